This design comes from an exercise in tuning for a short achievable clock period and few clock cycles on the open sky130 flow, not from production work. Function was checked by simulation only, so behaviour that the tests miss may differ from the original. The runs stand in the order in which they began. Some may have run side by side, so a run need not build on the results above it, and the first need not be the original design. The series may have gaps, and a smaller design here may also do less where the tests do not look.

==> design.v <==
`default_nettype none
package kernel_pkg;
  localparam int DATA_W     = 8;    
  localparam int GROUP_SIZE = 4;    
  localparam int NUM_LANES  = 4;
  localparam int ADDR_W     = 10;
  localparam int ITER_W     = 8;
  localparam int READS_W    = 8;
  localparam int ACC_DEPTH  = 16;   
  localparam int ACC_W      = 2 * DATA_W + ITER_W;   
  localparam int SUM_W      = 23;   
  localparam int FIFO_DEPTH = 4;    
  localparam bit COMB_READ  = 1'b1;  
  localparam int IDX_W = $clog2(ACC_DEPTH);
  localparam int CNT_W = ITER_W + READS_W;   
  typedef logic signed [DATA_W-1:0]          data_t;
  typedef logic [GROUP_SIZE*DATA_W-1:0]     group_t;         
  typedef logic [NUM_LANES*DATA_W-1:0]      weight_word_t;   
  typedef logic [GROUP_SIZE*ACC_W-1:0]      acc_group_t;     
  typedef logic [ADDR_W-1:0]                 addr_t;
  typedef logic [ITER_W-1:0]                 iter_t;
  typedef logic [READS_W-1:0]                reads_t;
  typedef logic [IDX_W-1:0]                  idx_t;
  typedef logic [CNT_W-1:0]                  count_t;
endpackage
`default_nettype wire
`default_nettype none
module mem_reader #(
  parameter int WORD_W = 32,
  parameter int DEPTH  = kernel_pkg::FIFO_DEPTH,
  parameter bit COMB   = kernel_pkg::COMB_READ
) (
  input  logic              clk,
  input  logic              arst_n,
  input  logic              configure,
  input  kernel_pkg::iter_t  outer,       
  input  kernel_pkg::reads_t inner,       
  input  kernel_pkg::addr_t  base,
  output kernel_pkg::addr_t  mem_addr,
  output logic              mem_read,
  input  logic              mem_valid,
  input  logic [WORD_W-1:0] mem_data,
  output logic              out_valid,
  input  logic              out_pop,
  output logic [WORD_W-1:0] out_data
);
  typedef kernel_pkg::addr_t addr_t;
  localparam int PW = $clog2(DEPTH);
  localparam int CW = $clog2(DEPTH + 1);
  kernel_pkg::iter_t  out_left;    
  kernel_pkg::reads_t in_left;     
  kernel_pkg::reads_t in_n;        
  logic            last_q;     
  logic            more_q;     
  addr_t           addr_q;     
  logic            outst;      
  logic            can_q;      
  logic            rd_q;       
  logic [CW-1:0]   resv;       
  logic [CW-1:0]   held;       
  logic [PW-1:0]   wp, rp;
  logic [WORD_W-1:0] fifo [DEPTH];
  logic            issue, outst_nxt, can_nxt;
  logic            more_nxt;
  logic [CW-1:0]   resv_nxt;
  if (COMB) begin : g_comb
    assign issue = can_q & (~outst | mem_valid);
  end else begin : g_reg
    assign issue = rd_q;
  end
  assign mem_read  = issue;
  assign mem_addr  = addr_q;
  assign out_valid = (held != '0);
  assign out_data  = fifo[rp];
  assign outst_nxt = issue | (outst & ~mem_valid);
  assign more_nxt  = more_q & ~(issue & last_q);
  assign resv_nxt  = resv + CW'(issue) - CW'(out_pop);
  assign can_nxt   = more_nxt && (resv_nxt < CW'(DEPTH));
  always_ff @(posedge clk or negedge arst_n) begin
    if (!arst_n) begin
      out_left <= '0;
      in_left  <= '0;
      in_n     <= '0;
      last_q   <= 1'b0;
      more_q   <= 1'b0;
      addr_q <= '0;
      outst  <= 1'b0;
      can_q  <= 1'b0;
      rd_q   <= 1'b0;
      resv   <= '0;
      held   <= '0;
      wp     <= '0;
      rp     <= '0;
    end else if (configure) begin
      out_left <= outer - kernel_pkg::iter_t'(1);
      in_left  <= inner - kernel_pkg::reads_t'(1);
      in_n     <= inner - kernel_pkg::reads_t'(1);
      last_q   <= (outer == kernel_pkg::iter_t'(1)) && (inner == kernel_pkg::reads_t'(1));
      more_q   <= 1'b1;    
      addr_q <= base;
      outst  <= 1'b0;
      can_q  <= 1'b1;
      rd_q   <= 1'b1;
      resv   <= '0;
      held   <= '0;
      wp     <= '0;
      rp     <= '0;
    end else begin
      more_q <= more_nxt;
      if (issue) begin
        if (in_left == '0) begin
          in_left  <= in_n;
          out_left <= out_left - kernel_pkg::iter_t'(1);
          last_q   <= (out_left == kernel_pkg::iter_t'(1)) && (in_n == '0);
        end else begin
          in_left  <= in_left - kernel_pkg::reads_t'(1);
          last_q   <= (out_left == '0) && (in_left == kernel_pkg::reads_t'(1));
        end
      end
      addr_q <= addr_q + addr_t'(issue);
      outst  <= outst_nxt;
      can_q  <= can_nxt;
      rd_q   <= can_nxt & ~outst_nxt;
      resv   <= resv_nxt;
      held   <= held + CW'(mem_valid) - CW'(out_pop);
      if (mem_valid) wp <= wp + PW'(1);
      if (out_pop)   rp <= rp + PW'(1);
    end
  end
  always_ff @(posedge clk) begin
    if (mem_valid) fifo[wp] <= mem_data;
  end
endmodule
`default_nettype wire
`default_nettype none
module distribute_in (
  input  logic                     clk,
  input  logic                     arst_n,
  input  logic                     configure,
  input  kernel_pkg::iter_t        num_iters,
  input  kernel_pkg::reads_t       num_reads_per_iter,
  input  logic                     act_valid,
  output logic                     act_pop,
  input  kernel_pkg::group_t       act_data,
  input  logic                     w_valid,
  output logic                     w_pop,
  input  kernel_pkg::weight_word_t w_data,
  output logic                     op_valid,
  output kernel_pkg::group_t       op_act,
  output kernel_pkg::weight_word_t op_weight,
  output logic                     op_first_iter,
  output logic                     op_last_iter
);
  typedef kernel_pkg::iter_t iter_t;
  typedef kernel_pkg::idx_t  idx_t;
  idx_t  r_q, last_r_q;     
  iter_t it_q, last_it_q;   
  logic  first_q;           
  logic  fire, wrap;
  assign fire    = act_valid & w_valid;
  assign wrap    = (r_q == last_r_q);
  assign act_pop = fire;
  assign w_pop   = fire & wrap;
  always_ff @(posedge clk or negedge arst_n) begin
    if (!arst_n) begin
      r_q       <= '0;
      last_r_q  <= '0;
      it_q      <= '0;
      last_it_q <= '0;
      first_q   <= 1'b1;
      op_valid  <= 1'b0;
    end else if (configure) begin
      r_q       <= '0;
      last_r_q  <= idx_t'(num_reads_per_iter - 8'd1);
      it_q      <= '0;
      last_it_q <= num_iters - iter_t'(1);
      first_q   <= 1'b1;
      op_valid  <= 1'b0;
    end else begin
      op_valid <= fire;
      if (fire) begin
        if (wrap) begin
          r_q     <= '0;
          it_q    <= it_q + iter_t'(1);
          first_q <= 1'b0;
        end else begin
          r_q <= r_q + idx_t'(1);
        end
      end
    end
  end
  always_ff @(posedge clk) begin
    if (fire) begin
      op_act        <= act_data;
      op_weight     <= w_data;
      op_first_iter <= first_q;
      op_last_iter  <= (it_q == last_it_q);
    end
  end
endmodule
`default_nettype wire
`default_nettype none
module mac_lane (
  input  logic                  clk,
  input  logic                  arst_n,
  input  logic [kernel_pkg::ACC_DEPTH-1:0] len_sel,   
  input  logic                  op_valid,
  input  kernel_pkg::group_t    op_act,
  input  kernel_pkg::data_t     op_weight,
  input  logic                  op_first_iter,
  input  logic                  op_last_iter,
  output logic                  res_valid,
  output logic [kernel_pkg::GROUP_SIZE*kernel_pkg::SUM_W-1:0] res_sums
);
  localparam int DATA_W     = kernel_pkg::DATA_W;
  localparam int GROUP_SIZE = kernel_pkg::GROUP_SIZE;
  localparam int SUM_W      = kernel_pkg::SUM_W;
  localparam int ACC_DEPTH  = kernel_pkg::ACC_DEPTH;
  localparam int GW         = GROUP_SIZE * SUM_W;
  logic                    s1_valid, s1_first, s1_last;
  logic [GROUP_SIZE*2*DATA_W-1:0] s1_prod;
  logic [GROUP_SIZE*2*DATA_W-1:0] prod;
  logic [GW-1:0] acc [ACC_DEPTH];
  logic [GW-1:0] sum;
  for (genvar g = 0; g < GROUP_SIZE; g++) begin : g_prod
    assign prod[g*2*DATA_W +: 2*DATA_W] =
      $signed(op_act[g*DATA_W +: DATA_W]) * $signed(op_weight);
  end
  for (genvar g = 0; g < GROUP_SIZE; g++) begin : g_sum
    logic signed [SUM_W-1:0] p;
    assign p = $signed(s1_prod[g*2*DATA_W +: 2*DATA_W]);
    assign sum[g*SUM_W +: SUM_W] = (s1_first ? '0 : acc[0][g*SUM_W +: SUM_W]) + p;
  end
  always_ff @(posedge clk or negedge arst_n) begin
    if (!arst_n) begin
      s1_valid  <= 1'b0;
      res_valid <= 1'b0;
    end else begin
      s1_valid  <= op_valid;
      res_valid <= s1_valid & s1_last;
    end
  end
  always_ff @(posedge clk) begin
    if (op_valid) begin
      s1_prod  <= prod;
      s1_first <= op_first_iter;
      s1_last  <= op_last_iter;
    end
    if (s1_valid) begin
      for (int k = 0; k < ACC_DEPTH - 1; k++)
        acc[k] <= len_sel[k] ? sum : acc[k+1];
      acc[ACC_DEPTH-1] <= sum;
    end
    if (s1_valid && s1_last) res_sums <= sum;
  end
endmodule
`default_nettype wire
`default_nettype none
module result_writer (
  input  logic               clk,
  input  logic               arst_n,
  input  logic               configure,
  input  kernel_pkg::addr_t  write_address,
  input  kernel_pkg::data_t  min_clip,
  input  kernel_pkg::data_t  max_clip,
  input  logic               res_valid,
  input  logic [kernel_pkg::GROUP_SIZE*kernel_pkg::SUM_W-1:0] res_sums,
  output kernel_pkg::group_t data_out,
  output kernel_pkg::addr_t  addr_out,
  output logic               valid_out
);
  localparam int DATA_W     = kernel_pkg::DATA_W;
  localparam int GROUP_SIZE = kernel_pkg::GROUP_SIZE;
  localparam int SUM_W      = kernel_pkg::SUM_W;
  typedef kernel_pkg::data_t  data_t;
  typedef kernel_pkg::group_t group_t;
  typedef kernel_pkg::addr_t  addr_t;
  addr_t  next_q;
  data_t  min_q, max_q;
  group_t clip;
  for (genvar g = 0; g < GROUP_SIZE; g++) begin : g_clip
    logic signed [SUM_W-1:0] s;
    assign s = $signed(res_sums[g*SUM_W +: SUM_W]);
    assign clip[g*DATA_W +: DATA_W] = (s < $signed(min_q)) ? min_q :
                                      (s > $signed(max_q)) ? max_q : s[DATA_W-1:0];
  end
  always_ff @(posedge clk or negedge arst_n) begin
    if (!arst_n) begin
      next_q    <= '0;
      min_q     <= '0;
      max_q     <= '0;
      valid_out <= 1'b0;
    end else begin
      if (configure) begin
        next_q <= write_address;
        min_q  <= min_clip;
        max_q  <= max_clip;
      end else if (res_valid) begin
        next_q <= next_q + addr_t'(1);
      end
      valid_out <= res_valid;
    end
  end
  always_ff @(posedge clk) begin
    if (res_valid) begin
      data_out <= clip;
      addr_out <= next_q;
    end
  end
endmodule
`default_nettype wire
`default_nettype none
module rtlinf_kernel (
  input  logic         clk,
  input  logic         arst_n,
  input  logic         configure,
  input  logic [kernel_pkg::ITER_W-1:0]  num_iters,
  input  logic [kernel_pkg::READS_W-1:0] num_reads_per_iter,
  input  logic [kernel_pkg::ADDR_W-1:0]  read_address,
  input  logic [kernel_pkg::ADDR_W-1:0]  write_address,
  input  logic [kernel_pkg::DATA_W-1:0]  min_clip,
  input  logic [kernel_pkg::DATA_W-1:0]  max_clip,
  output logic [kernel_pkg::ADDR_W-1:0]       act_addr,
  output logic                    act_read,
  input  logic [kernel_pkg::GROUP_SIZE*kernel_pkg::DATA_W-1:0] act_data,
  input  logic               act_valid,
  output logic [kernel_pkg::ADDR_W-1:0]       weight_addr,
  output logic                    weight_read,
  input  logic [kernel_pkg::NUM_LANES*kernel_pkg::DATA_W-1:0]  weight_data,
  input  logic               weight_valid,
  output logic [kernel_pkg::NUM_LANES*kernel_pkg::GROUP_SIZE*kernel_pkg::DATA_W-1:0] data_out,   
  output logic [kernel_pkg::NUM_LANES*kernel_pkg::ADDR_W-1:0]            addr_out,   
  output logic [kernel_pkg::NUM_LANES-1:0]                   valid_out
);
  localparam int DATA_W     = kernel_pkg::DATA_W;
  localparam int GROUP_SIZE = kernel_pkg::GROUP_SIZE;
  localparam int NUM_LANES  = kernel_pkg::NUM_LANES;
  localparam int ADDR_W     = kernel_pkg::ADDR_W;
  localparam int ACC_DEPTH  = kernel_pkg::ACC_DEPTH;
  localparam int SUM_W      = kernel_pkg::SUM_W;
  typedef kernel_pkg::group_t       group_t;
  typedef kernel_pkg::weight_word_t weight_word_t;
  logic         rd_act_valid, rd_act_pop;
  group_t       rd_act_data;
  logic         rd_w_valid, rd_w_pop;
  weight_word_t rd_w_data;
  logic         op_valid, op_first, op_last;
  group_t       op_act;
  weight_word_t op_weight;
  logic [ACC_DEPTH-1:0] len_sel;    
  logic [NUM_LANES-1:0]            res_valid;
  logic [GROUP_SIZE*SUM_W-1:0]     res_sums [NUM_LANES];
  always_ff @(posedge clk or negedge arst_n) begin
    if (!arst_n) len_sel <= '0;
    else if (configure)
      for (int k = 0; k < ACC_DEPTH; k++)
        len_sel[k] <= (num_reads_per_iter == kernel_pkg::READS_W'(k + 1));
  end
  mem_reader #(.WORD_W(GROUP_SIZE*DATA_W)) u_act_reader (
    .clk, .arst_n, .configure,
    .outer     (num_iters),
    .inner     (num_reads_per_iter),
    .base      (read_address),
    .mem_addr  (act_addr),
    .mem_read  (act_read),
    .mem_valid (act_valid),
    .mem_data  (act_data),
    .out_valid (rd_act_valid),
    .out_pop   (rd_act_pop),
    .out_data  (rd_act_data)
  );
  mem_reader #(.WORD_W(NUM_LANES*DATA_W)) u_w_reader (
    .clk, .arst_n, .configure,
    .outer     (num_iters),   
    .inner     (kernel_pkg::reads_t'(1)),
    .base      (read_address),
    .mem_addr  (weight_addr),
    .mem_read  (weight_read),
    .mem_valid (weight_valid),
    .mem_data  (weight_data),
    .out_valid (rd_w_valid),
    .out_pop   (rd_w_pop),
    .out_data  (rd_w_data)
  );
  distribute_in u_dist (
    .clk, .arst_n, .configure, .num_iters, .num_reads_per_iter,
    .act_valid     (rd_act_valid),
    .act_pop       (rd_act_pop),
    .act_data      (rd_act_data),
    .w_valid       (rd_w_valid),
    .w_pop         (rd_w_pop),
    .w_data        (rd_w_data),
    .op_valid      (op_valid),
    .op_act        (op_act),
    .op_weight     (op_weight),
    .op_first_iter (op_first),
    .op_last_iter  (op_last)
  );
  for (genvar l = 0; l < NUM_LANES; l++) begin : g_lane
    mac_lane u_mac (
      .clk, .arst_n,
      .len_sel       (len_sel),
      .op_valid      (op_valid),
      .op_act        (op_act),
      .op_weight     (op_weight[l*DATA_W +: DATA_W]),
      .op_first_iter (op_first),
      .op_last_iter  (op_last),
      .res_valid     (res_valid[l]),
      .res_sums      (res_sums[l])
    );
    result_writer u_wr (
      .clk, .arst_n, .configure, .write_address, .min_clip, .max_clip,
      .res_valid (res_valid[l]),
      .res_sums  (res_sums[l]),
      .data_out  (data_out[l*GROUP_SIZE*DATA_W +: GROUP_SIZE*DATA_W]),
      .addr_out  (addr_out[l*ADDR_W +: ADDR_W]),
      .valid_out (valid_out[l])
    );
  end
endmodule
`default_nettype wire
==> run.sh <==
#!/bin/bash
# synth_recipe.tcl (not shown) runs the flow's synth.tcl, then flattens the netlist and writes it again
# the make line also repeats each setting of config.mk as NAME=value (left out here)
make -C /OpenROAD-flow-scripts/flow DESIGN_CONFIG=/design/flow/config.mk WORK_HOME=/design/flow/orfs CLKGATE_MAP_FILE= SYNTH_SCRIPT=/design/flow/synth_recipe.tcl finish
==> config.mk <==
export PLATFORM = sky130hd
export DESIGN_NAME = rtlinf_kernel
export DESIGN_NICKNAME = rtlinf_kernel
export VERILOG_FILES = /design/flow/design.v
export SDC_FILE = /design/flow/constraint.sdc
export NUM_CORES = 4
export LEC_CHECK = 0
export CAP_MARGIN = 20
export CORE_MARGIN = 2
export CORE_UTILIZATION = 40
export SLEW_MARGIN = 20
==> constraint.sdc <==
create_clock -name core_clock -period 9.0 [get_ports {clk}]
set_input_delay 1.8000 -clock core_clock [delete_from_list [all_inputs] [get_ports {clk}]]
set_output_delay 1.8000 -clock core_clock [all_outputs]
set_load 0.01 [all_outputs]
==> results of run 1 <==
[worst max-delay path: stages]
cell	delay (ns)
sky130_fd_sc_hd__clkdlybuf4s50_1	0.75
sky130_fd_sc_hd__nand2b_1	0.33
sky130_fd_sc_hd__nand2_1	0.30
sky130_fd_sc_hd__clkinv_1	0.38
sky130_fd_sc_hd__clkdlybuf4s50_1	0.78
[through the flow]
step	cell area (sq um)	setup WS, ns	util (%)
floorplan	365000	-64.84	-
global placement	383000	2.86	42.2
detailed placement	383000	2.82	42.2
CTS	407000	2.82	44.8
global route	407000	2.73	44.8
finish	407000	2.83	44.9
[flip-flops by register name, indices dropped and copies added, names as in the netlist, 15 cells and up]
signal / flops
g_lane.u_wr.next_q: 40
len_sel: 15
u_dist.op_weight: 32
g_lane.u_mac.s1_prod: 256
u_w_reader.fifo: 128
g_lane.u_mac.res_sums: 368
g_lane.u_wr.addr_out: 40
u_act_reader.fifo: 128
g_lane.u_mac.acc: 5888
g_lane.u_wr.data_out: 128
u_dist.op_act: 32
[cells in the mapped netlist (62+ instances only)]
master / n
sky130_fd_sc_hd__a211oi_1: 67
sky130_fd_sc_hd__a21o_1: 380
sky130_fd_sc_hd__a21oi_1: 1159
sky130_fd_sc_hd__a31oi_1: 69
sky130_fd_sc_hd__and2_1: 710
sky130_fd_sc_hd__and3_1: 62
sky130_fd_sc_hd__buf_1: 88
sky130_fd_sc_hd__clkbuf_1: 1304
sky130_fd_sc_hd__dfrtp_1: 183
sky130_fd_sc_hd__edfxtp_1: 7004
sky130_fd_sc_hd__fa_1: 900
sky130_fd_sc_hd__ha_1: 1579
sky130_fd_sc_hd__inv_1: 1600
sky130_fd_sc_hd__mux2_2: 4878
sky130_fd_sc_hd__mux2i_1: 232
sky130_fd_sc_hd__mux4_2: 64
sky130_fd_sc_hd__nand2_1: 518
sky130_fd_sc_hd__nand2b_1: 141
sky130_fd_sc_hd__nand3_1: 169
sky130_fd_sc_hd__nand4_1: 168
sky130_fd_sc_hd__nor2_1: 1042
sky130_fd_sc_hd__nor2b_1: 572
sky130_fd_sc_hd__nor3_1: 130
sky130_fd_sc_hd__o21a_1: 114
sky130_fd_sc_hd__o21ai_0: 396
sky130_fd_sc_hd__xnor2_1: 480
sky130_fd_sc_hd__xor2_1: 159
[path summary, 6_finish.rpt]
check                                   from                     endpoint  slack [ns]  cells past startpoint
max reg2reg                u_dist.op_act[23]  g_lane[2].u_mac.s1_prod[46]        3.29                     19
max                                act_valid                     act_read        2.83                      5
min                           u_dist.first_q         u_dist.op_first_iter        0.47                      0
max in group asynchronous             arst_n     g_lane[1].u_wr.next_q[0]        6.92                      2
min reg2reg                   u_dist.first_q         u_dist.op_first_iter        0.47                      0
min in group asynchronous             arst_n           u_act_reader.wp[1]        0.59                      1
[layout make-up]
type	instances	share of cell area (%)
timing repair buffer	865	2.03
tap	12144	3.73
clock buffer	948	4.99
antenna	55	0.0338
multi-input combinational	14712	34.1
sequential	7188	52.8
inverter	1603	1.49
clock inverter	405	0.831
[per-layer routing]
layer  track usage [%]  vias up  wire [microns]
li1                  -    91909               -
met1              27.1   105795          407000
met2              31.2     4683          423000
met3              3.82     1271           55800
met4              5.97       54           27400
met5                 0        -             360
[cell usage in the layout, fill, tap and decap left out, types with 395 or more instances in the layout]
cell type and instances:
sky130_fd_sc_hd__edfxtp_1 7004, sky130_fd_sc_hd__fa_1 900, sky130_fd_sc_hd__mux2_2 4878, sky130_fd_sc_hd__buf_4 471
sky130_fd_sc_hd__nor2_1 1036, sky130_fd_sc_hd__nand2_1 518, sky130_fd_sc_hd__o21ai_0 395, sky130_fd_sc_hd__clkbuf_16 785
sky130_fd_sc_hd__a21oi_1 1152, sky130_fd_sc_hd__ha_1 1579, sky130_fd_sc_hd__inv_1 1585, sky130_fd_sc_hd__nor2b_1 571
sky130_fd_sc_hd__and2_1 705, sky130_fd_sc_hd__xnor2_1 418
[cells by family (layout without fill, tap and decap cells)]
family	Yosys count	count (layout)	share of synthesized area [%]
AO/OA/AOI/OAI	2687	2687	4.61
XOR/XNOR	639	639	1.54
buffers and inverters	3023	3821	3.13
flip-flops	7188	7188	59.0
multiplexers	5185	5185	16.1
adder cells (fa/ha/maj)	2479	2479	10.4
other	0	55	0
AND/OR/NAND/NOR	3722	3722	5.27
==> results.tsv, run 1 <==
stage	metric	value	unit
cells_and_area	Layout fillers	80412	
floorplanning	die width	959	microns
critical_path	kind of start point of the critical path	primary input	
sta	post-route fraction of the period consumed by the critical path	68.6	%
floorplanning	count of boundary I/O pins	315	
floorplanning	die area	919000	sq um
clock_tree	PostCTS Resize Cnt	0	
logic_synthesis	number of synthesized register bits	7188	
routing	vias after detailed routing	203712	
global_routing	GRT Resource Usage Total	19.5	%
clock_tree	clock sink total	7188	
sta	crit path time final	6.17	ns
global_routing	global-route wire length before repair	1360	mm
logic_synthesis	share of the synthesized area in the top cell type	57.7	%
cells_and_area	ratio of cells with drive above 1 in the final layout	26.4	%
cells_and_area	P&R area growth vs syn	11.8	%
critical_path	Worst setup EP type	output pin	
floorplanning	initial standard-cell utilization of the core	40.1	%
sta	TNS Setup	0	ns
place	number of placed instances with taps included	36510	
global_routing	maximum number of pins on one net before global-route repair	196	
logic_synthesis	number of enable flip-flop cells after synthesis	7004	
logic_synthesis	synthesized net count	27523	
cells_and_area	combined area of the multi-input logic cells	139000	sq um
critical_path	critical path peak fanout	11	
global_routing	residual overflow from global routing	0	
sta	worst clock skew on the final layout	0.116	ns
logic_synthesis	Main synth FF type	sky130_fd_sc_hd__edfxtp_1	
place	final weighted congestion of routability-driven global placement	0.838	
routing	average wire length per cell after detail routing	24.1	microns
clock_tree	Clk Tree Root Cell	sky130_fd_sc_hd__clkbuf_16	
routing	routed vias/inst	5.37	
logic_synthesis	share of synthesized registers carrying an async set or reset	2.56	%
logic_synthesis	count of synthesis-stage warnings from yosys	7	
global_routing	vias in the first global route	204647	
clock_tree	TritonCTS clock tree	built	
sta	Relative slew margins	15.8	%
clock_tree	clk slew on worst S/H paths	0.06	ns
routing	first drt pass iteration count	6	
sta	worst hold slack after final layout	0.472	ns
place	half-perimeter wire length after placement	569	mm
place	Port Buf Inserts	314	
critical_path	Data arrival, critical path	4.37	ns
sta	unrepaired setup endpoints after global routing	false	
logic_synthesis	proportion of synthesized chip area in sequential cells	59.0	%
routing	number of DRC markers after the initial detailed-route iteration	17822	
floorplanning	placeable core region	908000	sq um
routing	antenna violation net count after detailed routing	0	
logic_synthesis	library cell with the largest summed area after synthesis	sky130_fd_sc_hd__edfxtp_1	
worst_hold_path	Worst Hold Class	flop to flop	
sta	setup violation total in the final timing report	0	
clock_tree	number of buffers added by the clock tree synthesis step	775	
logic_synthesis	main area contributors after synthesis	sky130_fd_sc_hd__edfxtp_1 58%, sky130_fd_sc_hd__mux2_2 15%, sky130_fd_sc_hd__ha_1 5.4%	
floorplanning	FP Rows	350	
floorplanning	vertical extent of the die	959	microns
logic_synthesis	number of instances in the synthesized netlist	24923	
global_routing	number of antenna violations at the first check in global routing	110	
job	total of max-cap violations	0	
cells_and_area	nets@finish	27745	
clock_tree	Worst-Skew Late Latency	1.13	ns
logic_synthesis	post-synthesis average cell area	14.6	sq um
cells_and_area	Layout Cells excl Fill	37920	
sta	Final Hold Vio Count	0	
clock_tree	number of buffers added to fix hold violations after cts	0	
routing	wire length after detailed routing	913	mm
logic_synthesis	number of unique standard cell types used by synthesis	110	
logic_synthesis	Netlist Area Pre-Place	365000	sq um
critical_path	data required time at the worst endpoint	7.20	ns
critical_path	WS Path Type	primary input to output pin	
outcome	status	complete, no violations	
clock_tree	number of setup buffers added after CTS	0	
sta	pins over their slew limit	0	
routing	total DRC errors in the routed layout	0	
clock_tree	number of buffers between clock root and the deepest sink	5	
clock_tree	depth of the CTS H-tree	6	
cells_and_area	sequential cell area in the final layout	215000	sq um
sta	max frequency	0.162	GHz
sta	slew at the pin with the worst max-slew slack	1.26	ns
Testbench counts, summed over its fixed seeds: cycles 78,270.
Power of run 1 is not shown: the default activity estimate is doubtful for this run.
==> inputs of run 2 (changes only) <==
--- a/design.v
+++ b/design.v
@@ -11,5 +11,4 @@
   localparam int SUM_W      = 23;   
   localparam int FIFO_DEPTH = 4;    
-  localparam bit COMB_READ  = 1'b1;  
   localparam int IDX_W = $clog2(ACC_DEPTH);
   localparam int CNT_W = ITER_W + READS_W;   
@@ -28,27 +27,27 @@
 module mem_reader #(
   parameter int WORD_W = 32,
-  parameter int DEPTH  = kernel_pkg::FIFO_DEPTH,
-  parameter bit COMB   = kernel_pkg::COMB_READ
+  parameter int DEPTH  = kernel_pkg::FIFO_DEPTH
 ) (
-  input  logic              clk,
-  input  logic              arst_n,
-  input  logic              configure,
+  input  logic               clk,
+  input  logic               arst_n,
+  input  logic               configure,
   input  kernel_pkg::iter_t  outer,       
   input  kernel_pkg::reads_t inner,       
   input  kernel_pkg::addr_t  base,
   output kernel_pkg::addr_t  mem_addr,
-  output logic              mem_read,
-  input  logic              mem_valid,
-  input  logic [WORD_W-1:0] mem_data,
-  output logic              out_valid,
-  input  logic              out_pop,
-  output logic [WORD_W-1:0] out_data
+  output logic               mem_read,
+  input  logic               mem_valid,
+  input  logic [WORD_W-1:0]  mem_data,
+  output logic               out_valid,
+  input  logic               out_pop,
+  output logic [WORD_W-1:0]  out_data
 );
-  typedef kernel_pkg::addr_t addr_t;
-  localparam int PW = $clog2(DEPTH);
+  typedef kernel_pkg::addr_t  addr_t;
+  typedef kernel_pkg::iter_t  iter_t;
+  typedef kernel_pkg::reads_t reads_t;
   localparam int CW = $clog2(DEPTH + 1);
-  kernel_pkg::iter_t  out_left;    
-  kernel_pkg::reads_t in_left;     
-  kernel_pkg::reads_t in_n;        
+  iter_t           out_left;   
+  reads_t          in_left;    
+  reads_t          in_n;       
   logic            last_q;     
   logic            more_q;     
@@ -56,21 +55,20 @@
   logic            outst;      
   logic            can_q;      
-  logic            rd_q;       
+  logic            go_q;       
   logic [CW-1:0]   resv;       
   logic [CW-1:0]   held;       
-  logic [PW-1:0]   wp, rp;
+  logic            stored;     
   logic [WORD_W-1:0] fifo [DEPTH];
-  logic            issue, outst_nxt, can_nxt;
-  logic            more_nxt;
-  logic [CW-1:0]   resv_nxt;
-  if (COMB) begin : g_comb
-    assign issue = can_q & (~outst | mem_valid);
-  end else begin : g_reg
-    assign issue = rd_q;
-  end
+  logic            issue, outst_nxt, can_nxt, more_nxt, wr, rd;
+  logic [CW-1:0]   resv_nxt, held_nxt, wpos;
+  assign issue     = go_q | (mem_valid & can_q);
   assign mem_read  = issue;
   assign mem_addr  = addr_q;
-  assign out_valid = (held != '0);
-  assign out_data  = fifo[rp];
+  assign out_valid = stored | mem_valid;
+  assign out_data  = stored ? fifo[0] : mem_data;
+  assign rd        = out_pop & stored;
+  assign wr        = mem_valid & ~(out_pop & ~stored);
+  assign held_nxt  = held + CW'(wr) - CW'(rd);
+  assign wpos      = held - CW'(rd);    
   assign outst_nxt = issue | (outst & ~mem_valid);
   assign more_nxt  = more_q & ~(issue & last_q);
@@ -84,26 +82,24 @@
       last_q   <= 1'b0;
       more_q   <= 1'b0;
-      addr_q <= '0;
-      outst  <= 1'b0;
-      can_q  <= 1'b0;
-      rd_q   <= 1'b0;
-      resv   <= '0;
-      held   <= '0;
-      wp     <= '0;
-      rp     <= '0;
+      addr_q   <= '0;
+      outst    <= 1'b0;
+      can_q    <= 1'b0;
+      go_q     <= 1'b0;
+      resv     <= '0;
+      held     <= '0;
+      stored   <= 1'b0;
     end else if (configure) begin
-      out_left <= outer - kernel_pkg::iter_t'(1);
-      in_left  <= inner - kernel_pkg::reads_t'(1);
-      in_n     <= inner - kernel_pkg::reads_t'(1);
-      last_q   <= (outer == kernel_pkg::iter_t'(1)) && (inner == kernel_pkg::reads_t'(1));
+      out_left <= outer - iter_t'(1);
+      in_left  <= inner - reads_t'(1);
+      in_n     <= inner - reads_t'(1);
+      last_q   <= (outer == iter_t'(1)) && (inner == reads_t'(1));
       more_q   <= 1'b1;    
-      addr_q <= base;
-      outst  <= 1'b0;
-      can_q  <= 1'b1;
-      rd_q   <= 1'b1;
-      resv   <= '0;
-      held   <= '0;
-      wp     <= '0;
-      rp     <= '0;
+      addr_q   <= base;
+      outst    <= 1'b0;
+      can_q    <= 1'b1;
+      go_q     <= 1'b1;
+      resv     <= '0;
+      held     <= '0;
+      stored   <= 1'b0;
     end else begin
       more_q <= more_nxt;
@@ -111,9 +107,9 @@
         if (in_left == '0) begin
           in_left  <= in_n;
-          out_left <= out_left - kernel_pkg::iter_t'(1);
-          last_q   <= (out_left == kernel_pkg::iter_t'(1)) && (in_n == '0);
+          out_left <= out_left - iter_t'(1);
+          last_q   <= (out_left == iter_t'(1)) && (in_n == '0);
         end else begin
-          in_left  <= in_left - kernel_pkg::reads_t'(1);
-          last_q   <= (out_left == '0) && (in_left == kernel_pkg::reads_t'(1));
+          in_left  <= in_left - reads_t'(1);
+          last_q   <= (out_left == '0) && (in_left == reads_t'(1));
         end
       end
@@ -121,13 +117,15 @@
       outst  <= outst_nxt;
       can_q  <= can_nxt;
-      rd_q   <= can_nxt & ~outst_nxt;
+      go_q   <= can_nxt & ~outst_nxt;
       resv   <= resv_nxt;
-      held   <= held + CW'(mem_valid) - CW'(out_pop);
-      if (mem_valid) wp <= wp + PW'(1);
-      if (out_pop)   rp <= rp + PW'(1);
+      held   <= held_nxt;
+      stored <= (held_nxt != '0);
     end
   end
   always_ff @(posedge clk) begin
-    if (mem_valid) fifo[wp] <= mem_data;
+    for (int i = 0; i < DEPTH; i++) begin
+      if (wr && wpos == CW'(i)) fifo[i] <= mem_data;
+      else if (rd)              fifo[i] <= (i < DEPTH - 1) ? fifo[i+1] : fifo[i];
+    end
   end
 endmodule
@@ -142,24 +140,44 @@
   input  logic                     act_valid,
   output logic                     act_pop,
-  input  kernel_pkg::group_t       act_data,
   input  logic                     w_valid,
   output logic                     w_pop,
   input  kernel_pkg::weight_word_t w_data,
-  output logic                     op_valid,
-  output kernel_pkg::group_t       op_act,
-  output kernel_pkg::weight_word_t op_weight,
+  output logic                     op_valid,        
   output logic                     op_first_iter,
-  output logic                     op_last_iter
+  output logic                     op_last_iter,
+  output logic                     op_wrap,         
+  output logic [10*kernel_pkg::NUM_LANES-1:0] op_wp1,   
+  output logic [10*kernel_pkg::NUM_LANES-1:0] op_wp2,   
+  output logic [10*kernel_pkg::NUM_LANES-1:0] op_wn1,   
+  output logic [10*kernel_pkg::NUM_LANES-1:0] op_wn2    
 );
   typedef kernel_pkg::iter_t iter_t;
   typedef kernel_pkg::idx_t  idx_t;
+  localparam int NUM_LANES = kernel_pkg::NUM_LANES;
+  localparam int DATA_W    = kernel_pkg::DATA_W;
   idx_t  r_q, last_r_q;     
   iter_t it_q, last_it_q;   
   logic  first_q;           
-  logic  fire, wrap;
-  assign fire    = act_valid & w_valid;
-  assign wrap    = (r_q == last_r_q);
-  assign act_pop = fire;
-  assign w_pop   = fire & wrap;
+  logic  last_q;            
+  logic  wc_valid;          
+  logic  fire, wrap, load;
+  logic [10*NUM_LANES-1:0] wp1_d, wp2_d, wn1_d, wn2_d;
+  assign fire          = act_valid & wc_valid;
+  assign wrap          = (r_q == last_r_q);
+  assign load          = w_valid & (~wc_valid | (fire & wrap));
+  assign act_pop       = fire;
+  assign w_pop         = load;
+  assign op_valid      = fire;
+  assign op_first_iter = first_q;
+  assign op_last_iter  = last_q;
+  assign op_wrap       = wrap;
+  for (genvar l = 0; l < NUM_LANES; l++) begin : g_lane
+    logic [9:0] w;
+    assign w = {{2{w_data[l*DATA_W+DATA_W-1]}}, w_data[l*DATA_W +: DATA_W]};
+    assign wp1_d[10*l +: 10] = w;
+    assign wp2_d[10*l +: 10] = {w[8:0], 1'b0};
+    assign wn1_d[10*l +: 10] = 10'd0 - w;
+    assign wn2_d[10*l +: 10] = 10'd0 - {w[8:0], 1'b0};
+  end
   always_ff @(posedge clk or negedge arst_n) begin
     if (!arst_n) begin
@@ -169,5 +187,6 @@
       last_it_q <= '0;
       first_q   <= 1'b1;
-      op_valid  <= 1'b0;
+      last_q    <= 1'b0;
+      wc_valid  <= 1'b0;
     end else if (configure) begin
       r_q       <= '0;
@@ -176,7 +195,8 @@
       last_it_q <= num_iters - iter_t'(1);
       first_q   <= 1'b1;
-      op_valid  <= 1'b0;
+      last_q    <= (num_iters == iter_t'(1));
+      wc_valid  <= 1'b0;
     end else begin
-      op_valid <= fire;
+      wc_valid <= load | (wc_valid & ~(fire & wrap));
       if (fire) begin
         if (wrap) begin
@@ -184,4 +204,5 @@
           it_q    <= it_q + iter_t'(1);
           first_q <= 1'b0;
+          last_q  <= (it_q + iter_t'(1) == last_it_q);
         end else begin
           r_q <= r_q + idx_t'(1);
@@ -191,9 +212,9 @@
   end
   always_ff @(posedge clk) begin
-    if (fire) begin
-      op_act        <= act_data;
-      op_weight     <= w_data;
-      op_first_iter <= first_q;
-      op_last_iter  <= (it_q == last_it_q);
+    if (load) begin
+      op_wp1 <= wp1_d;
+      op_wp2 <= wp2_d;
+      op_wn1 <= wn1_d;
+      op_wn2 <= wn2_d;
     end
   end
@@ -207,9 +228,15 @@
   input  logic                  op_valid,
   input  kernel_pkg::group_t    op_act,
-  input  kernel_pkg::data_t     op_weight,
+  input  logic [9:0]            op_wp1,    
+  input  logic [9:0]            op_wp2,
+  input  logic [9:0]            op_wn1,
+  input  logic [9:0]            op_wn2,
   input  logic                  op_first_iter,
   input  logic                  op_last_iter,
-  output logic                  res_valid,
-  output logic [kernel_pkg::GROUP_SIZE*kernel_pkg::SUM_W-1:0] res_sums
+  input  logic                  op_wrap,
+  output logic                  res_valid,    
+  output logic [kernel_pkg::GROUP_SIZE*kernel_pkg::SUM_W-1:0] res_sums,
+  output logic [kernel_pkg::GROUP_SIZE*kernel_pkg::SUM_W-1:0] res_cs,    
+  output logic [kernel_pkg::GROUP_SIZE*kernel_pkg::SUM_W-1:0] res_cc
 );
   localparam int DATA_W     = kernel_pkg::DATA_W;
@@ -218,39 +245,64 @@
   localparam int ACC_DEPTH  = kernel_pkg::ACC_DEPTH;
   localparam int GW         = GROUP_SIZE * SUM_W;
-  logic                    s1_valid, s1_first, s1_last;
-  logic [GROUP_SIZE*2*DATA_W-1:0] s1_prod;
-  logic [GROUP_SIZE*2*DATA_W-1:0] prod;
-  logic [GW-1:0] acc [ACC_DEPTH];
+  logic                    s1_valid, s1_first, s1_last, s1_wrap;
+  logic                    next_first;    
+  logic [GW-1:0]           s1_ps, s1_pc, ps, pc;
+  logic [GW-1:0] head;
+  logic [GW-1:0] acc [1:ACC_DEPTH-1];
   logic [GW-1:0] sum;
   for (genvar g = 0; g < GROUP_SIZE; g++) begin : g_prod
-    assign prod[g*2*DATA_W +: 2*DATA_W] =
-      $signed(op_act[g*DATA_W +: DATA_W]) * $signed(op_weight);
+    logic [DATA_W:0]  a;
+    logic [SUM_W-1:0] pp [4];
+    logic [SUM_W-1:0] s0, c0;
+    assign a = {op_act[g*DATA_W +: DATA_W], 1'b0};
+    for (genvar j = 0; j < 4; j++) begin : g_pp
+      logic b0, b1, b2;    
+      logic [9:0] m;
+      assign b0 = a[2*j];
+      assign b1 = a[2*j+1];
+      assign b2 = a[2*j+2];
+      assign m = ({10{~b2 & (b1 ^ b0)}} & op_wp1) | ({10{~b2 & b1 & b0}} & op_wp2) |
+                 ({10{ b2 & (b1 ^ b0)}} & op_wn1) | ({10{ b2 & ~b1 & ~b0}} & op_wn2);
+      assign pp[j] = SUM_W'({{(SUM_W-10){m[9]}}, m} << (2*j));
+    end
+    assign s0 = pp[0] ^ pp[1] ^ pp[2];
+    assign c0 = ((pp[0] & pp[1]) | (pp[0] & pp[2]) | (pp[1] & pp[2])) << 1;
+    assign ps[g*SUM_W +: SUM_W] = s0 ^ c0 ^ pp[3];
+    assign pc[g*SUM_W +: SUM_W] = ((s0 & c0) | (s0 & pp[3]) | (c0 & pp[3])) << 1;
   end
   for (genvar g = 0; g < GROUP_SIZE; g++) begin : g_sum
-    logic signed [SUM_W-1:0] p;
-    assign p = $signed(s1_prod[g*2*DATA_W +: 2*DATA_W]);
-    assign sum[g*SUM_W +: SUM_W] = (s1_first ? '0 : acc[0][g*SUM_W +: SUM_W]) + p;
-  end
+    logic [SUM_W-1:0] t, x, y, cs, cc;
+    assign t  = head[g*SUM_W +: SUM_W];
+    assign x  = s1_ps[g*SUM_W +: SUM_W];
+    assign y  = s1_pc[g*SUM_W +: SUM_W];
+    assign cs = t ^ x ^ y;
+    assign cc = ((t & x) | (t & y) | (x & y)) << 1;
+    assign sum[g*SUM_W +: SUM_W] = cs + cc;
+    assign res_cs[g*SUM_W +: SUM_W] = cs;
+    assign res_cc[g*SUM_W +: SUM_W] = cc;
+  end
+  assign next_first = (s1_first & ~s1_wrap) | (s1_last & s1_wrap);
+  assign res_valid  = s1_valid & s1_last;
+  assign res_sums  = sum;
   always_ff @(posedge clk or negedge arst_n) begin
     if (!arst_n) begin
-      s1_valid  <= 1'b0;
-      res_valid <= 1'b0;
+      s1_valid <= 1'b0;
+      head     <= '0;
     end else begin
-      s1_valid  <= op_valid;
-      res_valid <= s1_valid & s1_last;
+      s1_valid <= op_valid;
+      if (s1_valid) head <= next_first ? '0 : len_sel[0] ? sum : acc[1];
     end
   end
   always_ff @(posedge clk) begin
-    if (op_valid) begin
-      s1_prod  <= prod;
-      s1_first <= op_first_iter;
-      s1_last  <= op_last_iter;
-    end
+    s1_ps    <= ps;
+    s1_pc    <= pc;
+    s1_first <= op_first_iter;
+    s1_last  <= op_last_iter;
+    s1_wrap  <= op_wrap;
     if (s1_valid) begin
-      for (int k = 0; k < ACC_DEPTH - 1; k++)
+      for (int k = 1; k < ACC_DEPTH - 1; k++)
         acc[k] <= len_sel[k] ? sum : acc[k+1];
       acc[ACC_DEPTH-1] <= sum;
     end
-    if (s1_valid && s1_last) res_sums <= sum;
   end
 endmodule
@@ -266,4 +318,6 @@
   input  logic               res_valid,
   input  logic [kernel_pkg::GROUP_SIZE*kernel_pkg::SUM_W-1:0] res_sums,
+  input  logic [kernel_pkg::GROUP_SIZE*kernel_pkg::SUM_W-1:0] res_cs,    
+  input  logic [kernel_pkg::GROUP_SIZE*kernel_pkg::SUM_W-1:0] res_cc,
   output kernel_pkg::group_t data_out,
   output kernel_pkg::addr_t  addr_out,
@@ -280,8 +334,18 @@
   group_t clip;
   for (genvar g = 0; g < GROUP_SIZE; g++) begin : g_clip
-    logic signed [SUM_W-1:0] s;
-    assign s = $signed(res_sums[g*SUM_W +: SUM_W]);
-    assign clip[g*DATA_W +: DATA_W] = (s < $signed(min_q)) ? min_q :
-                                      (s > $signed(max_q)) ? max_q : s[DATA_W-1:0];
+    localparam int W = SUM_W;    
+    logic [W-1:0] x, y, lo, hi, u0, v0, u1, v1, d0, d1;
+    assign x  = res_cs[g*SUM_W +: SUM_W];
+    assign y  = res_cc[g*SUM_W +: SUM_W];
+    assign lo = W'($signed(min_q));
+    assign hi = W'($signed(max_q));
+    assign u0 = x ^ y ^ ~lo;
+    assign v0 = ((x & y) | (x & ~lo) | (y & ~lo)) << 1;
+    assign d0 = u0 + v0 + W'(1);
+    assign u1 = hi ^ ~x ^ ~y;
+    assign v1 = ((hi & ~x) | (hi & ~y) | (~x & ~y)) << 1;
+    assign d1 = u1 + v1 + W'(2);
+    assign clip[g*DATA_W +: DATA_W] = d0[W-1] ? min_q :
+                                      d1[W-1] ? max_q : res_sums[g*SUM_W +: DATA_W];
   end
   always_ff @(posedge clk or negedge arst_n) begin
@@ -303,8 +367,6 @@
   end
   always_ff @(posedge clk) begin
-    if (res_valid) begin
-      data_out <= clip;
-      addr_out <= next_q;
-    end
+    data_out <= clip;
+    addr_out <= next_q;
   end
 endmodule
@@ -345,10 +407,11 @@
   logic         rd_w_valid, rd_w_pop;
   weight_word_t rd_w_data;
-  logic         op_valid, op_first, op_last;
-  group_t       op_act;
-  weight_word_t op_weight;
+  logic         op_valid, op_first, op_last, op_wrap;
+  logic [10*NUM_LANES-1:0] op_wp1, op_wp2, op_wn1, op_wn2;
   logic [ACC_DEPTH-1:0] len_sel;    
   logic [NUM_LANES-1:0]            res_valid;
   logic [GROUP_SIZE*SUM_W-1:0]     res_sums [NUM_LANES];
+  logic [GROUP_SIZE*SUM_W-1:0]     res_cs [NUM_LANES];
+  logic [GROUP_SIZE*SUM_W-1:0]     res_cc [NUM_LANES];
   always_ff @(posedge clk or negedge arst_n) begin
     if (!arst_n) len_sel <= '0;
@@ -387,13 +450,15 @@
     .act_valid     (rd_act_valid),
     .act_pop       (rd_act_pop),
-    .act_data      (rd_act_data),
     .w_valid       (rd_w_valid),
     .w_pop         (rd_w_pop),
     .w_data        (rd_w_data),
     .op_valid      (op_valid),
-    .op_act        (op_act),
-    .op_weight     (op_weight),
+    .op_wp1        (op_wp1),
+    .op_wp2        (op_wp2),
+    .op_wn1        (op_wn1),
+    .op_wn2        (op_wn2),
     .op_first_iter (op_first),
-    .op_last_iter  (op_last)
+    .op_last_iter  (op_last),
+    .op_wrap       (op_wrap)
   );
   for (genvar l = 0; l < NUM_LANES; l++) begin : g_lane
@@ -402,10 +467,16 @@
       .len_sel       (len_sel),
       .op_valid      (op_valid),
-      .op_act        (op_act),
-      .op_weight     (op_weight[l*DATA_W +: DATA_W]),
+      .op_act        (rd_act_data),
+      .op_wp1        (op_wp1[10*l +: 10]),
+      .op_wp2        (op_wp2[10*l +: 10]),
+      .op_wn1        (op_wn1[10*l +: 10]),
+      .op_wn2        (op_wn2[10*l +: 10]),
       .op_first_iter (op_first),
       .op_last_iter  (op_last),
+      .op_wrap       (op_wrap),
       .res_valid     (res_valid[l]),
-      .res_sums      (res_sums[l])
+      .res_sums      (res_sums[l]),
+      .res_cs        (res_cs[l]),
+      .res_cc        (res_cc[l])
     );
     result_writer u_wr (
@@ -413,4 +484,6 @@
       .res_valid (res_valid[l]),
       .res_sums  (res_sums[l]),
+      .res_cs    (res_cs[l]),
+      .res_cc    (res_cc[l]),
       .data_out  (data_out[l*GROUP_SIZE*DATA_W +: GROUP_SIZE*DATA_W]),
       .addr_out  (addr_out[l*ADDR_W +: ADDR_W]),
--- a/config.mk
+++ b/config.mk
@@ -6,6 +6,9 @@
 export NUM_CORES = 4
 export LEC_CHECK = 0
+export ABC_CLOCK_PERIOD_IN_PS = 1000
 export CAP_MARGIN = 20
 export CORE_MARGIN = 2
 export CORE_UTILIZATION = 40
+export SETUP_SLACK_MARGIN = 4.8
 export SLEW_MARGIN = 20
+export TNS_END_PERCENT = 5
==> results.tsv, run 2 <==
stage	metric	value	unit
cells_and_area	most frequent standard cell in the layout excluding fill and tap cells	sky130_fd_sc_hd__edfxtp_1	
worst_hold_path	capture endpoint of the worst hold path	g_lane[3].u_mac.s1_last	
sta	post-route fraction of the period consumed by the critical path	51.8	%
routing	total DRC errors in the routed layout	0	
cells_and_area	Layout fillers	80805	
floorplanning	die area	919000	sq um
floorplanning	initial standard-cell utilization of the core	40.1	%
logic_synthesis	number of unique standard cell types used by synthesis	96	
logic_synthesis	number of synthesized register bits	7023	
critical_path	worst reg2reg path startpoint	g_lane[3].u_mac.s1_pc[80]	
clock_tree	TritonCTS clock tree	built	
logic_synthesis	number of enable flip-flop cells after synthesis	5840	
cells_and_area	ratio of cells with drive above 1 in the final layout	26.0	%
cells_and_area	flip-flop count of the largest register, all copies and words added	5520	
clock_tree	number of buffers added by the clock tree synthesis step	747	
sta	worst clock skew on the final layout	0.102	ns
global_routing	maximum number of pins on one net before global-route repair	205	
critical_path	count of buffer and inverter cells on the critical path	3	
global_routing	GRT Resource Usage Total	22.7	%
clock_tree	clk slew on worst S/H paths	0.06	ns
place	half-perimeter wire length after placement	682	mm
global_routing	vias in the first global route	221663	
place	number of placed instances with taps included	37862	
critical_path	worst r2r path cells	15	
job	total of max-cap violations	0	
floorplanning	die width	959	microns
critical_path	critical path peak fanout	34	
sta	max frequency	0.215	GHz
clock_tree	Worst-Skew Late Latency	1.20	ns
logic_synthesis	share of the synthesized area in the top cell type	48.1	%
floorplanning	vertical extent of the die	959	microns
worst_hold_path	number of cells on the worst hold path	0	
worst_hold_path	Worst Hold Class	flop to flop	
sta	setup violation total in the final timing report	0	
critical_path	Slowest cell on crit path	sky130_fd_sc_hd__nand2_1	
logic_synthesis	share of synthesized registers carrying an async set or reset	7.80	%
critical_path	kind of start point of the critical path	primary input	
clock_tree	clock sink total	7023	
sta	pins over their slew limit	0	
outcome	status	complete, no violations	
sta	TNS Setup	0	ns
logic_synthesis	main area contributors after synthesis	sky130_fd_sc_hd__edfxtp_1 48%, sky130_fd_sc_hd__mux2_2 14%, sky130_fd_sc_hd__fa_1 7.0%	
cells_and_area	P&R area growth vs syn	13.1	%
sta	slew at the pin with the worst max-slew slack	1.25	ns
logic_synthesis	count of synthesis-stage warnings from yosys	14	
critical_path	delay of the slowest cell on the worst path	0.70	ns
place	final weighted congestion of routability-driven global placement	0.927	
critical_path	WS Path Type	primary input to flop	
global_routing	global-route wire length before repair	1560	mm
routing	vias after detailed routing	221778	
logic_synthesis	number of instances in the synthesized netlist	26477	
logic_synthesis	Netlist Area Pre-Place	364000	sq um
critical_path	Data arrival, critical path	5.70	ns
logic_synthesis	synthesized net count	29413	
sta	final critical-path setup slack	4.34	ns
routing	average wire length per cell after detail routing	27.1	microns
cells_and_area	register bank with the most flops	g_lane.u_mac.acc	
cells_and_area	Layout Cells excl Fill	39532	
routing	number of DRC markers after the initial detailed-route iteration	23595	
logic_synthesis	proportion of synthesized chip area in sequential cells	55.4	%
sta	unrepaired setup endpoints after global routing	true	
cells_and_area	sequential cell area in the final layout	202000	sq um
logic_synthesis	list of most frequent post-synthesis cells	5840 x sky130_fd_sc_hd__edfxtp_1, 4646 x sky130_fd_sc_hd__mux2_2, 1751 x sky130_fd_sc_hd__inv_1	
floorplanning	FP Rows	350	
clock_tree	number of buffers added to fix hold violations after cts	0	
clock_tree	Clk Tree Root Cell	sky130_fd_sc_hd__clkbuf_16	
clock_tree	depth of the CTS H-tree	6	
sta	Relative slew margins	16.4	%
global_routing	residual overflow from global routing	0	
floorplanning	count of boundary I/O pins	315	
logic_synthesis	library cell with the largest summed area after synthesis	sky130_fd_sc_hd__edfxtp_1	
cells_and_area	nets@finish	29600	
clock_tree	number of buffers between clock root and the deepest sink	4	
sta	crit path time final	4.66	ns
critical_path	Critical Path, Cell by Cell	clkdlybuf4s50_1, mux2i_4, buf_4, and2_1, buf_4, nand2_1, nand2_1, a22o_1, fa_1, ha_1	
critical_path	reg-to-reg slack, setup	4.41	ns
critical_path	Worst setup EP type	flop	
cells_and_area	leading cell types in the layout, fill and taps excluded	5840 x sky130_fd_sc_hd__edfxtp_1, 4637 x sky130_fd_sc_hd__mux2_2, 1722 x sky130_fd_sc_hd__inv_1, 1585 x sky130_fd_sc_hd__a21oi_1, 1533 x sky130_fd_sc_hd__ha_1	
routing	routed vias/inst	5.61	
worst_hold_path	Hold Startpoint	u_dist.last_q	
critical_path	data required time at the worst endpoint	10.04	ns
routing	first drt pass iteration count	7	
place	placement-stage worst setup slack	2.58	ns
cells_and_area	combined area of the multi-input logic cells	152000	sq um
routing	wire length after detailed routing	1070	mm
logic_synthesis	post-synthesis average cell area	13.8	sq um
critical_path	reg-to-reg critical path endpoint	g_lane[3].u_wr.data_out[28]	
cells_and_area	biggest regs	g_lane.u_mac.acc (5520), g_lane.u_mac.head (368), g_lane.u_mac.s1_ps (256)	
place	Port Buf Inserts	314	
sta	Final Hold Vio Count	0	
routing	antenna violation net count after detailed routing	0	
floorplanning	placeable core region	908000	sq um
critical_path	family with the most delay on the worst path	buffers and inverters	
logic_synthesis	most common cell in the synthesized netlist	sky130_fd_sc_hd__edfxtp_1	
logic_synthesis	Main synth FF type	sky130_fd_sc_hd__edfxtp_1	
global_routing	number of antenna violations at the first check in global routing	107	
## run 2: layer usage
layer / wire length (microns) / part of all wire, % / GRT usage (%)
met5: 284 / 0.026 / 0.0514
met4: 50900 / 4.8 / 9.20
met3: 78300 / 7.3 / 4.06
met2: 486000 / 45 / 35.7
met1: 456000 / 43 / 31.3
## run 2: how the worst max path moves through the flow
stage,startpoint,to,cells past startpoint
floorplan,g_lane[3].u_mac.s1_valid,g_lane[0].u_mac.acc[10][0],0
global placement,g_lane[1].u_wr.max_q[4],g_lane[1].u_wr.data_out[4],14
detailed placement,g_lane[1].u_wr.max_q[4],g_lane[1].u_wr.data_out[4],14
CTS,g_lane[3].u_mac.s1_valid,g_lane[2].u_mac.acc[8][46],5
global route,g_lane[3].u_mac.s1_pc[80],g_lane[3].u_wr.data_out[28],15
finish,act_data[11],g_lane[2].u_mac.s1_ps[28],10
## run 2: layout make-up
| type | count | share of cell area, % |
|---|---|---|
| flip-flops and latches | 7023 | 49.0 |
| multi-input cells | 15953 | 36.9 |
| clock buffers | 986 | 4.87 |
| well taps | 12144 | 3.68 |
| repair buffers | 1161 | 2.74 |
| inverters | 1774 | 1.66 |
| clock inverters | 400 | 1.14 |
| diodes | 87 | 0.0528 |
| repair inverters | 4 | 0.0121 |
## run 2: stage by stage
stage	hold WS (ns)	utilization, %	instance area (sq um)
floorplan	0.342	-	365000
global placement	0.353	42.2	383000
detailed placement	0.360	42.2	383000
CTS	0.373	45.3	411000
global route	0.386	45.4	412000
finish	0.373	45.4	412000
## run 2: logic make-up (layout without fill, tap and decap cells)
group                    Yosys count  in the layout  share of synthesized area [%]
adder cells (fa/ha/maj)         2832           2832                           12.3
flip-flops                      7023           7023                           55.4
AO/OA/AOI/OAI                   3837           3837                           6.67
buffers and inverters           3501           4325                           3.62
AND/OR/NAND/NOR                 3182           3182                           3.85
multiplexers                    5485           5485                           16.7
XOR/XNOR                         617            617                           1.51
other                              0             87                              0
## run 2: repair_timing
action | CTS | global route
setup buffers | 153 | 22
cloned | 18 | 3
gates resized for setup | 364 | 68
setup endpoints to repair | 2397 | 3150
pin swaps | 95 | 24
Testbench counts for the RTL of run 2, summed over its fixed seeds: cycles 77,884.
Power of run 2 is left out: the tool's default activity adds up to more than one toggle a clock period on the data nets, which glitch-free logic cannot reach.
==> inputs of run 3 (changes only) <==
--- a/design.v
+++ b/design.v
@@ -27,5 +27,6 @@
 module mem_reader #(
   parameter int WORD_W = 32,
-  parameter int DEPTH  = kernel_pkg::FIFO_DEPTH
+  parameter int DEPTH  = kernel_pkg::FIFO_DEPTH,
+  parameter bit SHIFT  = 1'b1
 ) (
   input  logic               clk,
@@ -47,4 +48,5 @@
   typedef kernel_pkg::reads_t reads_t;
   localparam int CW = $clog2(DEPTH + 1);
+  localparam int PW = $clog2(DEPTH);
   iter_t           out_left;   
   reads_t          in_left;    
@@ -60,4 +62,5 @@
   logic            stored;     
   logic [WORD_W-1:0] fifo [DEPTH];
+  logic [PW-1:0]   wp, rp;     
   logic            issue, outst_nxt, can_nxt, more_nxt, wr, rd;
   logic [CW-1:0]   resv_nxt, held_nxt, wpos;
@@ -66,5 +69,5 @@
   assign mem_addr  = addr_q;
   assign out_valid = stored | mem_valid;
-  assign out_data  = stored ? fifo[0] : mem_data;
+  assign out_data  = stored ? fifo[SHIFT ? PW'(0) : rp] : mem_data;
   assign rd        = out_pop & stored;
   assign wr        = mem_valid & ~(out_pop & ~stored);
@@ -89,4 +92,6 @@
       held     <= '0;
       stored   <= 1'b0;
+      wp       <= '0;
+      rp       <= '0;
     end else if (configure) begin
       out_left <= outer - iter_t'(1);
@@ -102,4 +107,6 @@
       held     <= '0;
       stored   <= 1'b0;
+      wp       <= '0;
+      rp       <= '0;
     end else begin
       more_q <= more_nxt;
@@ -121,10 +128,18 @@
       held   <= held_nxt;
       stored <= (held_nxt != '0);
+      if (wr) wp <= wp + PW'(1);
+      if (rd) rp <= rp + PW'(1);
     end
   end
-  always_ff @(posedge clk) begin
-    for (int i = 0; i < DEPTH; i++) begin
-      if (wr && wpos == CW'(i)) fifo[i] <= mem_data;
-      else if (rd)              fifo[i] <= (i < DEPTH - 1) ? fifo[i+1] : fifo[i];
+  if (SHIFT) begin : g_shift
+    always_ff @(posedge clk) begin
+      for (int i = 0; i < DEPTH; i++) begin
+        if (wr && wpos == CW'(i)) fifo[i] <= mem_data;
+        else if (rd)              fifo[i] <= (i < DEPTH - 1) ? fifo[i+1] : fifo[i];
+      end
+    end
+  end else begin : g_ring
+    always_ff @(posedge clk) begin
+      if (wr) fifo[wp] <= mem_data;
     end
   end
@@ -236,5 +251,4 @@
   input  logic                  op_wrap,
   output logic                  res_valid,    
-  output logic [kernel_pkg::GROUP_SIZE*kernel_pkg::SUM_W-1:0] res_sums,
   output logic [kernel_pkg::GROUP_SIZE*kernel_pkg::SUM_W-1:0] res_cs,    
   output logic [kernel_pkg::GROUP_SIZE*kernel_pkg::SUM_W-1:0] res_cc
@@ -247,61 +261,69 @@
   logic                    s1_valid, s1_first, s1_last, s1_wrap;
   logic                    next_first;    
-  logic [GW-1:0]           s1_ps, s1_pc, ps, pc;
-  logic [GW-1:0] head;
-  logic [GW-1:0] acc [1:ACC_DEPTH-1];
-  logic [GW-1:0] sum;
+  logic [GROUP_SIZE*40-1:0] s1_pp, pp;    
+  logic [GW-1:0] head_s, head_c;
+  logic [GW-1:0] acc_s [1:ACC_DEPTH-1];
+  logic [GW-1:0] acc_c [1:ACC_DEPTH-1];
+  logic [GW-1:0] sum_s, sum_c;
   for (genvar g = 0; g < GROUP_SIZE; g++) begin : g_prod
     logic [DATA_W:0]  a;
-    logic [SUM_W-1:0] pp [4];
-    logic [SUM_W-1:0] s0, c0;
     assign a = {op_act[g*DATA_W +: DATA_W], 1'b0};
     for (genvar j = 0; j < 4; j++) begin : g_pp
       logic b0, b1, b2;    
-      logic [9:0] m;
       assign b0 = a[2*j];
       assign b1 = a[2*j+1];
       assign b2 = a[2*j+2];
-      assign m = ({10{~b2 & (b1 ^ b0)}} & op_wp1) | ({10{~b2 & b1 & b0}} & op_wp2) |
-                 ({10{ b2 & (b1 ^ b0)}} & op_wn1) | ({10{ b2 & ~b1 & ~b0}} & op_wn2);
-      assign pp[j] = SUM_W'({{(SUM_W-10){m[9]}}, m} << (2*j));
-    end
-    assign s0 = pp[0] ^ pp[1] ^ pp[2];
-    assign c0 = ((pp[0] & pp[1]) | (pp[0] & pp[2]) | (pp[1] & pp[2])) << 1;
-    assign ps[g*SUM_W +: SUM_W] = s0 ^ c0 ^ pp[3];
-    assign pc[g*SUM_W +: SUM_W] = ((s0 & c0) | (s0 & pp[3]) | (c0 & pp[3])) << 1;
+      assign pp[40*g+10*j +: 10] =
+        ({10{~b2 & (b1 ^ b0)}} & op_wp1) | ({10{~b2 & b1 & b0}} & op_wp2) |
+        ({10{ b2 & (b1 ^ b0)}} & op_wn1) | ({10{ b2 & ~b1 & ~b0}} & op_wn2);
+    end
   end
   for (genvar g = 0; g < GROUP_SIZE; g++) begin : g_sum
-    logic [SUM_W-1:0] t, x, y, cs, cc;
-    assign t  = head[g*SUM_W +: SUM_W];
-    assign x  = s1_ps[g*SUM_W +: SUM_W];
-    assign y  = s1_pc[g*SUM_W +: SUM_W];
-    assign cs = t ^ x ^ y;
-    assign cc = ((t & x) | (t & y) | (x & y)) << 1;
-    assign sum[g*SUM_W +: SUM_W] = cs + cc;
-    assign res_cs[g*SUM_W +: SUM_W] = cs;
-    assign res_cc[g*SUM_W +: SUM_W] = cc;
+    logic [SUM_W-1:0] hs, hc, p [4], u0, v0, u1, v1, u2, v2;
+    assign hs = head_s[g*SUM_W +: SUM_W];
+    assign hc = head_c[g*SUM_W +: SUM_W];
+    for (genvar j = 0; j < 4; j++) begin : g_row
+      logic [9:0] m;
+      assign m    = s1_pp[40*g+10*j +: 10];
+      assign p[j] = SUM_W'({{(SUM_W-10){m[9]}}, m} << (2*j));
+    end
+    assign u0 = hs ^ hc ^ p[0];
+    assign v0 = ((hs & hc) | (hs & p[0]) | (hc & p[0])) << 1;
+    assign u1 = p[1] ^ p[2] ^ p[3];
+    assign v1 = ((p[1] & p[2]) | (p[1] & p[3]) | (p[2] & p[3])) << 1;
+    assign u2 = u0 ^ v0 ^ u1;
+    assign v2 = ((u0 & v0) | (u0 & u1) | (v0 & u1)) << 1;
+    assign sum_s[g*SUM_W +: SUM_W] = u2 ^ v2 ^ v1;
+    assign sum_c[g*SUM_W +: SUM_W] = ((u2 & v2) | (u2 & v1) | (v2 & v1)) << 1;
   end
   assign next_first = (s1_first & ~s1_wrap) | (s1_last & s1_wrap);
   assign res_valid  = s1_valid & s1_last;
-  assign res_sums  = sum;
+  assign res_cs     = sum_s;
+  assign res_cc     = sum_c;
   always_ff @(posedge clk or negedge arst_n) begin
     if (!arst_n) begin
       s1_valid <= 1'b0;
-      head     <= '0;
+      head_s   <= '0;
+      head_c   <= '0;
     end else begin
       s1_valid <= op_valid;
-      if (s1_valid) head <= next_first ? '0 : len_sel[0] ? sum : acc[1];
+      if (s1_valid) begin
+        head_s <= next_first ? '0 : len_sel[0] ? sum_s : acc_s[1];
+        head_c <= next_first ? '0 : len_sel[0] ? sum_c : acc_c[1];
+      end
     end
   end
   always_ff @(posedge clk) begin
-    s1_ps    <= ps;
-    s1_pc    <= pc;
+    s1_pp    <= pp;
     s1_first <= op_first_iter;
     s1_last  <= op_last_iter;
     s1_wrap  <= op_wrap;
     if (s1_valid) begin
-      for (int k = 1; k < ACC_DEPTH - 1; k++)
-        acc[k] <= len_sel[k] ? sum : acc[k+1];
-      acc[ACC_DEPTH-1] <= sum;
+      for (int k = 1; k < ACC_DEPTH - 1; k++) begin
+        acc_s[k] <= len_sel[k] ? sum_s : acc_s[k+1];
+        acc_c[k] <= len_sel[k] ? sum_c : acc_c[k+1];
+      end
+      acc_s[ACC_DEPTH-1] <= sum_s;
+      acc_c[ACC_DEPTH-1] <= sum_c;
     end
   end
@@ -317,5 +339,4 @@
   input  kernel_pkg::data_t  max_clip,
   input  logic               res_valid,
-  input  logic [kernel_pkg::GROUP_SIZE*kernel_pkg::SUM_W-1:0] res_sums,
   input  logic [kernel_pkg::GROUP_SIZE*kernel_pkg::SUM_W-1:0] res_cs,    
   input  logic [kernel_pkg::GROUP_SIZE*kernel_pkg::SUM_W-1:0] res_cc,
@@ -327,4 +348,5 @@
   localparam int GROUP_SIZE = kernel_pkg::GROUP_SIZE;
   localparam int SUM_W      = kernel_pkg::SUM_W;
+  localparam int GW         = GROUP_SIZE * SUM_W;
   typedef kernel_pkg::data_t  data_t;
   typedef kernel_pkg::group_t group_t;
@@ -333,19 +355,27 @@
   data_t  min_q, max_q;
   group_t clip;
-  for (genvar g = 0; g < GROUP_SIZE; g++) begin : g_clip
-    localparam int W = SUM_W;    
-    logic [W-1:0] x, y, lo, hi, u0, v0, u1, v1, d0, d1;
+  logic                   r_valid;
+  logic [GW-1:0]          r_a0, r_b0, r_a1, r_b1;
+  logic [GROUP_SIZE*DATA_W-1:0] r_ls, r_lc;
+  logic [GW-1:0]          a0, b0, a1, b1;
+  for (genvar g = 0; g < GROUP_SIZE; g++) begin : g_diff
+    logic [SUM_W-1:0] x, y, lo, hi;
     assign x  = res_cs[g*SUM_W +: SUM_W];
     assign y  = res_cc[g*SUM_W +: SUM_W];
-    assign lo = W'($signed(min_q));
-    assign hi = W'($signed(max_q));
-    assign u0 = x ^ y ^ ~lo;
-    assign v0 = ((x & y) | (x & ~lo) | (y & ~lo)) << 1;
-    assign d0 = u0 + v0 + W'(1);
-    assign u1 = hi ^ ~x ^ ~y;
-    assign v1 = ((hi & ~x) | (hi & ~y) | (~x & ~y)) << 1;
-    assign d1 = u1 + v1 + W'(2);
-    assign clip[g*DATA_W +: DATA_W] = d0[W-1] ? min_q :
-                                      d1[W-1] ? max_q : res_sums[g*SUM_W +: DATA_W];
+    assign lo = SUM_W'($signed(min_q));
+    assign hi = SUM_W'($signed(max_q));
+    assign a0[g*SUM_W +: SUM_W] = x ^ y ^ ~lo;
+    assign b0[g*SUM_W +: SUM_W] = (((x & y) | (x & ~lo) | (y & ~lo)) << 1) | SUM_W'(1);
+    assign a1[g*SUM_W +: SUM_W] = hi ^ ~x ^ ~y;
+    assign b1[g*SUM_W +: SUM_W] = (((hi & ~x) | (hi & ~y) | (~x & ~y)) << 1) | SUM_W'(1);
+  end
+  for (genvar g = 0; g < GROUP_SIZE; g++) begin : g_clip
+    logic [SUM_W-1:0]  d0, d1;
+    logic [DATA_W-1:0] low;
+    assign d0  = r_a0[g*SUM_W +: SUM_W] + r_b0[g*SUM_W +: SUM_W];
+    assign d1  = r_a1[g*SUM_W +: SUM_W] + r_b1[g*SUM_W +: SUM_W];
+    assign low = r_ls[g*DATA_W +: DATA_W] + r_lc[g*DATA_W +: DATA_W];
+    assign clip[g*DATA_W +: DATA_W] = d0[SUM_W-1] ? min_q :
+                                      d1[SUM_W-1] ? max_q : low;
   end
   always_ff @(posedge clk or negedge arst_n) begin
@@ -354,4 +384,5 @@
       min_q     <= '0;
       max_q     <= '0;
+      r_valid   <= 1'b0;
       valid_out <= 1'b0;
     end else begin
@@ -360,11 +391,20 @@
         min_q  <= min_clip;
         max_q  <= max_clip;
-      end else if (res_valid) begin
+      end else if (r_valid) begin
         next_q <= next_q + addr_t'(1);
       end
-      valid_out <= res_valid;
+      r_valid   <= res_valid;
+      valid_out <= r_valid;
     end
   end
   always_ff @(posedge clk) begin
+    r_a0 <= a0;
+    r_b0 <= b0;
+    r_a1 <= a1;
+    r_b1 <= b1;
+    for (int g = 0; g < GROUP_SIZE; g++) begin
+      r_ls[g*DATA_W +: DATA_W] <= res_cs[g*SUM_W +: DATA_W];
+      r_lc[g*DATA_W +: DATA_W] <= res_cc[g*SUM_W +: DATA_W];
+    end
     data_out <= clip;
     addr_out <= next_q;
@@ -411,5 +451,4 @@
   logic [ACC_DEPTH-1:0] len_sel;    
   logic [NUM_LANES-1:0]            res_valid;
-  logic [GROUP_SIZE*SUM_W-1:0]     res_sums [NUM_LANES];
   logic [GROUP_SIZE*SUM_W-1:0]     res_cs [NUM_LANES];
   logic [GROUP_SIZE*SUM_W-1:0]     res_cc [NUM_LANES];
@@ -433,5 +472,5 @@
     .out_data  (rd_act_data)
   );
-  mem_reader #(.WORD_W(NUM_LANES*DATA_W)) u_w_reader (
+  mem_reader #(.WORD_W(NUM_LANES*DATA_W), .SHIFT(1'b0)) u_w_reader (
     .clk, .arst_n, .configure,
     .outer     (num_iters),   
@@ -476,5 +515,4 @@
       .op_wrap       (op_wrap),
       .res_valid     (res_valid[l]),
-      .res_sums      (res_sums[l]),
       .res_cs        (res_cs[l]),
       .res_cc        (res_cc[l])
@@ -483,5 +521,4 @@
       .clk, .arst_n, .configure, .write_address, .min_clip, .max_clip,
       .res_valid (res_valid[l]),
-      .res_sums  (res_sums[l]),
       .res_cs    (res_cs[l]),
       .res_cc    (res_cc[l]),
--- a/config.mk
+++ b/config.mk
@@ -9,6 +9,6 @@
 export CAP_MARGIN = 20
 export CORE_MARGIN = 2
-export CORE_UTILIZATION = 40
-export SETUP_SLACK_MARGIN = 4.8
+export CORE_UTILIZATION = 60
+export SETUP_SLACK_MARGIN = 4.9
 export SLEW_MARGIN = 20
-export TNS_END_PERCENT = 5
+export TNS_END_PERCENT = 20
==> results.tsv, run 3 <==
stage	metric	value	unit
outcome	status	complete, no violations	
cells_and_area	biggest regs	g_lane.u_mac.acc_s (5520), g_lane.u_mac.acc_c (4800), g_lane.u_mac.s1_pp (640)	
routing	first drt pass iteration count	7	
sta	pins over their slew limit	0	
logic_synthesis	count of synthesis-stage warnings from yosys	15	
global_routing	GRT Resource Usage Total	31.3	%
clock_tree	clock sink total	13972	
global_routing	vias in the first global route	336648	
floorplanning	initial standard-cell utilization of the core	60.1	%
logic_synthesis	synthesized net count	45168	
logic_synthesis	share of the synthesized area in the top cell type	53.3	%
cells_and_area	ratio of cells with drive above 1 in the final layout	20.9	%
sta	setup violation total in the final timing report	0	
cells_and_area	most frequent standard cell in the layout excluding fill and tap cells	sky130_fd_sc_hd__edfxtp_1	
cells_and_area	Layout fillers	71934	
sta	Final Hold Vio Count	0	
floorplanning	FP Rows	367	
logic_synthesis	share of synthesized registers carrying an async set or reset	6.25	%
clock_tree	number of buffers between clock root and the deepest sink	6	
critical_path	source of the critical timing path	act_valid	
logic_synthesis	main area contributors after synthesis	sky130_fd_sc_hd__edfxtp_1 53%, sky130_fd_sc_hd__mux2_2 11%, sky130_fd_sc_hd__dfxtp_1 8.2%	
logic_synthesis	number of unique standard cell types used by synthesis	79	
critical_path	kind of start point of the critical path	primary input	
sta	max frequency	0.232	GHz
critical_path	reg-to-reg critical path endpoint	g_lane[2].u_mac.acc_c[6][63]	
critical_path	WS Path Type	primary input to output pin	
routing	vias after detailed routing	342853	
cells_and_area	P&R area growth vs syn	10.6	%
cells_and_area	Final Core Density	66.5	%
cells_and_area	leading cell types in the layout, fill and taps excluded	10640 x sky130_fd_sc_hd__edfxtp_1, 5881 x sky130_fd_sc_hd__mux2_2, 4411 x sky130_fd_sc_hd__a21oi_1, 4216 x sky130_fd_sc_hd__nor2_1, 2865 x sky130_fd_sc_hd__inv_1	
logic_synthesis	list of most frequent post-synthesis cells	10640 x sky130_fd_sc_hd__edfxtp_1, 5882 x sky130_fd_sc_hd__mux2_2, 4413 x sky130_fd_sc_hd__a21oi_1	
clock_tree	Clk Tree Root Cell	sky130_fd_sc_hd__clkbuf_16	
logic_synthesis	number of enable flip-flop cells after synthesis	10640	
cells_and_area	register bank with the most flops	g_lane.u_mac.acc_s	
critical_path	Critical Path, Cell by Cell	buf_12, a21oi_4, clkinvlp_4, buf_6	
routing	average wire length per cell after detail routing	28.4	microns
global_routing	global-route wire length before repair	2320	mm
critical_path	worst reg2reg path startpoint	g_lane[3].u_mac.s1_valid	
logic_synthesis	number of synthesized register bits	13972	
clock_tree	depth of the CTS H-tree	7	
logic_synthesis	Netlist Area Pre-Place	600000	sq um
logic_synthesis	post-synthesis average cell area	14.2	sq um
sta	post-route fraction of the period consumed by the critical path	47.9	%
cells_and_area	nets@finish	44462	
sta	slew at the pin with the worst max-slew slack	1.28	ns
floorplanning	die width	1.00	mm
logic_synthesis	proportion of synthesized chip area in sequential cells	65.1	%
sta	worst clock skew on the final layout	0.0924	ns
worst_hold_path	Worst Hold Class	primary input to async pin	
routing	antenna violation net count after detailed routing	0	
critical_path	Slowest cell on crit path	sky130_fd_sc_hd__clkinvlp_4	
place	half-perimeter wire length after placement	968	mm
global_routing	number of antenna violations at the first check in global routing	148	
floorplanning	count of boundary I/O pins	315	
critical_path	delay of the slowest cell on the worst path	0.23	ns
place	Port Buf Inserts	314	
critical_path	Worst setup EP type	output pin	
logic_synthesis	Main synth FF type	sky130_fd_sc_hd__edfxtp_1	
logic_synthesis	number of instances in the synthesized netlist	42342	
routing	number of DRC markers after the initial detailed-route iteration	39888	
global_routing	maximum number of pins on one net before global-route repair	201	
floorplanning	placeable core region	997000	sq um
logic_synthesis	library cell with the largest summed area after synthesis	sky130_fd_sc_hd__edfxtp_1	
critical_path	critical path peak fanout	2	
routing	wire length after detailed routing	1600	mm
job	total of max-cap violations	0	
critical_path	Data arrival, critical path	2.51	ns
floorplanning	die area	1010000	sq um
place	final weighted congestion of routability-driven global placement	0.903	
global_routing	residual overflow from global routing	0	
clock_tree	TritonCTS clock tree	built	
routing	total DRC errors in the routed layout	0	
logic_synthesis	most common cell in the synthesized netlist	sky130_fd_sc_hd__edfxtp_1	
routing	routed vias/inst	6.10	
clock_tree	clk slew on worst S/H paths	0.06	ns
sta	crit path time final	4.31	ns
clock_tree	Worst-Skew Late Latency	1.41	ns
critical_path	worst r2r path cells	3	
sta	Relative slew margins	14.6	%
clock_tree	number of buffers added by the clock tree synthesis step	1499	
critical_path	reg-to-reg slack, setup	4.73	ns
sta	TNS Setup	0	ns
clock_tree	number of buffers added to fix hold violations after cts	0	
critical_path	data required time at the worst endpoint	7.20	ns
floorplanning	vertical extent of the die	1.00	mm
cells_and_area	flip-flop count of the largest register, all copies and words added	5520	
sta	unrepaired setup endpoints after global routing	true	
[run 3: area by class of cell]
type                            count  area (sq um)  share of cell area [%]
Antenna cell                      120           300                  0.0453
Clock buffer                     2180         43200                    6.51
Clock inverter                    509          4320                   0.652
Inverter                         2902         11000                    1.66
Multi-Input combinational cell  22243        187000                    28.1
Sequential cell                 13972        391000                    58.9
Tap cell                        13284         16600                    2.51
Timing Repair Buffer             1018         10200                    1.54
[run 3: cells by family after synthesis]
group | after synthesis | synth area share [%]
compound gates | 6733 | 6.32
mux | 6765 | 12.6
xor+xnor | 420 | 0.654
fa+ha+maj | 2705 | 7.75
buf+inv | 6130 | 3.85
flops | 13972 | 65.1
simple gates | 5617 | 3.68
[run 3: metal layers]
| layer | GRT usage, % | vias up | share of wire (%) |
|---|---|---|---|
| met5 | 0 | - | 0.028 |
| met4 | 12.5 | 68 | 4.5 |
| li1 | - | 149971 | - |
| met1 | 43.7 | 177004 | 41 |
| met2 | 48.8 | 12990 | 46 |
| met3 | 6.62 | 2820 | 8.5 |
[run 3: what timing repair did]
action,4_1_cts,5_1_grt
setup buffers,5,14
pin swaps,3,3
resized for setup,42,56
cloned,3,0
endpoints found under the setup margin,564,2172
[run 3: how the worst max path moves through the flow]
stage | end | slack [ns] | cells after the start
after floorplan | g_lane[0].u_mac.acc_c[10][10] | -61.15 | 0
after global placement | act_read | 2.67 | 4
after detailed placement | act_read | 2.62 | 4
after CTS | act_read | 4.63 | 4
after global routing | act_read | 4.69 | 4
final | act_read | 4.69 | 4
[run 3: worst max-delay path: cells and delay by family]
| family | cells | cell delay [ns] |
|---|---|---|
| buffers and inverters | 3 | 0.52 |
| AOI/OAI and AO/OA | 1 | 0.19 |
[run 3: per-stage QoR]
stage                     hold WS, ns  setup WS (ns)  instances  area, sq um
final                           0.349           4.69      56228       663000
after global routing            0.349           4.69      56168       663000
after CTS                       0.377           4.63      56091       662000
after detailed placement        0.363           2.62      53394       615000
after global placement          0.360           2.67      53389       614000
after floorplan                 0.348         -61.15      42342       600000
Testbench counts for the RTL of run 3, summed over its fixed seeds: cycles 78,012.
Power of run 3 is not shown: the default activity estimate is doubtful for this run.
==> inputs of run 4 (changes only) <==
--- a/config.mk
+++ b/config.mk
@@ -9,5 +9,5 @@
 export CAP_MARGIN = 20
 export CORE_MARGIN = 2
-export CORE_UTILIZATION = 60
+export CORE_UTILIZATION = 45
 export SETUP_SLACK_MARGIN = 4.9
 export SLEW_MARGIN = 20
==> results.tsv, run 4 <==
stage	metric	value	unit
sta	pins over their slew limit	0	
cells_and_area	most frequent standard cell in the layout excluding fill and tap cells	sky130_fd_sc_hd__edfxtp_1	
clock_tree	number of buffers between clock root and the deepest sink	6	
clock_tree	TritonCTS clock tree	built	
floorplanning	count of boundary I/O pins	315	
routing	average wire length per cell after detail routing	27.2	microns
cells_and_area	flip-flop count of the largest register, all copies and words added	5520	
place	half-perimeter wire length after placement	1000	mm
routing	routed vias/inst	5.65	
global_routing	residual overflow from global routing	0	
logic_synthesis	post-synthesis average cell area	14.2	sq um
logic_synthesis	number of enable flip-flop cells after synthesis	10640	
sta	unrepaired setup endpoints after global routing	true	
logic_synthesis	share of the synthesized area in the top cell type	53.3	%
sta	TNS Setup	0	ns
sta	slew at the pin with the worst max-slew slack	1.27	ns
logic_synthesis	proportion of synthesized chip area in sequential cells	65.1	%
logic_synthesis	Main synth FF type	sky130_fd_sc_hd__edfxtp_1	
logic_synthesis	share of synthesized registers carrying an async set or reset	6.25	%
logic_synthesis	main area contributors after synthesis	sky130_fd_sc_hd__edfxtp_1 53%, sky130_fd_sc_hd__mux2_2 11%, sky130_fd_sc_hd__dfxtp_1 8.2%	
global_routing	number of antenna violations at the first check in global routing	192	
logic_synthesis	Netlist Area Pre-Place	600000	sq um
cells_and_area	nets@finish	44538	
critical_path	Critical Path, Cell by Cell	buf_12, a21oi_4, buf_6, clkinvlp_4, buf_6	
floorplanning	die width	1.16	mm
logic_synthesis	list of most frequent post-synthesis cells	10640 x sky130_fd_sc_hd__edfxtp_1, 5882 x sky130_fd_sc_hd__mux2_2, 4413 x sky130_fd_sc_hd__a21oi_1	
global_routing	vias in the first global route	341059	
clock_tree	number of buffers added to fix hold violations after cts	0	
critical_path	kind of start point of the critical path	primary input	
global_routing	met2 demand-to-capacity share in global routing	38.0	%
global_routing	maximum number of pins on one net before global-route repair	190	
routing	first drt pass iteration count	8	
outcome	status	complete, no violations	
sta	setup violation total in the final timing report	0	
sta	crit path time final	4.25	ns
routing	total DRC errors in the routed layout	0	
clock_tree	number of buffers added by the clock tree synthesis step	1554	
cells_and_area	Layout fillers	112037	
floorplanning	placeable core region	1330000	sq um
critical_path	Data arrival, critical path	2.45	ns
floorplanning	vertical extent of the die	1.16	mm
floorplanning	die area	1340000	sq um
sta	worst clock skew on the final layout	0.104	ns
routing	wire length after detailed routing	1660	mm
job	total of max-cap violations	0	
global_routing	GRT Resource Usage Total	24.2	%
routing	number of DRC markers after the initial detailed-route iteration	37804	
routing	vias after detailed routing	344104	
global_routing	global-route met3 utilization	4.49	%
sta	post-route fraction of the period consumed by the critical path	47.3	%
clock_tree	clk slew on worst S/H paths	0.05	ns
critical_path	delay of the slowest cell on the worst path	0.16	ns
floorplanning	FP Rows	424	
logic_synthesis	number of instances in the synthesized netlist	42342	
sta	Relative slew margins	15.0	%
floorplanning	initial standard-cell utilization of the core	45.1	%
logic_synthesis	synthesized net count	45168	
logic_synthesis	number of unique standard cell types used by synthesis	79	
worst_hold_path	Worst Hold Class	flop to flop	
cells_and_area	biggest regs	g_lane.u_mac.acc_s (5520), g_lane.u_mac.acc_c (4800), g_lane.u_mac.s1_pp (640)	
clock_tree	Worst-Skew Late Latency	1.33	ns
critical_path	Worst setup EP type	output pin	
cells_and_area	leading cell types in the layout, fill and taps excluded	10640 x sky130_fd_sc_hd__edfxtp_1, 5878 x sky130_fd_sc_hd__mux2_2, 4411 x sky130_fd_sc_hd__a21oi_1, 4214 x sky130_fd_sc_hd__nor2_1, 2867 x sky130_fd_sc_hd__inv_1	
cells_and_area	P&R area growth vs syn	12.0	%
critical_path	critical path peak fanout	2	
cells_and_area	ratio of cells with drive above 1 in the final layout	21.2	%
sta	Final Hold Vio Count	0	
place	Port Buf Inserts	314	
cells_and_area	register bank with the most flops	g_lane.u_mac.acc_s	
logic_synthesis	most common cell in the synthesized netlist	sky130_fd_sc_hd__edfxtp_1	
place	final weighted congestion of routability-driven global placement	0.878	
clock_tree	depth of the CTS H-tree	7	
routing	antenna violation net count after detailed routing	0	
critical_path	Slowest cell on crit path	sky130_fd_sc_hd__buf_6	
clock_tree	clock sink total	13972	
global_routing	global-route wire length before repair	2400	mm
critical_path	data required time at the worst endpoint	7.20	ns
critical_path	WS Path Type	primary input to output pin	
logic_synthesis	number of synthesized register bits	13972	
logic_synthesis	count of synthesis-stage warnings from yosys	15	
logic_synthesis	library cell with the largest summed area after synthesis	sky130_fd_sc_hd__edfxtp_1	
clock_tree	Clk Tree Root Cell	sky130_fd_sc_hd__clkbuf_16	
global_routing	Most Used Layer, Global Route	met2	
critical_path	most common cell type on the critical path	sky130_fd_sc_hd__buf_6	
sta	max frequency	0.235	GHz
global_routing	met1 usage in global routing	33.2	%
==> run 4: changes by cell type in the layout (fill, tap and decap cells not counted), sizes merged, moves of 23 or more <==
cell	change
clkinvlp	+23
inv	+36
bufinv	+28
diode	+91
clkinv	+28
==> run 4: stage by stage <==
stage | hold WS, ns | instances | area (sq um) | util [%] | setup WS (ns)
global placement | 0.361 | 57803 | 620000 | 46.6 | 2.68
finish | 0.382 | 60865 | 671000 | 50.4 | 4.75
floorplan | 0.348 | 42342 | 600000 | - | -61.15
CTS | 0.322 | 60636 | 670000 | 50.4 | 4.65
global route | 0.347 | 60796 | 671000 | 50.4 | 4.74
detailed placement | 0.373 | 57812 | 620000 | 46.6 | 2.73
==> run 4: per-layer routing <==
metal | routed length [microns] | up-vias
li1 | - | 150213
met1 | 689000 | 178515
met2 | 761000 | 12302
met3 | 128000 | 3010
met4 | 78200 | 64
met5 | 421 | -
==> run 4: cell families after synthesis <==
logic type               after synthesis  share of synthesized area [%]
flip-flops                         13972                           65.1
AO/OA/AOI/OAI                       6733                           6.32
adder cells (fa/ha/maj)             2705                           7.75
AND/OR/NAND/NOR                     5617                           3.68
XOR/XNOR                             420                          0.654
buffers and inverters               6130                           3.85
multiplexers                        6765                           12.6
==> run 4: cell type report <==
| cell class | instances | area [sq um] | area share, % |
|---|---|---|---|
| Sequential cell | 13972 | 391000 | 58.2 |
| Multi-Input combinational cell | 22241 | 187000 | 27.8 |
| Clock buffer | 2195 | 44000 | 6.56 |
| Tap cell | 17679 | 22100 | 3.30 |
| Inverter | 2902 | 11000 | 1.64 |
| Timing Repair Buffer | 1041 | 10400 | 1.56 |
| Clock inverter | 624 | 5820 | 0.867 |
| Antenna cell | 211 | 528 | 0.0787 |
==> run 4: final timing paths <==
kind                                              end  cells after the start  slack, ns                 from
min in group asynchronous  g_lane[3].u_mac.head_s[85]                      1       0.41               arst_n
setup reg to reg           g_lane[3].u_mac.s1_pp[149]                      7       4.76  u_act_reader.stored
max in group asynchronous    g_lane[3].u_mac.s1_valid                      3       6.51               arst_n
hold / removal                g_lane[3].u_mac.s1_last                      0       0.38        u_dist.last_q
hold reg to reg               g_lane[3].u_mac.s1_last                      0       0.38        u_dist.last_q
setup / recovery                             act_read                      5       4.75            act_valid
==> run 4: critical path: cells and delay by family <==
kind            cells  cell delay (ns)
buf+inv             4             0.53
compound gates      1             0.12
==> run 4: timing repair <==
action,in CTS,in global routing
endpoints found under the setup margin,2298,619
pin swaps,2,3
setup buffers,4,12
gates cloned,1,0
resized for setup,107,42
Power of run 4 is not shown: the default activity estimate is doubtful for this run.

## separate check: timing with driven ports
How much do the figures lean on ideal ports? The routed layouts below were timed once more, with nothing changed but the port constraints. Step 1: set_driving_cell puts a clkbuf_16 on clk and a buf_2 on each other input, an assumption about the parent block. Step 2 moves the port delays by t, midway between the first and last clock arrival at a register: inputs arrive t later, outputs are due t later. That takes back most of the time a late clock gives input paths. Three values: ideal, step 1, step 2; two values: the first two.
| run | t, ns | slack for setup (ns) | worst slew at a driven data input, ns |
|---|---|---|---|
| run 1 | 1.212 | 2.827 / 2.805 / 2.805 | 0.33 |
| run 2 | 1.313 | 4.339 / 4.296 / 2.983 | 0.35 |
| run 3 | 1.470 | 4.687 / 4.598 / 3.160 | 0.58 |
| run 4 | 1.460 | 4.747 / 4.674 / 3.428 | 0.59 |
After both steps setup and hold are still met in every run listed. The setup slack of run 3, which loses most, moves by -0.089 ns with the drivers and by -1.527 ns with both steps.
